This is an optimization exercise on Yosys and OpenROAD, whose aim is small area, a short achievable clock period and few clock cycles per item, not a production implementation.
In this exercise RTL edits were held to simulation tests only and were not proved equivalent to the original.
Order is by start time. A run may have started before the one above it ended, and the first run may already hold edits.
The series may have gaps, and a smaller design here may also do less where the tests do not look.
Power and IR drop assume default switching activity.

### flow/run.sh
#!/bin/bash
# synth_recipe.tcl (not shown) runs the flow's synth.tcl, then flattens the netlist and writes it again
# the make line also repeats each setting of config.mk as NAME=value (left out here)
make -C /OpenROAD-flow-scripts/flow DESIGN_CONFIG=/design/flow/config.mk WORK_HOME=/design/flow/orfs CLKGATE_MAP_FILE= SYNTH_SCRIPT=/design/flow/synth_recipe.tcl finish
### flow/config.mk
export PLATFORM = sky130hd
export DESIGN_NAME = mdu_iterative
export DESIGN_NICKNAME = mdu_iterative
export VERILOG_FILES = /design/flow/design.v
export SDC_FILE = /design/flow/constraint.sdc
export NUM_CORES = 4
export LEC_CHECK = 0
export CAP_MARGIN = 20
export CORE_MARGIN = 2
export CORE_UTILIZATION = 40
export SLEW_MARGIN = 20
### flow/constraint.sdc
create_clock -name core_clock -period 5.5 [get_ports {clk}]
set_input_delay 1.1000 -clock core_clock [delete_from_list [all_inputs] [get_ports {clk}]]
set_output_delay 1.1000 -clock core_clock [all_outputs]
set_load 0.01 [all_outputs]
### flow/design.v
package mdu_pkg;
    localparam int MDU_XLEN = 64;
    localparam logic [2:0] OP_MUL    = 3'b000;
    localparam logic [2:0] OP_MULH   = 3'b001;
    localparam logic [2:0] OP_MULHSU = 3'b010;
    localparam logic [2:0] OP_MULHU  = 3'b011;
    localparam logic [2:0] OP_DIV    = 3'b100;
    localparam logic [2:0] OP_DIVU   = 3'b101;
    localparam logic [2:0] OP_REM    = 3'b110;
    localparam logic [2:0] OP_REMU   = 3'b111;
    localparam logic [MDU_XLEN-1:0] MIN_INT = {1'b1, {(MDU_XLEN-1){1'b0}}};
    typedef enum logic [1:0] {IDLE, CALC, FIX, DONE} state_t;
endpackage
module mdu_neg #(
    parameter int W = 64
) (
    input  logic         neg,
    input  logic [W-1:0] din,
    output logic [W-1:0] dout
);
    assign dout = neg ? (~din + W'(1)) : din;
endmodule
module mdu_iterative #(
    parameter int XLEN       = mdu_pkg::MDU_XLEN,
    parameter int REG_ADDR_W = 5
) (
    input  logic                  clk,
    input  logic                  reset,
    input  logic                  start,
    input  logic [2:0]            op,
    input  logic [XLEN-1:0]       rs1_val,
    input  logic [XLEN-1:0]       rs2_val,
    input  logic [REG_ADDR_W-1:0] rd_addr,
    input  logic                  kill,
    output logic                  busy,
    output logic                  done,
    output logic [XLEN-1:0]       result,
    output logic [REG_ADDR_W-1:0] wr_addr,
    output logic                  wr_en
);
    localparam int CNT_W = $clog2(XLEN) + 1;
    function automatic op_is_div(input logic [2:0] op);
        op_is_div = op[2];
    endfunction
    function automatic op_a_signed(input logic [2:0] op);
        op_a_signed = (op == mdu_pkg::OP_MULH) || (op == mdu_pkg::OP_MULHSU) || (op == mdu_pkg::OP_DIV) || (op == mdu_pkg::OP_REM);
    endfunction
    function automatic op_b_signed(input logic [2:0] op);
        op_b_signed = (op == mdu_pkg::OP_MULH) || (op == mdu_pkg::OP_DIV) || (op == mdu_pkg::OP_REM);
    endfunction
    mdu_pkg::state_t                state, state_nxt;
    logic [CNT_W-1:0]      cnt;
    logic                  fix_p1;
    logic [2:0]            op_q;
    logic [REG_ADDR_W-1:0] rd_q;
    logic [XLEN-1:0]       res_q, res_sel;
    logic [XLEN-1:0]       a_mag, b_mag, quo, rem;
    logic [2*XLEN-1:0]     prod;
    logic                  neg_prod, neg_quo, neg_rem;
    logic signed [XLEN-1:0] rs1_s, rs2_s;
    logic                   a_neg, b_neg, accept, div0, ovf, special;
    logic [XLEN-1:0]        rs1_abs, rs2_abs, quo_fix, rem_fix, addend;
    logic [2*XLEN-1:0]      prod_fix;
    logic [XLEN:0]          mul_sum, div_sh, div_diff;
    assign rs1_s   = $signed(rs1_val);
    assign rs2_s   = $signed(rs2_val);
    assign a_neg   = op_a_signed(op) && (rs1_s < 0);
    assign b_neg   = op_b_signed(op) && (rs2_s < 0);
    assign accept  = (state == mdu_pkg::IDLE) && start && !kill;
    assign div0    = op_is_div(op) && (rs2_val == '0);
    assign ovf     = ((op == mdu_pkg::OP_DIV) || (op == mdu_pkg::OP_REM)) &&
                     (rs1_val == mdu_pkg::MIN_INT) && (rs2_val == '1);
    assign special = div0 || ovf;
    mdu_neg #(.W(XLEN))   u_abs_a    (.neg(a_neg),    .din(rs1_val), .dout(rs1_abs));
    mdu_neg #(.W(XLEN))   u_abs_b    (.neg(b_neg),    .din(rs2_val), .dout(rs2_abs));
    mdu_neg #(.W(2*XLEN)) u_fix_prod (.neg(neg_prod), .din(prod),        .dout(prod_fix));
    mdu_neg #(.W(XLEN))   u_fix_quo  (.neg(neg_quo),  .din(quo),         .dout(quo_fix));
    mdu_neg #(.W(XLEN))   u_fix_rem  (.neg(neg_rem),  .din(rem),         .dout(rem_fix));
    assign addend   = prod[0] ? a_mag : '0;
    assign mul_sum  = {1'b0, prod[2*XLEN-1:XLEN]} + {1'b0, addend};
    assign div_sh   = {rem, quo[XLEN-1]};
    assign div_diff = div_sh - {1'b0, b_mag};
    always_comb begin
        case (op_q)
            mdu_pkg::OP_MUL:                        res_sel = prod[XLEN-1:0];
            mdu_pkg::OP_MULH, mdu_pkg::OP_MULHSU, mdu_pkg::OP_MULHU:  res_sel = prod[2*XLEN-1:XLEN];
            mdu_pkg::OP_DIV, mdu_pkg::OP_DIVU:               res_sel = quo;
            mdu_pkg::OP_REM, mdu_pkg::OP_REMU:               res_sel = rem;
            default:                       res_sel = '0;
        endcase
    end
    always_ff @(posedge clk or posedge reset) begin
        if (reset) state <= mdu_pkg::IDLE;
        else       state <= state_nxt;
    end
    always_comb begin
        state_nxt = state;
        case (state)
            mdu_pkg::IDLE: if (accept) state_nxt = special ? mdu_pkg::FIX : mdu_pkg::CALC;
            mdu_pkg::CALC: begin
                if (kill)                      state_nxt = mdu_pkg::IDLE;
                else if (cnt == CNT_W'(1))     state_nxt = mdu_pkg::FIX;
            end
            mdu_pkg::FIX: begin
                if (kill)        state_nxt = mdu_pkg::IDLE;
                else if (fix_p1) state_nxt = mdu_pkg::DONE;
            end
            mdu_pkg::DONE:    state_nxt = mdu_pkg::IDLE;
            default: state_nxt = mdu_pkg::IDLE;
        endcase
    end
    always_ff @(posedge clk or posedge reset) begin
        if (reset) begin
            cnt    <= '0;
            fix_p1 <= 1'b0;
            rd_q   <= '0;
            res_q  <= '0;
        end else begin
            case (state)
                mdu_pkg::IDLE: if (accept) begin
                    rd_q   <= rd_addr;
                    cnt    <= special ? '0 : CNT_W'(XLEN);
                    fix_p1 <= 1'b0;
                end
                mdu_pkg::CALC: cnt <= cnt - CNT_W'(1);
                mdu_pkg::FIX: begin
                    fix_p1 <= ~fix_p1;
                    if (fix_p1 && !kill) res_q <= res_sel;
                end
                default: ;
            endcase
        end
    end
    always_ff @(posedge clk) begin
        case (state)
            mdu_pkg::IDLE: if (accept) begin
                op_q     <= op;
                a_mag    <= rs1_abs;
                b_mag    <= rs2_abs;
                prod     <= {{XLEN{1'b0}}, rs2_abs};
                quo      <= rs1_abs;
                rem      <= '0;
                neg_prod <= a_neg ^ b_neg;
                neg_quo  <= a_neg ^ b_neg;
                neg_rem  <= a_neg;
                if (div0) begin
                    quo     <= '1;
                    rem     <= rs1_val;
                    neg_quo <= 1'b0;
                    neg_rem <= 1'b0;
                end else if (ovf) begin
                    quo     <= mdu_pkg::MIN_INT;
                    rem     <= '0;
                    neg_quo <= 1'b0;
                    neg_rem <= 1'b0;
                end
            end
            mdu_pkg::CALC: begin
                if (op_is_div(op_q)) begin
                    quo <= {quo[XLEN-2:0], ~div_diff[XLEN]};
                    rem <= div_diff[XLEN] ? div_sh[XLEN-1:0] : div_diff[XLEN-1:0];
                end else begin
                    prod <= {mul_sum, prod[XLEN-1:1]};
                end
            end
            mdu_pkg::FIX: if (!fix_p1) begin
                prod <= prod_fix;
                quo  <= quo_fix;
                rem  <= rem_fix;
            end
            default: ;
        endcase
    end
    assign busy    = (state == mdu_pkg::CALC) || (state == mdu_pkg::FIX);
    assign done    = (state == mdu_pkg::DONE) && !kill;
    assign wr_en   = done && (rd_q != '0);
    assign result  = res_q;
    assign wr_addr = rd_q;
endmodule
==> out/results.txt, run 1 <==
Syn-to-layout area delta - 14.96%
Largest net degree at the start of global routing - 129
Most frequent cells in the layout - nor2_1 (438), a21oi_1 (407), edfxtp_1 (390), o21ai_0 (386), nand2_1 (359)
Reg-to-reg slack, setup - 0.49 ns
Power Density - 651.7 nW/µm²
Fmax - 0.1996 GHz
Sequential power share - 0.308
Fin. max-slew vios - 0
Clock Tree Buf Depth - 3
Max VDD drop - 0.0004416 V
Wire length on met2 - 62,560 µm
Largest family of logic cells by synthesized area - compound AO/OA/AOI/OAI gates
Max Clock Skew - 0.01822 ns
Post-synthesis xor/xnor area fraction - 0.1064
WP data arrival - 5.35 ns
Critical path startpoint - prod[0]
Final Power - 27.51 mW
CTS hold repair buffers - 0
Grt total ovfl - 0
Synth Cell Area - 36,720 µm²
Reg-to-Reg End - prod[125]
CTS root buf - clkbuf_16
Post-CTS sizing - 0
Reg2Reg Depth - 15
Site Rows - 111
Share of layout cells above drive strength 1 - 0.05539
GRT Util Overall - 0.3008
Worst skew pair latency - 0.64 ns
Ys flop type - edfxtp_1
Max cap viols - 0
Clock share of power - 0.139
P_leak - 15.42 nW
DRT iter0 DRCs - 4,779
Post-synth ARST share - 0.1684
Synthesis warning total - 1
Input/output buffers - 211
CP Capture Type - register
Final setup violating endpoints - 0
First-pass GRT wire length - 214,400 µm
Die W - 307.0 µm
Syn_area_per_cell - 8.515 µm²
Dpl hpwl - 113,300 µm
Simple-Gate Fraction of Synth Area - 0.2021
Drt drc - 0
Post-layout min period - 5.009 ns
Slew margin rel. - 0.2347
Initial core utilization - 0.4024
Die Footprint - 94,230 µm²
Mux share of post-synthesis cell area - 0.01315
Psw - 13.26 mW
Synthesized flop and latch total - 469
Kind of critical path - reg2reg
Commonest non-fill, non-tap cell in the layout - nor2_1
Critical Path RT - 5.84 ns
P_int - 14.24 mW
Highest Signal Layer - met5
Wire length per cell - 25.75 µm
RSZ-0062 raised after global routing - false
Met3 WL - 14,310 µm
Num CTS Buffers - 57
Vias - 35,060
Register clock-pin slew on the reported worst setup and hold paths - 0.06 ns
Post-CTS Setup Inserts - 0
Outcome - finished clean
Die height - 307.0 µm
Core area - 91,250 µm²
Final WL - 146,000 µm
Mapped Cells - 4,312
Compound-Gate Fraction of Synth Area - 0.2163
Hold Path Sink - res_q[31]
Actual slew at the worst max-slew pin - 1.137 ns
CP Max Fanout - 18
Worst Setup Start Kind - register
Filler cells - 8,825
Vias per cell - 6.184
Hold depth - 2
Final nets - 4,714
Fin crit share - 0.9108
Mapped Nets - 4,595
CTS tree - built
Hold wc startpoint - res_q[31]
Top Ports - 212
GPL Wtd Cong - 0.9658
Sum Neg Setup Slack - 0 ns
WL met1 - 63,050 µm
Post-synth EDFFs - 390
Final hold vios - 0
Vias in the first global route - 32,060
H-Tree Depth - 2
Logic pwr share - 0.553
Min-delay worst type - reg2reg
Pre-antenna DRT Iters - 6
Clk sinks - 469
Initial antenna violation count - 13
Antenna viol nets, final - 0
Seq/Total Area, Yosys - 0.3728
Post-synthesis adder-cell area fraction - 0.04914
Synth cell types - 85
Sw Ratio - 0.4822
Reg2reg start - prod[0]
[registers in the layout, summed over array words and instances (netlist names), 2 cells and up]
name and cells:
cnt 7, state 2, b_mag 64, prod 128, rem 64, quo 64, rd_q 5, op_q 3
res_q 64, a_mag 64
[through the flow]
step | instance area (µm²) | std cells | utilization | setup slack [ns] | hold slack, ns
3_3_place_gp | 40340 | 5558 | 0.4422 | 0.4656 | 0.4683
5_1_grt | 42190 | 5663 | 0.4624 | 0.1026 | 0.5097
6_report | 42210 | 5669 | 0.4626 | 0.4906 | 0.4873
4_1_cts | 42190 | 5663 | 0.4624 | 0.5600 | 0.4885
3_5_place_dp | 40340 | 5558 | 0.4422 | 0.3450 | 0.4737
2_1_floorplan | 36730 | 4312 | - | 0.1864 | 0.4647
[layer usage]
metal / vias up / GRT usage
met5: - / 0
met4: 2 / 0.1133
met3: 230 / 0.04990
met2: 1842 / 0.4504
met1: 16860 / 0.4337
li1: 16130 / -
[layout make-up]
type	count	area [µm²]	share of cell area
clock inverters	27	198.9	0.004713
well taps	1186	1484	0.03516
multi-input cells	3453	21690	0.5138
flip-flops and latches	469	13690	0.3243
inverters	141	538.0	0.01275
repair buffers	309	2948	0.06984
clock buffers	78	1649	0.03907
diodes	6	15.01	0.0003557
[worst max-delay path: stages, from the launching register on]
cell	delay (ns)
edfxtp_1	0.83
and2_1	0.22
ha_1	0.30
inv_1	0.09
fa_1	0.40
nand2b_1	0.20
a21oi_1	0.23
o41a_1	0.34
a221o_1	0.41
a31oi_1	0.14
a21bo_2	0.27
a21oi_1	0.36
a41oi_1	0.34
o21ai_0	0.33
or4_1	0.16
a31oi_1	0.08
[logic make-up (layout without fill, tap and decap cells)]
kind of cell             after synthesis  after routing
AND/OR/NAND/NOR                     1507           1507
AO/OA/AOI/OAI                       1309           1309
flip-flops                           469            469
XOR/XNOR                             446            446
buffers and inverters                390            555
adder cells (fa/ha/maj)              143            143
multiplexers                          48             48
other                                  0              6
[cells in the mapped netlist, types with 10 or more instances]
library cell / instances / area share
or4_1: 45 / 0.0092
a31oi_1: 70 / 0.012
nor3b_1: 10 / 0.0020
o21bai_1: 29 / 0.0059
nand3b_1: 17 / 0.0035
a21oi_1: 409 / 0.056
a22oi_1: 66 / 0.013
edfxtp_1: 390 / 0.32
nor3_1: 135 / 0.018
dfrtp_1: 79 / 0.054
o211ai_1: 12 / 0.0025
or3_1: 44 / 0.0075
nor2_1: 441 / 0.045
or2_2: 10 / 0.0017
nor2b_1: 77 / 0.013
nor4_1: 65 / 0.011
o31ai_1: 31 / 0.0063
xor2_1: 197 / 0.047
a21o_1: 62 / 0.013
a211oi_1: 13 / 0.0027
nand2_1: 362 / 0.037
mux2i_1: 46 / 0.013
o21ai_0: 386 / 0.053
nand2b_1: 39 / 0.0066
and2_1: 81 / 0.014
buf_1: 10 / 0.0010
and3_1: 26 / 0.0044
o41ai_1: 15 / 0.0036
ha_1: 141 / 0.048
inv_1: 140 / 0.014
o22ai_1: 36 / 0.0061
clkbuf_1: 232 / 0.024
xnor2_1: 249 / 0.059
nand4_1: 63 / 0.011
a221oi_1: 91 / 0.022
nand3_1: 54 / 0.0074
a32oi_1: 10 / 0.0024
[power by group through the flow]
stage / clock network, mW / logic (mW) / registers, mW
6_report: 3.82 / 15.2 / 8.46
5_1_grt: 3.97 / 16.5 / 8.65
4_1_cts: 3.84 / 15.0 / 8.35
3_5_place_dp: 0 / 14.9 / 8.38
3_3_place_gp: 0 / 14.8 / 8.39
2_1_floorplan: 0 / 10.2 / 7.83
[worst max path at each step]
stage                      to  slack (ns)  depth (start not counted)
floorplan              quo[0]        0.19                          5
detailed placement     quo[7]        0.34                         11
CTS                 prod[125]        0.56                         14
global placement      quo[19]        0.47                         11
finish              prod[125]        0.49                         15
global route        prod[125]        0.10                         14
Testbench counts, summed over its fixed seeds: cycles 162,624, items 2,400.
==> run 2: changes to the inputs <==
==> flow/design.v (replaced) <==
package mdu_pkg;
    localparam int MDU_XLEN = 64;
    localparam logic [2:0] OP_MUL    = 3'b000;
    localparam logic [2:0] OP_MULH   = 3'b001;
    localparam logic [2:0] OP_MULHSU = 3'b010;
    localparam logic [2:0] OP_MULHU  = 3'b011;
    localparam logic [2:0] OP_DIV    = 3'b100;
    localparam logic [2:0] OP_DIVU   = 3'b101;
    localparam logic [2:0] OP_REM    = 3'b110;
    localparam logic [2:0] OP_REMU   = 3'b111;
    typedef enum logic [2:0] {IDLE, PRE, RUN, FIX, NEG, DONE} state_t;
endpackage
module mdu_neg #(
    parameter int W = 64
) (
    input  logic         neg,
    input  logic [W-1:0] din,
    output logic [W-1:0] dout
);
    logic [W-1:0] x, p, pn;
    always_comb begin
        x = din ^ {W{neg}};
        p = x;
        for (int d = 1; d < W; d = d * 2) begin
            pn = p;
            for (int i = 0; i < W; i++)
                if ((i / d) % 2 == 1) pn[i] = p[i] & p[(i / d) * d - 1];
            p = pn;
        end
        dout[0] = x[0] ^ neg;
        for (int i = 1; i < W; i++) dout[i] = x[i] ^ (neg & p[i-1]);
    end
endmodule
module mdu_add #(
    parameter int W = 67
) (
    input  logic [W-1:0] a,
    input  logic [W-1:0] b,
    input  logic         ci,
    output logic [W-1:0] s
);
    localparam int N = W + 1;
    logic [N-1:0] g0, p0, g, p;
    always_comb begin
        g0[0] = ci; p0[0] = 1'b0;
        for (int i = 0; i < W; i++) begin
            g0[i+1] = a[i] & b[i];
            p0[i+1] = a[i] ^ b[i];
        end
        g = g0; p = p0;
        for (int d = 1; d < N; d = d * 2)
            for (int i = 2 * d - 1; i < N; i += 2 * d) begin
                g[i] = g[i] | (p[i] & g[i-d]);
                p[i] = p[i] & p[i-d];
            end
        for (int d = 64; d >= 1; d = d / 2)
            for (int i = 3 * d - 1; i < N; i += 2 * d) begin
                g[i] = g[i] | (p[i] & g[i-d]);
                p[i] = p[i] & p[i-d];
            end
        for (int i = 0; i < W; i++) s[i] = p0[i+1] ^ g[i];
    end
endmodule
module mdu_lzc64 (
    input  logic [63:0] din,
    output logic [6:0]  cnt
);
    logic [31:0] v1; logic [31:0]   c1;
    logic [15:0] v2; logic [15:0][1:0] c2;
    logic [7:0]  v3; logic [7:0][2:0]  c3;
    logic [3:0]  v4; logic [3:0][3:0]  c4;
    logic [1:0]  v5; logic [1:0][4:0]  c5;
    logic        v6; logic [5:0]       c6;
    always_comb begin
        for (int i = 0; i < 32; i++) begin
            v1[i] = din[2*i+1] | din[2*i];
            c1[i] = ~din[2*i+1];
        end
        for (int i = 0; i < 16; i++) begin
            v2[i] = v1[2*i+1] | v1[2*i];
            c2[i] = v1[2*i+1] ? {1'b0, c1[2*i+1]} : {1'b1, c1[2*i]};
        end
        for (int i = 0; i < 8; i++) begin
            v3[i] = v2[2*i+1] | v2[2*i];
            c3[i] = v2[2*i+1] ? {1'b0, c2[2*i+1]} : {1'b1, c2[2*i]};
        end
        for (int i = 0; i < 4; i++) begin
            v4[i] = v3[2*i+1] | v3[2*i];
            c4[i] = v3[2*i+1] ? {1'b0, c3[2*i+1]} : {1'b1, c3[2*i]};
        end
        for (int i = 0; i < 2; i++) begin
            v5[i] = v4[2*i+1] | v4[2*i];
            c5[i] = v4[2*i+1] ? {1'b0, c4[2*i+1]} : {1'b1, c4[2*i]};
        end
        v6 = v5[1] | v5[0];
        c6 = v5[1] ? {1'b0, c5[1]} : {1'b1, c5[0]};
        cnt = v6 ? {1'b0, c6} : 7'd64;
    end
endmodule
module mdu_iterative #(
    parameter int XLEN       = mdu_pkg::MDU_XLEN,
    parameter int REG_ADDR_W = 5
) (
    input  logic                  clk,
    input  logic                  reset,
    input  logic                  start,
    input  logic [2:0]            op,
    input  logic [XLEN-1:0]       rs1_val,
    input  logic [XLEN-1:0]       rs2_val,
    input  logic [REG_ADDR_W-1:0] rd_addr,
    input  logic                  kill,
    output logic                  busy,
    output logic                  done,
    output logic [XLEN-1:0]       result,
    output logic [REG_ADDR_W-1:0] wr_addr,
    output logic                  wr_en
);
    mdu_pkg::state_t state, state_nxt;
    logic [63:0] X;           
    logic        xs;          
    logic [64:0] H;           
    logic [63:0] L;           
    logic        y;           
    logic        is_div, is_rem, res_hi, corr, a_neg, neg_res, early, div0_q;
    logic [2:0]  skc;         
    logic [6:0]  stc;         
    logic [REG_ADDR_W-1:0] rd_q;
    logic        rd_nz;
    logic in_div, a_sg, b_sg, dsg, fa, fb, swap, div0;
    logic [6:0]  lza, lzb;
    logic [7:0]  kq;
    assign in_div = op[2];
    assign dsg    = in_div & ~op[0];                        
    assign a_sg   = ~in_div & (op[1:0] != 2'b11);           
    assign b_sg   = ~in_div & ~op[1];                       
    assign fa = (~in_div | dsg) & rs1_val[63];
    assign fb = (~in_div | dsg) & rs2_val[63];
    mdu_lzc64 u_lza (.din(rs1_val ^ {64{fa}}), .cnt(lza));
    mdu_lzc64 u_lzb (.din(rs2_val ^ {64{fb}}), .cnt(lzb));
    assign kq   = {1'b0, lzb} - {1'b0, lza} + {7'd0, fa} + 8'd1;
    assign div0 = (lzb == 7'd64) & ~fb;
    assign swap = in_div | (lza > lzb);
    logic [3:0] chunks;
    logic [6:0] kc;
    assign kc     = kq[7:6] != 2'b00 ? 7'd64 : {1'b0, kq[5:0]};
    assign chunks = 4'((7'd64 - kc) >> 3);
    logic [64:0] xe;                  
    logic        b_neg;
    logic [2:0]  bd;                  
    logic        m_one, m_two, m_neg;
    logic [66:0] opnd, sum, hin;
    logic        sel_skip_mul;
    assign xe    = {xs & X[63], X};
    assign b_neg = xs & X[63];
    assign bd    = {L[1:0], y};
    always_comb begin
        m_one = 1'b0; m_two = 1'b0; m_neg = 1'b0;
        if (state == mdu_pkg::FIX) begin
            m_one = 1'b1;
            m_neg = is_div & b_neg;               
        end else if (is_div) begin
            m_one = 1'b1;
            m_neg = H[64] ? b_neg : ~b_neg;       
        end else begin
            case (bd)
                3'b001, 3'b010: m_one = 1'b1;
                3'b011:         m_two = 1'b1;
                3'b100:         begin m_two = 1'b1; m_neg = 1'b1; end
                3'b101, 3'b110: begin m_one = 1'b1; m_neg = 1'b1; end
                default: ;
            endcase
        end
    end
    assign opnd = (({67{m_one}} & {{2{xe[64]}}, xe}) |
                   ({67{m_two}} & {xe[64], xe, 1'b0})) ^ {67{m_neg}};
    assign hin = (is_div && state == mdu_pkg::RUN) ? {H[64], H, L[63]} : {{2{H[64]}}, H};
    mdu_add #(.W(67)) u_add (.a(hin), .b(opnd), .ci(m_neg), .s(sum));
    assign sel_skip_mul = (stc >= 7'd4) && (L[7:0] == {8{y}});
    logic [63:0] res_sel, nego;
    assign res_sel = res_hi ? H[63:0] : L;
    mdu_neg #(.W(64)) u_neg (.neg(state == mdu_pkg::NEG || a_neg), .din(res_sel), .dout(nego));
    logic accept;
    assign accept = (state == mdu_pkg::IDLE) && start && !kill;
    always_comb begin
        state_nxt = state;
        case (state)
            mdu_pkg::IDLE: if (accept) state_nxt = in_div ? mdu_pkg::PRE : mdu_pkg::RUN;
            mdu_pkg::PRE: begin
                if (kill)       state_nxt = mdu_pkg::IDLE;
                else if (early) state_nxt = mdu_pkg::DONE;
                else            state_nxt = mdu_pkg::RUN;
            end
            mdu_pkg::RUN: begin
                if (kill) state_nxt = mdu_pkg::IDLE;
                else if (is_div) begin
                    if (skc == 3'd0 && stc == 7'd1)
                        state_nxt = (is_rem & sum[66]) ? mdu_pkg::FIX :
                                    neg_res ? mdu_pkg::NEG : mdu_pkg::DONE;
                end else begin
                    if ((sel_skip_mul && stc == 7'd4) || (!sel_skip_mul && stc == 7'd1))
                        state_nxt = corr ? mdu_pkg::FIX : mdu_pkg::DONE;
                end
            end
            mdu_pkg::FIX:  state_nxt = kill ? mdu_pkg::IDLE :
                                       (is_div & neg_res) ? mdu_pkg::NEG : mdu_pkg::DONE;
            mdu_pkg::NEG:  state_nxt = kill ? mdu_pkg::IDLE : mdu_pkg::DONE;
            mdu_pkg::DONE: state_nxt = mdu_pkg::IDLE;
            default:       state_nxt = mdu_pkg::IDLE;
        endcase
    end
    always_ff @(posedge clk or posedge reset) begin
        if (reset) state <= mdu_pkg::IDLE;
        else       state <= state_nxt;
    end
    always_ff @(posedge clk) begin
        case (state)
            mdu_pkg::IDLE: if (accept) begin
                rd_q    <= rd_addr;
                rd_nz   <= rd_addr != '0;
                is_div  <= in_div;
                is_rem  <= in_div & op[1];
                res_hi  <= ~in_div & (op[1:0] != 2'b00);
                y       <= 1'b0;
                X       <= swap ? rs2_val : rs1_val;
                xs      <= swap ? (b_sg | dsg) : a_sg;
                corr    <= ~in_div & (swap ? (~a_sg & rs1_val[63]) : (~b_sg & rs2_val[63]));
                a_neg   <= in_div & fa;
                neg_res <= in_div & (op[1] ? fa : (fa ^ fb));
                early   <= div0 | kq[7] | (kq == 8'd0);    
                div0_q  <= div0;
                skc     <= in_div ? chunks[2:0] : 3'd0;
                stc     <= in_div ? 7'd64 - {chunks[2:0], 3'b000} : 7'd32;
                H       <= '0;
                L       <= swap ? rs1_val : rs2_val;
            end
            mdu_pkg::PRE: begin
                a_neg <= 1'b0;
                if (early) begin
                    if (!is_rem) L <= {64{div0_q}};
                end else begin
                    res_hi <= is_rem;
                    L      <= nego;
                end
            end
            mdu_pkg::RUN: begin
                if (is_div) begin
                    if (skc != 3'd0) begin
                        skc <= skc - 3'd1;
                        H   <= {H[56:0], L[63:56]};
                        L   <= {L[55:0], 8'd0};
                    end else begin
                        stc <= stc - 7'd1;
                        H   <= sum[64:0];
                        L   <= {L[62:0], ~sum[66]};
                    end
                end else begin
                    if (sel_skip_mul) begin
                        stc <= stc - 7'd4;
                        H   <= {{8{H[64]}}, H[64:8]};
                        L   <= {H[7:0], L[63:8]};
                        y   <= L[7];
                    end else begin
                        stc <= stc - 7'd1;
                        H   <= sum[66:2];
                        L   <= {sum[1:0], L[63:2]};
                        y   <= L[1];
                    end
                end
            end
            mdu_pkg::FIX: H <= sum[64:0];
            mdu_pkg::NEG: begin
                L      <= nego;
                res_hi <= 1'b0;
            end
            default: ;
        endcase
    end
    assign result  = res_sel;
    assign busy    = (state == mdu_pkg::PRE) || (state == mdu_pkg::RUN) ||
                     (state == mdu_pkg::FIX) || (state == mdu_pkg::NEG);
    assign done    = (state == mdu_pkg::DONE) && !kill;
    assign wr_en   = done && rd_nz;
    assign wr_addr = rd_q;
endmodule
==> out/results.txt, run 2 <==
Outcome - finished clean
Vias per cell - 6.095
Commonest non-fill, non-tap cell in the layout - nand2_1
Clock Tree Buf Depth - 3
Filler cells - 5,681
Syn-to-layout area delta - 35.53%
Min-delay worst type - reg2reg
Mapped Nets - 3,437
Register clock-pin slew on the reported worst setup and hold paths - 0.06 ns
Dominant cell type by area after synthesis - edfxtp_1
Dpl hpwl - 87,290 µm
Die Footprint - 62,450 µm²
CTS hold repair buffers - 0
Synthesized flop and latch total - 222
CP Max Fanout - 10
DRT iter0 DRCs - 3,524
Top cells by area, synth - edfxtp_1 (27%), nand2_1 (11%), ha_1 (4.9%)
Clk sinks - 222
Most common library cells after synthesis - nand2_1 (692), a21oi_1 (226), edfxtp_1 (219), o21ai_0 (212), nor2_1 (210)
Slew margin rel. - 0.2124
Kind of critical path - in2reg
Pre-antenna DRT Iters - 6
GRT Util Overall - 0.3420
Antenna cells - 0
Antenna viol nets, final - 0
Final nets - 4,023
WP data arrival - 5.76 ns
Actual slew at the worst max-slew pin - 1.181 ns
CTS tree - built
Wire length per cell - 24.59 µm
Reg-to-reg slack, setup - 0.12 ns
Fin. max-slew vios - 0
GPL Wtd Cong - 1.019
Final Util - 0.5462
Initial antenna violation count - 0
Vias - 27,780
Worst stage delay on the critical path - 0.36 ns
Top delay family on crit path - simple AND/OR/NAND/NOR gates
Most common cell in the synthesized netlist - nand2_1
Yosys top cell area share - 0.2719
Met3 Use GR - 0.04829
Max cap viols - 0
Post-synth EDFFs - 219
GR Util met1 - 0.4888
Final setup violating endpoints - 0
Synth cell types - 81
Mapped Cells - 3,167
RSZ-0062 raised after global routing - true
Site Rows - 90
Final WL - 112,100 µm
Placed Area - 30,700 µm²
Final hold vios - 0
Setup WS pre-CTS - -1.043 ns
Drt drc - 0
Fin crit share - 0.9855
First-pass GRT wire length - 162,500 µm
Synthesis warning total - 4
Ys flop type - edfxtp_1
Largest net degree at the start of global routing - 75
CTS root buf - clkbuf_16
Post-layout min period - 5.420 ns
GRT met2 Usage - 0.5229
Gr busiest metal - met2
Seq/Total Area, Yosys - 0.2750
Post-synth ARST share - 0.01351
Max reg flops - 65
Worst skew pair latency - 0.60 ns
Sum Neg Setup Slack - 0 ns
CP bufs+invs - 6
CP Capture Type - register
Critical Path RT - 5.84 ns
Final WS setup - 0.07990 ns
Fmax - 0.1845 GHz
Num CTS Buffers - 29
Max Clock Skew - 0.02749 ns
Vias in the first global route - 25,760
Regs by FF count - H: 65 flops, L: 64 flops, X: 64 flops
Slowest-stage cell, CP - or3_4
Top Ports - 212
Input/output buffers - 211
Most frequent cells in the layout - nand2_1 (690), buf_4 (522), edfxtp_1 (219), a21oi_1 (205), clkdlybuf4s50_1 (205)
Syn_area_per_cell - 7.638 µm²
Final instance area - 32,780 µm²
Core area - 60,020 µm²
Worst Setup Start Kind - input pin
Initial core utilization - 0.4030
Top reg by flops - H
H-Tree Depth - 1
Die height - 249.9 µm
Die W - 249.9 µm
Share of layout cells above drive strength 1 - 0.2108
Synth Cell Area - 24,190 µm²
Grt total ovfl - 0
[run 2: changes by cell type after synthesis, moves of 71 or more]
cell,previous run,this run
edfxtp_1,390,219
dfrtp_1,79,3
o21ai_0,386,212
nand2_1,362,692
xor2_1,197,66
a21oi_1,409,226
nor2_1,441,210
xnor2_1,249,104
and2_1,81,10
[run 2: per-layer routing]
layer / wire [µm] / up-vias
met5: 0 / -
met4: 4681 / 0
met3: 11320 / 238
met2: 48530 / 1714
met1: 47550 / 13210
li1: - / 12620
[run 2: worst paths after layout]
kind                       endpoint   startpoint  cells after the start
max in group asynchronous  state[2]        reset                      2
min reg2reg                  skc[0]       skc[0]                      1
max                          stc[5]  rs2_val[63]                     27
min                          skc[0]       skc[0]                      1
min in group asynchronous  state[0]        reset                      2
max reg2reg                   H[38]         L[0]                     25
[run 2: stage by stage]
stage	std cells	hold WS, ns
floorplan	3167	0.5693
global placement	4467	0.6112
detailed placement	4467	0.6111
global route	4558	0.6514
CTS	4538	0.6207
finish	4558	0.6195
[run 2: repair_timing]
item	in CTS	in global routing
setup buffers	14	19
pin swaps	33	67
endpoints found under the setup margin	123	94
gates resized for setup	79	122
cloned	4	1
[run 2: final cells by class]
type | count | area (µm²) | area share
clock buffer | 34 | 744.5 | 0.02271
clock inverter | 20 | 192.7 | 0.005878
tap | 782 | 978.4 | 0.02985
inverter | 185 | 694.4 | 0.02118
sequential | 222 | 6651 | 0.2029
multi-input combinational | 2551 | 16920 | 0.5161
timing repair buffer | 764 | 6603 | 0.2014
[run 2: kinds of logic (layout without fill, tap and decap cells)]
logic type / Yosys count / in the layout / share of synthesized area
AOI/OAI and AO/OA: 885 / 885 / 0.2434
xor gates and xnor gates: 170 / 170 / 0.06156
buffers and inverters: 394 / 1003 / 0.06300
muxes: 131 / 131 / 0.05525
DFF: 222 / 222 / 0.2750
adders and majority gates: 130 / 130 / 0.07842
and+or+nand+nor: 1235 / 1235 / 0.2234
Testbench counts for the RTL of run 2, summed over its fixed seeds: cycles 51,855, items 2,400.
Power of run 2 is not shown: the default activity estimate is doubtful for this run.
==> run 3: changes to the inputs <==
--- a/flow/design.v
+++ b/flow/design.v
@@ -117,14 +117,18 @@
 );
     mdu_pkg::state_t state, state_nxt;
-    logic [63:0] X;           
-    logic        xs;          
-    logic [64:0] H;           
-    logic [63:0] L;           
-    logic        y;           
-    logic        is_div, is_rem, res_hi, corr, a_neg, neg_res, early, div0_q;
-    logic [2:0]  skc;         
-    logic [6:0]  stc;         
+    logic [63:0] X, X_d;      
+    logic        xs, xs_d;    
+    logic [64:0] H, H_d;      
+    logic [63:0] L, L_d;      
+    logic        y, y_d;      
+    logic        is_div, is_rem, res_hi, res_hi_d, corr, a_neg, neg_res, early, div0_q;
+    logic [2:0]  skc, skc_d;  
+    logic [6:0]  stc, stc_d;  
     logic [REG_ADDR_W-1:0] rd_q;
     logic        rd_nz;
+    logic        k_mstep, k_mskip, k_dstep, k_dskip, k_fix;
+    logic        m_one, m_two, m_neg, m_one1, m_two1, m_neg1;
+    logic        n_mstep, n_mskip, n_dstep, n_dskip, n_fix, n_one, n_two, n_neg;
+    logic        n_one1, n_two1, n_neg1;
     logic in_div, a_sg, b_sg, dsg, fa, fb, swap, div0;
     logic [6:0]  lza, lzb;
@@ -145,41 +149,25 @@
     assign kc     = kq[7:6] != 2'b00 ? 7'd64 : {1'b0, kq[5:0]};
     assign chunks = 4'((7'd64 - kc) >> 3);
-    logic [64:0] xe;                  
     logic        b_neg;
-    logic [2:0]  bd;                  
-    logic        m_one, m_two, m_neg;
-    logic [66:0] opnd, sum, hin;
-    logic        sel_skip_mul;
+    logic [64:0] xe;
+    logic [68:0] pp0, pp1, hin, cs_s, cs_c, sum;
+    logic [66:0] mag0, mag1;
     assign xe    = {xs & X[63], X};
     assign b_neg = xs & X[63];
-    assign bd    = {L[1:0], y};
-    always_comb begin
-        m_one = 1'b0; m_two = 1'b0; m_neg = 1'b0;
-        if (state == mdu_pkg::FIX) begin
-            m_one = 1'b1;
-            m_neg = is_div & b_neg;               
-        end else if (is_div) begin
-            m_one = 1'b1;
-            m_neg = H[64] ? b_neg : ~b_neg;       
-        end else begin
-            case (bd)
-                3'b001, 3'b010: m_one = 1'b1;
-                3'b011:         m_two = 1'b1;
-                3'b100:         begin m_two = 1'b1; m_neg = 1'b1; end
-                3'b101, 3'b110: begin m_one = 1'b1; m_neg = 1'b1; end
-                default: ;
-            endcase
-        end
-    end
-    assign opnd = (({67{m_one}} & {{2{xe[64]}}, xe}) |
-                   ({67{m_two}} & {xe[64], xe, 1'b0})) ^ {67{m_neg}};
-    assign hin = (is_div && state == mdu_pkg::RUN) ? {H[64], H, L[63]} : {{2{H[64]}}, H};
-    mdu_add #(.W(67)) u_add (.a(hin), .b(opnd), .ci(m_neg), .s(sum));
-    assign sel_skip_mul = (stc >= 7'd4) && (L[7:0] == {8{y}});
+    assign mag0 = ({67{m_one}}  & {{2{xe[64]}}, xe}) | ({67{m_two}}  & {xe[64], xe, 1'b0});
+    assign mag1 = ({67{m_one1}} & {{2{xe[64]}}, xe}) | ({67{m_two1}} & {xe[64], xe, 1'b0});
+    assign pp0  = {{2{mag0[66] ^ m_neg}}, mag0 ^ {67{m_neg}}};
+    assign pp1  = {mag1 ^ {67{m_neg1}}, {2{m_neg1}}};
+    assign hin  = k_dstep ? {{3{H[64]}}, H, L[63]} : {{4{H[64]}}, H};
+    assign cs_s = hin ^ pp0 ^ pp1;
+    assign cs_c = {(hin[67:0] & pp0[67:0]) | (hin[67:0] & pp1[67:0]) | (pp0[67:0] & pp1[67:0]), m_neg};
+    mdu_add #(.W(69)) u_add (.a(cs_s), .b(cs_c), .ci(m_neg1), .s(sum));
     logic [63:0] res_sel, nego;
     assign res_sel = res_hi ? H[63:0] : L;
     mdu_neg #(.W(64)) u_neg (.neg(state == mdu_pkg::NEG || a_neg), .din(res_sel), .dout(nego));
-    logic accept;
+    logic accept, mlast, dlast;
     assign accept = (state == mdu_pkg::IDLE) && start && !kill;
+    assign mlast  = (k_mskip && stc == 7'd8) || (k_mstep && stc == 7'd2);
+    assign dlast  = k_dstep && stc == 7'd1;
     always_comb begin
         state_nxt = state;
@@ -193,12 +181,9 @@
             mdu_pkg::RUN: begin
                 if (kill) state_nxt = mdu_pkg::IDLE;
-                else if (is_div) begin
-                    if (skc == 3'd0 && stc == 7'd1)
-                        state_nxt = (is_rem & sum[66]) ? mdu_pkg::FIX :
-                                    neg_res ? mdu_pkg::NEG : mdu_pkg::DONE;
-                end else begin
-                    if ((sel_skip_mul && stc == 7'd4) || (!sel_skip_mul && stc == 7'd1))
-                        state_nxt = corr ? mdu_pkg::FIX : mdu_pkg::DONE;
-                end
+                else if (dlast)
+                    state_nxt = (is_rem & sum[68]) ? mdu_pkg::FIX :
+                                neg_res ? mdu_pkg::NEG : mdu_pkg::DONE;
+                else if (mlast)
+                    state_nxt = corr ? mdu_pkg::FIX : mdu_pkg::DONE;
             end
             mdu_pkg::FIX:  state_nxt = kill ? mdu_pkg::IDLE :
@@ -209,70 +194,120 @@
         endcase
     end
+    always_comb begin
+        X_d = X; xs_d = xs; H_d = H; L_d = L; y_d = y; skc_d = skc; stc_d = stc;
+        res_hi_d = res_hi;
+        if (accept) begin
+            X_d   = swap ? rs2_val : rs1_val;
+            xs_d  = swap ? (b_sg | dsg) : a_sg;
+            H_d   = '0;
+            L_d   = swap ? rs1_val : rs2_val;
+            y_d   = 1'b0;
+            skc_d = in_div ? chunks[2:0] : 3'd0;
+            stc_d = in_div ? 7'd64 - {chunks[2:0], 3'b000} : 7'd32;
+            res_hi_d = ~in_div & (op[1:0] != 2'b00);
+        end
+        if (state == mdu_pkg::PRE) begin
+            if (early) begin
+                if (!is_rem) L_d = {64{div0_q}};
+            end else begin
+                res_hi_d = is_rem;
+                L_d      = nego;
+            end
+        end
+        if (state == mdu_pkg::NEG) begin
+            L_d      = nego;
+            res_hi_d = 1'b0;
+        end
+        if (k_dskip) begin
+            skc_d = skc - 3'd1;
+            H_d   = {H[56:0], L[63:56]};
+            L_d   = {L[55:0], 8'd0};
+        end
+        if (k_dstep) begin
+            stc_d = stc - 7'd1;
+            H_d   = sum[64:0];
+            L_d   = {L[62:0], ~sum[68]};
+        end
+        if (k_mskip) begin
+            stc_d = stc - 7'd8;
+            H_d   = {{16{H[64]}}, H[64:16]};
+            L_d   = {H[15:0], L[63:16]};
+            y_d   = L[15];
+        end
+        if (k_mstep) begin
+            stc_d = stc - 7'd2;
+            H_d   = sum[68:4];
+            L_d   = {sum[3:0], L[63:4]};
+            y_d   = L[3];
+        end
+        if (k_fix) H_d = sum[64:0];
+    end
+    logic       div_nx, bneg_nx;
+    always_comb begin
+        n_mstep = 1'b0; n_mskip = 1'b0; n_dstep = 1'b0; n_dskip = 1'b0; n_fix = 1'b0;
+        n_one = 1'b0; n_two = 1'b0; n_neg = 1'b0;
+        n_one1 = 1'b0; n_two1 = 1'b0; n_neg1 = 1'b0;
+        div_nx  = accept ? in_div : is_div;
+        bneg_nx = xs_d & X_d[63];
+        if (state_nxt == mdu_pkg::FIX) begin
+            n_fix = 1'b1;
+            n_one = 1'b1;
+            n_neg = div_nx & bneg_nx;               
+        end else if (state_nxt == mdu_pkg::RUN || state_nxt == mdu_pkg::PRE) begin
+            if (div_nx) begin
+                n_dskip = skc_d != 3'd0;
+                n_dstep = skc_d == 3'd0;
+                n_one   = 1'b1;
+                n_neg   = H_d[64] ? bneg_nx : ~bneg_nx;
+            end else begin
+                if (stc_d >= 7'd8 && L_d[15:0] == {16{y_d}}) n_mskip = 1'b1;
+                else                                          n_mstep = 1'b1;
+                case ({L_d[1:0], y_d})
+                    3'b001, 3'b010: n_one = 1'b1;
+                    3'b011:         n_two = 1'b1;
+                    3'b100:         begin n_two = 1'b1; n_neg = 1'b1; end
+                    3'b101, 3'b110: begin n_one = 1'b1; n_neg = 1'b1; end
+                    default: ;
+                endcase
+                case (L_d[3:1])
+                    3'b001, 3'b010: n_one1 = 1'b1;
+                    3'b011:         n_two1 = 1'b1;
+                    3'b100:         begin n_two1 = 1'b1; n_neg1 = 1'b1; end
+                    3'b101, 3'b110: begin n_one1 = 1'b1; n_neg1 = 1'b1; end
+                    default: ;
+                endcase
+            end
+        end
+        if (state_nxt == mdu_pkg::PRE) begin
+            n_dskip = 1'b0; n_dstep = 1'b0;
+        end
+    end
     always_ff @(posedge clk or posedge reset) begin
-        if (reset) state <= mdu_pkg::IDLE;
-        else       state <= state_nxt;
+        if (reset) begin
+            state   <= mdu_pkg::IDLE;
+            k_mstep <= 1'b0; k_mskip <= 1'b0; k_dstep <= 1'b0; k_dskip <= 1'b0; k_fix <= 1'b0;
+        end else begin
+            state   <= state_nxt;
+            k_mstep <= n_mstep; k_mskip <= n_mskip; k_dstep <= n_dstep;
+            k_dskip <= n_dskip; k_fix <= n_fix;
+        end
     end
     always_ff @(posedge clk) begin
-        case (state)
-            mdu_pkg::IDLE: if (accept) begin
-                rd_q    <= rd_addr;
-                rd_nz   <= rd_addr != '0;
-                is_div  <= in_div;
-                is_rem  <= in_div & op[1];
-                res_hi  <= ~in_div & (op[1:0] != 2'b00);
-                y       <= 1'b0;
-                X       <= swap ? rs2_val : rs1_val;
-                xs      <= swap ? (b_sg | dsg) : a_sg;
-                corr    <= ~in_div & (swap ? (~a_sg & rs1_val[63]) : (~b_sg & rs2_val[63]));
-                a_neg   <= in_div & fa;
-                neg_res <= in_div & (op[1] ? fa : (fa ^ fb));
-                early   <= div0 | kq[7] | (kq == 8'd0);    
-                div0_q  <= div0;
-                skc     <= in_div ? chunks[2:0] : 3'd0;
-                stc     <= in_div ? 7'd64 - {chunks[2:0], 3'b000} : 7'd32;
-                H       <= '0;
-                L       <= swap ? rs1_val : rs2_val;
-            end
-            mdu_pkg::PRE: begin
-                a_neg <= 1'b0;
-                if (early) begin
-                    if (!is_rem) L <= {64{div0_q}};
-                end else begin
-                    res_hi <= is_rem;
-                    L      <= nego;
-                end
-            end
-            mdu_pkg::RUN: begin
-                if (is_div) begin
-                    if (skc != 3'd0) begin
-                        skc <= skc - 3'd1;
-                        H   <= {H[56:0], L[63:56]};
-                        L   <= {L[55:0], 8'd0};
-                    end else begin
-                        stc <= stc - 7'd1;
-                        H   <= sum[64:0];
-                        L   <= {L[62:0], ~sum[66]};
-                    end
-                end else begin
-                    if (sel_skip_mul) begin
-                        stc <= stc - 7'd4;
-                        H   <= {{8{H[64]}}, H[64:8]};
-                        L   <= {H[7:0], L[63:8]};
-                        y   <= L[7];
-                    end else begin
-                        stc <= stc - 7'd1;
-                        H   <= sum[66:2];
-                        L   <= {sum[1:0], L[63:2]};
-                        y   <= L[1];
-                    end
-                end
-            end
-            mdu_pkg::FIX: H <= sum[64:0];
-            mdu_pkg::NEG: begin
-                L      <= nego;
-                res_hi <= 1'b0;
-            end
-            default: ;
-        endcase
+        X <= X_d; xs <= xs_d; H <= H_d; L <= L_d; y <= y_d;
+        skc <= skc_d; stc <= stc_d; res_hi <= res_hi_d;
+        m_one <= n_one; m_two <= n_two; m_neg <= n_neg;
+        m_one1 <= n_one1; m_two1 <= n_two1; m_neg1 <= n_neg1;
+        if (accept) begin
+            rd_q    <= rd_addr;
+            rd_nz   <= rd_addr != '0;
+            is_div  <= in_div;
+            is_rem  <= in_div & op[1];
+            corr    <= ~in_div & (swap ? (~a_sg & rs1_val[63]) : (~b_sg & rs2_val[63]));
+            a_neg   <= in_div & fa;
+            neg_res <= in_div & (op[1] ? fa : (fa ^ fb));
+            early   <= div0 | kq[7] | (kq == 8'd0);    
+            div0_q  <= div0;
+        end
+        if (state == mdu_pkg::PRE) a_neg <= 1'b0;
     end
     assign result  = res_sel;
--- a/flow/config.mk
+++ b/flow/config.mk
@@ -9,3 +9,4 @@
 export CORE_MARGIN = 2
 export CORE_UTILIZATION = 40
+export SETUP_SLACK_MARGIN = 1.0
 export SLEW_MARGIN = 20
==> out/results.txt, run 3 <==
Final hold vios - 0
Synthesis warning total - 4
Site Rows - 96
Pre-antenna DRT Iters - 8
Post-synth ARST share - 0.03433
Post-placement cell count - 5,084
Reg-to-Reg End - m_neg1
Most frequent cells in the layout - buf_4 (731), inv_1 (245), nand2_1 (239), nor2_1 (212), clkdlybuf4s50_1 (199)
Hold wc startpoint - skc[0]
Vias - 32,800
Top Ports - 212
Most common cell in the synthesized netlist - inv_1
Clk sinks - 233
Final setup violating endpoints - 108
Clock Tree Buf Depth - 3
CP Max Fanout - 15
Vias in the first global route - 30,840
Mapped Cells - 3,468
First-pass GRT wire length - 205,600 µm
Initial core utilization - 0.4060
Die W - 268.5 µm
CTS tree - built
Yosys top cell area share - 0.1480
Die Footprint - 72,110 µm²
CP Capture Type - register
Hold depth - 1
Final std cells w/o fill - 5,297
CTS hold repair buffers - 0
DRT iter0 DRCs - 3,911
Post-layout min period - 6.413 ns
Max cap viols - 0
Initial antenna violation count - 11
Worst Setup Start Kind - register
Top cells by area, synth - edfxtp_1 (15%), fa_1 (7.5%), dfxtp_1 (6.2%)
Vias per cell - 6.193
Post-synthesis xor/xnor area fraction - 0.07478
Min-delay worst type - reg2reg
WP data arrival - 6.98 ns
Final instance area - 41,700 µm²
Placed Area - 36,300 µm²
Fmax - 0.1559 GHz
Num CTS Buffers - 31
Core area - 68,950 µm²
Kind of critical path - reg2reg
Syn_area_per_cell - 8.071 µm²
Seq/Total Area, Yosys - 0.2174
Slowest-stage cell, CP - fa_1
Mux share of post-synthesis cell area - 0.08998
Outcome - complete, but fails checks
Input/output buffers - 211
CTS root buf - clkbuf_16
Share of layout cells above drive strength 1 - 0.3290
Worst stage delay on the critical path - 0.56 ns
H-Tree Depth - 1
Slew margin rel. - 0.2590
GRT Util Overall - 0.3859
Commonest non-fill, non-tap cell in the layout - buf_4
Compound-Gate Fraction of Synth Area - 0.2751
Synth cell types - 100
Mapped Nets - 3,812
Grt total ovfl - 0
Post-synthesis adder-cell area fraction - 0.1193
Simple-Gate Fraction of Synth Area - 0.1518
Synth Cell Area - 27,990 µm²
Dpl hpwl - 109,500 µm
Fin crit share - 1.166
Die height - 268.5 µm
Antenna viol nets, final - 0
Critical path startpoint - k_dstep
Failing Checks - setup timing
Synthesized flop and latch total - 233
GPL Wtd Cong - 1.035
Critical Path RT - 6.07 ns
Sum Neg Setup Slack - -32.08 ns
Drt drc - 0
RSZ-0062 raised after global routing - true
Worst skew pair latency - 0.64 ns
Max Clock Skew - 0.05149 ns
Post-synth EDFFs - 138
Max reg flops - 65
Syn-to-layout area delta - 48.96%
Regs by FF count - H: 65 flops, L: 64 flops, X: 64 flops
Reg2Reg Depth - 30
Top reg by flops - H
Register clock-pin slew on the reported worst setup and hold paths - 0.07 ns
Largest net degree at the start of global routing - 89
Largest family of logic cells by synthesized area - compound AO/OA/AOI/OAI gates
Reg2reg start - k_dstep
Wire length per cell - 27.23 µm
Final WL - 144,200 µm
Reg-to-reg slack, setup - -0.91 ns
Ys flop type - edfxtp_1
Final WS setup - -0.9128 ns
Setup WS pre-CTS - -1.682 ns
Final nets - 4,682
Actual slew at the worst max-slew pin - 1.106 ns
Dominant cell type by area after synthesis - edfxtp_1
Fin. max-slew vios - 0
Hold Path Sink - skc[0]
Most common library cells after synthesis - inv_1 (263), nand2_1 (257), o21ai_0 (247), a21oi_1 (242), nor2_1 (236)
Most used cell, CP - buf_4
==> run 3: logic make-up after synthesis <==
| kind of cell | after synthesis |
|---|---|
| compound gates | 1154 |
| simple gates | 884 |
| buf+inv | 516 |
| xor+xnor | 239 |
| mux | 238 |
| flops | 233 |
| fa+ha+maj | 204 |
==> run 3: worst max-delay path: cells and delay by family (launching register included) <==
kind	cells	cell delay [ns]
compound gates	12	1.96
xor+xnor	2	0.33
fa+ha+maj	3	1.15
buf+inv	8	1.32
flops	1	0.55
mux	1	0.28
simple gates	4	0.71
==> run 3: layer usage <==
layer,global-route usage,vias to the layer above,share of wire
met1,0.4843,15770,0.38
met3,0.08548,525,0.10
met5,0,-,0.0010
met4,0.2586,16,0.086
li1,-,14570,-
met2,0.5944,1924,0.43
==> run 3: per-stage QoR <==
stage                 util  hold WS (ns)
finish              0.6048        0.4931
global route        0.6046        0.5194
CTS                 0.5810        0.4732
detailed placement  0.5265        0.4614
global placement    0.5265        0.4625
floorplan                -        0.4390
==> run 3: how the worst max path moves through the flow <==
stage | cells past startpoint | slack [ns] | end
after floorplan | 31 | -0.54 | m_neg
after global placement | 28 | -1.61 | k_mskip
after detailed placement | 25 | -1.68 | k_mstep
after CTS | 24 | -0.92 | k_dstep
after global routing | 31 | -1.14 | m_neg1
final | 30 | -0.91 | m_neg1
==> run 3: timing repair <==
item,CTS,global route
gates cloned,14,1
setup buffers,81,56
gates resized for setup,434,243
endpoints found under the setup margin,201,209
pin swaps,156,155
==> run 3: cell type report <==
| cell class | count | area (µm²) |
|---|---|---|
| inverter | 270 | 1023 |
| tap | 931 | 1165 |
| sequential | 233 | 6113 |
| timing repair buffer | 1082 | 9819 |
| fill | 6182 | 27250 |
| clock inverter | 21 | 276.5 |
| antenna | 4 | 10.01 |
| clock buffer | 36 | 794.5 |
| multi-input combinational | 2720 | 22490 |
Testbench counts for the RTL of run 3, summed over its fixed seeds: cycles 34,959, items 2,400.
Power of run 3 is not shown: the default activity estimate is doubtful for this run.
==> run 4: changes to the inputs <==
--- a/flow/design.v
+++ b/flow/design.v
@@ -41,5 +41,5 @@
 );
     localparam int N = W + 1;
-    logic [N-1:0] g0, p0, g, p;
+    logic [N-1:0] g0, p0, g, p, gn, pn;
     always_comb begin
         g0[0] = ci; p0[0] = 1'b0;
@@ -49,14 +49,13 @@
         end
         g = g0; p = p0;
-        for (int d = 1; d < N; d = d * 2)
-            for (int i = 2 * d - 1; i < N; i += 2 * d) begin
-                g[i] = g[i] | (p[i] & g[i-d]);
-                p[i] = p[i] & p[i-d];
-            end
-        for (int d = 64; d >= 1; d = d / 2)
-            for (int i = 3 * d - 1; i < N; i += 2 * d) begin
-                g[i] = g[i] | (p[i] & g[i-d]);
-                p[i] = p[i] & p[i-d];
-            end
+        for (int d = 1; d < N; d = d * 2) begin
+            gn = g; pn = p;
+            for (int i = 0; i < N; i++)
+                if ((i / d) % 2 == 1) begin
+                    gn[i] = g[i] | (p[i] & g[(i / d) * d - 1]);
+                    pn[i] = p[i] & p[(i / d) * d - 1];
+                end
+            g = gn; p = pn;
+        end
         for (int i = 0; i < W; i++) s[i] = p0[i+1] ^ g[i];
     end
@@ -64,5 +63,6 @@
 module mdu_lzc64 (
     input  logic [63:0] din,
-    output logic [6:0]  cnt
+    output logic [6:0]  cnt,
+    output logic [7:0]  bnz
 );
     logic [31:0] v1; logic [31:0]   c1;
@@ -96,4 +96,5 @@
         c6 = v5[1] ? {1'b0, c5[1]} : {1'b1, c5[0]};
         cnt = v6 ? {1'b0, c6} : 7'd64;
+        bnz = v3;
     end
 endmodule
@@ -122,5 +123,6 @@
     logic [63:0] L, L_d;      
     logic        y, y_d;      
-    logic        is_div, is_rem, res_hi, res_hi_d, corr, a_neg, neg_res, early, div0_q;
+    logic        is_div, is_rem, res_hi, res_hi_d, corr, neg_res, a_neg;
+    logic [6:0]  lza_q, lzb_q;    
     logic [2:0]  skc, skc_d;  
     logic [6:0]  stc, stc_d;  
@@ -128,10 +130,11 @@
     logic        rd_nz;
     logic        k_mstep, k_mskip, k_dstep, k_dskip, k_fix;
-    logic        m_one, m_two, m_neg, m_one1, m_two1, m_neg1;
+    logic        m_one, m_two, m_neg, m_one1, m_two1, m_neg1, m_resh, m_resl;
     logic        n_mstep, n_mskip, n_dstep, n_dskip, n_fix, n_one, n_two, n_neg;
-    logic        n_one1, n_two1, n_neg1;
+    logic        n_one1, n_two1, n_neg1, n_resh, n_resl;
     logic in_div, a_sg, b_sg, dsg, fa, fb, swap, div0;
     logic [6:0]  lza, lzb;
     logic [7:0]  kq;
+    logic        early;
     assign in_div = op[2];
     assign dsg    = in_div & ~op[0];                        
@@ -140,9 +143,20 @@
     assign fa = (~in_div | dsg) & rs1_val[63];
     assign fb = (~in_div | dsg) & rs2_val[63];
-    mdu_lzc64 u_lza (.din(rs1_val ^ {64{fa}}), .cnt(lza));
-    mdu_lzc64 u_lzb (.din(rs2_val ^ {64{fb}}), .cnt(lzb));
-    assign kq   = {1'b0, lzb} - {1'b0, lza} + {7'd0, fa} + 8'd1;
-    assign div0 = (lzb == 7'd64) & ~fb;
-    assign swap = in_div | (lza > lzb);
+    logic [7:0] bnza, bnzb;
+    mdu_lzc64 u_lza (.din(rs1_val ^ {64{fa}}), .cnt(lza), .bnz(bnza));
+    mdu_lzc64 u_lzb (.din(rs2_val ^ {64{fb}}), .cnt(lzb), .bnz(bnzb));
+    assign kq    = {1'b0, lzb_q} - {1'b0, lza_q} + {7'd0, a_neg} + 8'd1;
+    assign div0  = lzb_q == 7'd64 && !X[63];
+    assign early = div0 | kq[7] | (kq == 8'd0);    
+    logic [7:0] sba, sbb;             
+    always_comb begin
+        sba = bnza;
+        sbb = bnzb;
+        for (int j = 6; j >= 0; j--) begin
+            sba[j] = sba[j] | sba[j+1];
+            sbb[j] = sbb[j] | sbb[j+1];
+        end
+    end
+    assign swap = in_div | ((sbb & ~sba) != 8'd0);
     logic [3:0] chunks;
     logic [6:0] kc;
@@ -155,15 +169,16 @@
     assign xe    = {xs & X[63], X};
     assign b_neg = xs & X[63];
+    logic [63:0] res_sel;
+    assign res_sel = res_hi ? H[63:0] : L;
     assign mag0 = ({67{m_one}}  & {{2{xe[64]}}, xe}) | ({67{m_two}}  & {xe[64], xe, 1'b0});
     assign mag1 = ({67{m_one1}} & {{2{xe[64]}}, xe}) | ({67{m_two1}} & {xe[64], xe, 1'b0});
     assign pp0  = {{2{mag0[66] ^ m_neg}}, mag0 ^ {67{m_neg}}};
     assign pp1  = {mag1 ^ {67{m_neg1}}, {2{m_neg1}}};
-    assign hin  = k_dstep ? {{3{H[64]}}, H, L[63]} : {{4{H[64]}}, H};
+    assign hin  = k_dstep ? {{3{H[64]}}, H, L[63]} :
+                  m_resh  ? ~{5'd0, H[63:0]} :
+                  m_resl  ? ~{5'd0, L} : {{4{H[64]}}, H};
     assign cs_s = hin ^ pp0 ^ pp1;
-    assign cs_c = {(hin[67:0] & pp0[67:0]) | (hin[67:0] & pp1[67:0]) | (pp0[67:0] & pp1[67:0]), m_neg};
+    assign cs_c = {(hin[67:0] & pp0[67:0]) | (hin[67:0] & pp1[67:0]) | (pp0[67:0] & pp1[67:0]), m_neg | m_resh | m_resl};
     mdu_add #(.W(69)) u_add (.a(cs_s), .b(cs_c), .ci(m_neg1), .s(sum));
-    logic [63:0] res_sel, nego;
-    assign res_sel = res_hi ? H[63:0] : L;
-    mdu_neg #(.W(64)) u_neg (.neg(state == mdu_pkg::NEG || a_neg), .din(res_sel), .dout(nego));
     logic accept, mlast, dlast;
     assign accept = (state == mdu_pkg::IDLE) && start && !kill;
@@ -182,5 +197,5 @@
                 if (kill) state_nxt = mdu_pkg::IDLE;
                 else if (dlast)
-                    state_nxt = (is_rem & sum[68]) ? mdu_pkg::FIX :
+                    state_nxt = is_rem ? mdu_pkg::FIX :
                                 neg_res ? mdu_pkg::NEG : mdu_pkg::DONE;
                 else if (mlast)
@@ -203,18 +218,20 @@
             L_d   = swap ? rs1_val : rs2_val;
             y_d   = 1'b0;
-            skc_d = in_div ? chunks[2:0] : 3'd0;
-            stc_d = in_div ? 7'd64 - {chunks[2:0], 3'b000} : 7'd32;
+            skc_d = 3'd0;
+            stc_d = 7'd32;
             res_hi_d = ~in_div & (op[1:0] != 2'b00);
         end
         if (state == mdu_pkg::PRE) begin
             if (early) begin
-                if (!is_rem) L_d = {64{div0_q}};
+                if (!is_rem) L_d = {64{div0}};
             end else begin
+                skc_d    = chunks[2:0];
+                stc_d    = 7'd64 - {chunks[2:0], 3'b000};
                 res_hi_d = is_rem;
-                L_d      = nego;
+                if (a_neg) L_d = sum[63:0];
             end
         end
         if (state == mdu_pkg::NEG) begin
-            L_d      = nego;
+            L_d      = sum[63:0];
             res_hi_d = 1'b0;
         end
@@ -243,15 +260,22 @@
         if (k_fix) H_d = sum[64:0];
     end
-    logic       div_nx, bneg_nx;
+    logic       div_nx, bneg_nx, ym_d, rsign_nx;
+    logic [15:0] lm_d;        
     always_comb begin
         n_mstep = 1'b0; n_mskip = 1'b0; n_dstep = 1'b0; n_dskip = 1'b0; n_fix = 1'b0;
         n_one = 1'b0; n_two = 1'b0; n_neg = 1'b0;
-        n_one1 = 1'b0; n_two1 = 1'b0; n_neg1 = 1'b0;
+        n_one1 = 1'b0; n_two1 = 1'b0; n_neg1 = 1'b0; n_resh = 1'b0; n_resl = 1'b0;
         div_nx  = accept ? in_div : is_div;
+        rsign_nx = k_dstep & sum[68];
+        lm_d = accept ? (swap ? rs1_val[15:0] : rs2_val[15:0]) : k_mskip ? L[31:16] : L[19:4];
+        ym_d = accept ? 1'b0 : k_mskip ? L[15] : L[3];
         bneg_nx = xs_d & X_d[63];
         if (state_nxt == mdu_pkg::FIX) begin
             n_fix = 1'b1;
-            n_one = 1'b1;
-            n_neg = div_nx & bneg_nx;               
+            n_one = ~div_nx | rsign_nx;
+            n_neg = div_nx & bneg_nx;
+        end else if (state_nxt == mdu_pkg::NEG || state_nxt == mdu_pkg::PRE) begin
+            n_resh = res_hi_d;                      
+            n_resl = ~res_hi_d;
         end else if (state_nxt == mdu_pkg::RUN || state_nxt == mdu_pkg::PRE) begin
             if (div_nx) begin
@@ -259,9 +283,9 @@
                 n_dstep = skc_d == 3'd0;
                 n_one   = 1'b1;
-                n_neg   = H_d[64] ? bneg_nx : ~bneg_nx;
+                n_neg   = rsign_nx ? bneg_nx : ~bneg_nx;
             end else begin
-                if (stc_d >= 7'd8 && L_d[15:0] == {16{y_d}}) n_mskip = 1'b1;
+                if (stc_d >= 7'd8 && lm_d == {16{ym_d}}) n_mskip = 1'b1;
                 else                                          n_mstep = 1'b1;
-                case ({L_d[1:0], y_d})
+                case ({lm_d[1:0], ym_d})
                     3'b001, 3'b010: n_one = 1'b1;
                     3'b011:         n_two = 1'b1;
@@ -270,5 +294,5 @@
                     default: ;
                 endcase
-                case (L_d[3:1])
+                case (lm_d[3:1])
                     3'b001, 3'b010: n_one1 = 1'b1;
                     3'b011:         n_two1 = 1'b1;
@@ -298,4 +322,5 @@
         m_one <= n_one; m_two <= n_two; m_neg <= n_neg;
         m_one1 <= n_one1; m_two1 <= n_two1; m_neg1 <= n_neg1;
+        m_resh <= n_resh; m_resl <= n_resl;
         if (accept) begin
             rd_q    <= rd_addr;
@@ -304,10 +329,9 @@
             is_rem  <= in_div & op[1];
             corr    <= ~in_div & (swap ? (~a_sg & rs1_val[63]) : (~b_sg & rs2_val[63]));
-            a_neg   <= in_div & fa;
             neg_res <= in_div & (op[1] ? fa : (fa ^ fb));
-            early   <= div0 | kq[7] | (kq == 8'd0);    
-            div0_q  <= div0;
+            a_neg   <= in_div & fa;
+            lza_q   <= lza;
+            lzb_q   <= lzb;
         end
-        if (state == mdu_pkg::PRE) a_neg <= 1'b0;
     end
     assign result  = res_sel;
--- a/flow/config.mk
+++ b/flow/config.mk
@@ -9,4 +9,4 @@
 export CORE_MARGIN = 2
 export CORE_UTILIZATION = 40
-export SETUP_SLACK_MARGIN = 1.0
+export SETUP_SLACK_MARGIN = 0.4
 export SLEW_MARGIN = 20
==> out/results.txt, run 4 <==
Compound-Gate Fraction of Synth Area - 0.2937
Regs by FF count - H: 65 flops, L: 64 flops, X: 64 flops
Most frequent cells in the layout - nand2_1 (578), buf_4 (551), o21ai_0 (270), nor2_1 (234), a21oi_1 (212)
Initial antenna violation count - 6
Site Rows - 96
Actual slew at the worst max-slew pin - 1.233 ns
Final Util - 0.5381
Worst skew pair latency - 0.62 ns
Slew margin rel. - 0.1704
Top cells by area, synth - edfxtp_1 (16%), nand2_1 (7.8%), dfxtp_1 (6.2%)
Clock Tree Buf Depth - 3
Post-synth EDFFs - 152
Final hold vios - 0
Initial core utilization - 0.4060
Final std cells w/o fill - 5,160
Grt total ovfl - 0
Vias in the first global route - 30,730
Ys flop type - edfxtp_1
Final nets - 4,514
GPL Wtd Cong - 1.090
Kind of critical path - reg2reg
Simple-Gate Fraction of Synth Area - 0.1885
Sum Neg Setup Slack - 0 ns
Clk sinks - 246
CTS tree - built
RSZ-0062 raised after global routing - true
Die height - 268.5 µm
Fmax - 0.1900 GHz
GRT Util Overall - 0.4163
CP Max Fanout - 10
H-Tree Depth - 1
Largest family of logic cells by synthesized area - compound AO/OA/AOI/OAI gates
Final setup violating endpoints - 0
Syn_area_per_cell - 7.692 µm²
Largest net degree at the start of global routing - 96
Die W - 268.5 µm
Register clock-pin slew on the reported worst setup and hold paths - 0.07 ns
Mapped Nets - 3,953
Register area - 6523 µm²
Top reg by flops - H
Pre-antenna DRT Iters - 10
Wire length per cell - 30.28 µm
Multi-input logic area - 20,510 µm²
Synth cell types - 91
Top Ports - 212
Max reg flops - 65
Vias per cell - 6.564
Vias - 33,870
Post-synth ARST share - 0.03252
Min-delay worst type - reg2reg
Yosys top cell area share - 0.1631
WP data arrival - 5.80 ns
Num CTS Buffers - 31
Synth Cell Area - 27,990 µm²
Post-synthesis xor/xnor area fraction - 0.06289
Filler cells - 6,665
DRT iter0 DRCs - 5,540
Post-layout min period - 5.264 ns
Mux share of post-synthesis cell area - 0.05994
Post-placement cell count - 5,063
First-pass GRT wire length - 217,400 µm
Dominant cell type by area after synthesis - edfxtp_1
Share of layout cells above drive strength 1 - 0.2247
Seq/Total Area, Yosys - 0.2317
Fin. max-slew vios - 0
Most common library cells after synthesis - nand2_1 (580), o21ai_0 (306), nor2_1 (244), a21oi_1 (223), clkbuf_1 (218)
Synthesis warning total - 3
CTS root buf - clkbuf_16
Synthesized flop and latch total - 246
Critical Path RT - 6.04 ns
Outcome - finished clean
Syn-to-layout area delta - 32.54%
Mapped Cells - 3,639
Max Clock Skew - 0.03074 ns
Max cap viols - 0
Most common cell in the synthesized netlist - nand2_1
Antenna viol nets, final - 0
Drt drc - 0
Core area - 68,950 µm²
Commonest non-fill, non-tap cell in the layout - nand2_1
Input/output buffers - 211
Dpl hpwl - 121,900 µm
Die Footprint - 72,110 µm²
Final WL - 156,200 µm
Worst Setup Start Kind - register
CP Capture Type - register
Fin crit share - 0.9571
Post-synthesis adder-cell area fraction - 0.09816
-- run 4: cell types whose count changed after synthesis, moves of 20 or more --
cell / previous run / this run
o21ai_0: 247 / 306
xor2_1: 84 / 60
a21o_1: 38 / 18
nand2_1: 257 / 580
a31oi_1: 35 / 81
o221ai_1: 21 / 45
fa_1: 105 / 76
nor3_1: 95 / 60
inv_1: 263 / 176
a221o_1: 20 / 40
clkbuf_1: 172 / 218
mux2i_1: 143 / 33
mux2_2: 88 / 116
-- run 4: kinds of logic after synthesis --
kind of cell / Yosys count
compound gates: 1232
xor+xnor: 201
fa+ha+maj: 174
buf+inv: 464
flops: 246
mux: 152
simple gates: 1170
-- run 4: repair_timing --
action / CTS / global route
endpoints found under the setup margin: 93 / 87
hold buffers: 0 / 0
setup buffers: 10 / 16
pin swaps: 16 / 60
resized for setup: 76 / 125
gates cloned: 2 / 7
-- run 4: layout make-up --
cell class | count | area share
Multi-Input combinational cell | 2930 | 0.5528
Sequential cell | 246 | 0.1758
Clock inverter | 25 | 0.007791
Timing Repair Buffer | 812 | 0.1923
Antenna cell | 5 | 0.0003373
Clock buffer | 32 | 0.02128
Inverter | 179 | 0.01825
Tap cell | 931 | 0.03140
-- run 4: metal layers --
layer / up-vias / GRT usage / routed length (µm)
met5: - / 0 / 63
met4: 8 / 0.2123 / 9900
met3: 547 / 0.1463 / 22190
met2: 2632 / 0.5962 / 63080
met1: 16070 / 0.5504 / 61000
li1: 14610 / - / -
-- run 4: per-stage QoR --
step	cell area (µm²)	setup WS, ns	hold slack (ns)
after floorplan	28020	0.2608	0.4184
after global placement	34720	-0.2083	0.4344
after detailed placement	34720	-0.2412	0.4481
after CTS	36230	0.3437	0.4580
after global routing	37090	0.07670	0.4755
final	37100	0.2358	0.4547
-- run 4: critical path, stage by stage, from the launching register on --
cell and delay, ns:
dfxtp_4 0.46, buf_8 0.15, buf_6 0.15, buf_12 0.17
o21ai_0 0.10, mux2_2 0.26, nor2_1 0.08, a21oi_1 0.06
fa_1 0.51, inv_1 0.05, ha_1 0.31, a21o_1 0.19
a21o_1 0.22, a31o_4 0.25, o221ai_4 0.19, buf_6 0.16
nand4_1 0.13, buf_4 0.23, a31oi_4 0.21, o21bai_1 0.10
buf_4 0.14, xor2_1 0.13, buf_4 0.20, o21ai_1 0.07
a221o_1 0.44, a31oi_1 0.21
-- run 4: worst paths after layout --
kind | from | end | slack [ns] | cells past startpoint
max in group asynchronous | reset | k_dstep | 4.46 | 2
setup / recovery | m_resl | L[59] | 0.24 | 25
hold / removal | skc[0] | skc[0] | 0.45 | 1
setup reg to reg | m_resl | L[59] | 0.24 | 25
min in group asynchronous | reset | state[2] | 0.75 | 2
hold reg to reg | skc[0] | skc[0] | 0.45 | 1
Testbench counts for the RTL of run 4, summed over its fixed seeds: cycles 35,066, items 2,400.
Power of run 4 is not shown: the default activity estimate is doubtful for this run.
==> run 5: changes to the inputs <==
--- a/flow/design.v
+++ b/flow/design.v
@@ -130,7 +130,7 @@
     logic        rd_nz;
     logic        k_mstep, k_mskip, k_dstep, k_dskip, k_fix;
-    logic        m_one, m_two, m_neg, m_one1, m_two1, m_neg1, m_resh, m_resl;
+    logic        m_one, m_two, m_neg, m_one1, m_two1, m_neg1, m_l;
     logic        n_mstep, n_mskip, n_dstep, n_dskip, n_fix, n_one, n_two, n_neg;
-    logic        n_one1, n_two1, n_neg1, n_resh, n_resl;
+    logic        n_one1, n_two1, n_neg1, n_l;
     logic in_div, a_sg, b_sg, dsg, fa, fb, swap, div0;
     logic [6:0]  lza, lzb;
@@ -171,13 +171,12 @@
     logic [63:0] res_sel;
     assign res_sel = res_hi ? H[63:0] : L;
-    assign mag0 = ({67{m_one}}  & {{2{xe[64]}}, xe}) | ({67{m_two}}  & {xe[64], xe, 1'b0});
+    assign mag0 = ({67{m_one}}  & {{2{xe[64]}}, xe}) | ({67{m_two}}  & {xe[64], xe, 1'b0}) |
+                  ({67{m_l}}    & {3'b000, L});
     assign mag1 = ({67{m_one1}} & {{2{xe[64]}}, xe}) | ({67{m_two1}} & {xe[64], xe, 1'b0});
     assign pp0  = {{2{mag0[66] ^ m_neg}}, mag0 ^ {67{m_neg}}};
     assign pp1  = {mag1 ^ {67{m_neg1}}, {2{m_neg1}}};
-    assign hin  = k_dstep ? {{3{H[64]}}, H, L[63]} :
-                  m_resh  ? ~{5'd0, H[63:0]} :
-                  m_resl  ? ~{5'd0, L} : {{4{H[64]}}, H};
+    assign hin  = k_dstep ? {{3{H[64]}}, H, L[63]} : {{4{H[64]}}, H};
     assign cs_s = hin ^ pp0 ^ pp1;
-    assign cs_c = {(hin[67:0] & pp0[67:0]) | (hin[67:0] & pp1[67:0]) | (pp0[67:0] & pp1[67:0]), m_neg | m_resh | m_resl};
+    assign cs_c = {(hin[67:0] & pp0[67:0]) | (hin[67:0] & pp1[67:0]) | (pp0[67:0] & pp1[67:0]), m_neg};
     mdu_add #(.W(69)) u_add (.a(cs_s), .b(cs_c), .ci(m_neg1), .s(sum));
     logic accept, mlast, dlast;
@@ -228,5 +227,4 @@
                 skc_d    = chunks[2:0];
                 stc_d    = 7'd64 - {chunks[2:0], 3'b000};
-                res_hi_d = is_rem;
                 if (a_neg) L_d = sum[63:0];
             end
@@ -243,5 +241,5 @@
         if (k_dstep) begin
             stc_d = stc - 7'd1;
-            H_d   = sum[64:0];
+            H_d   = (stc == 7'd1 && !is_rem) ? 65'd0 : sum[64:0];
             L_d   = {L[62:0], ~sum[68]};
         end
@@ -258,5 +256,12 @@
             y_d   = L[3];
         end
-        if (k_fix) H_d = sum[64:0];
+        if (k_fix) begin
+            if (is_div) begin
+                H_d = '0;
+                L_d = sum[63:0];
+            end else begin
+                H_d = sum[64:0];
+            end
+        end
     end
     logic       div_nx, bneg_nx, ym_d, rsign_nx;
@@ -265,5 +270,5 @@
         n_mstep = 1'b0; n_mskip = 1'b0; n_dstep = 1'b0; n_dskip = 1'b0; n_fix = 1'b0;
         n_one = 1'b0; n_two = 1'b0; n_neg = 1'b0;
-        n_one1 = 1'b0; n_two1 = 1'b0; n_neg1 = 1'b0; n_resh = 1'b0; n_resl = 1'b0;
+        n_one1 = 1'b0; n_two1 = 1'b0; n_neg1 = 1'b0; n_l = 1'b0;
         div_nx  = accept ? in_div : is_div;
         rsign_nx = k_dstep & sum[68];
@@ -276,6 +281,6 @@
             n_neg = div_nx & bneg_nx;
         end else if (state_nxt == mdu_pkg::NEG || state_nxt == mdu_pkg::PRE) begin
-            n_resh = res_hi_d;                      
-            n_resl = ~res_hi_d;
+            n_l   = 1'b1;                           
+            n_neg = 1'b1;
         end else if (state_nxt == mdu_pkg::RUN || state_nxt == mdu_pkg::PRE) begin
             if (div_nx) begin
@@ -322,5 +327,5 @@
         m_one <= n_one; m_two <= n_two; m_neg <= n_neg;
         m_one1 <= n_one1; m_two1 <= n_two1; m_neg1 <= n_neg1;
-        m_resh <= n_resh; m_resl <= n_resl;
+        m_l <= n_l;
         if (accept) begin
             rd_q    <= rd_addr;
--- a/flow/config.mk
+++ b/flow/config.mk
@@ -9,4 +9,4 @@
 export CORE_MARGIN = 2
 export CORE_UTILIZATION = 40
-export SETUP_SLACK_MARGIN = 0.4
+export SETUP_SLACK_MARGIN = 0.7
 export SLEW_MARGIN = 20
==> out/results.txt, run 5 <==
CP Capture Type - register
CP bufs+invs - 7
Crit path cell chain - buf_12 -> buf_8 -> a222oi_1 -> xor2_1 -> fa_1 -> inv_2 -> ha_4 -> nand4_1 -> nor4_4 -> buf_4 -> buf_4 -> nand4_1 -> o211ai_1 -> buf_4 -> o311ai_4 -> buf_6 -> a21boi_4 -> nor2_2 -> fa_2 -> o21ai_1 -> a21o_1 -> a41o_1 -> and2_1
Regs by FF count - H: 65 flops, L: 64 flops, X: 64 flops
RSZ-0062 raised after global routing - true
Drt drc - 0
CTS tree - built
Num CTS Buffers - 29
Initial core utilization - 0.4039
GRT Util Overall - 0.4108
CTS root buf - clkbuf_16
Dpl hpwl - 121,700 µm
Final setup violating endpoints - 0
Post-placement cell count - 5,010
Final nets - 4,463
Final hold vios - 0
Post-synth EDFFs - 152
Clk sinks - 245
Max cap viols - 0
Clock Tree Buf Depth - 3
Placed Area - 35,540 µm²
Die W - 272.4 µm
Most frequent cells in the layout - buf_4 (544), nor2_1 (304), nand2_1 (286), a21oi_1 (237), clkdlybuf4s50_1 (208)
Worst skew pair latency - 0.61 ns
Top Ports - 212
Ys flop type - edfxtp_1
Register clock-pin slew on the reported worst setup and hold paths - 0.07 ns
Final std cells w/o fill - 5,130
Max Clock Skew - 0.01302 ns
Top delay family on crit path - adder cells
Site Rows - 98
Most common library cells after synthesis - nor2_1 (320), nand2_1 (289), a21oi_1 (258), clkbuf_1 (224), o21ai_0 (220)
First-pass GRT wire length - 223,800 µm
Input/output buffers - 211
Max reg flops - 65
H-Tree Depth - 1
Outcome - finished clean
Slew margin rel. - 0.1875
Top cells by area, synth - edfxtp_1 (16%), dfxtp_1 (5.9%), fa_1 (5.3%)
Die height - 272.4 µm
Kind of critical path - reg2reg
Synthesis warning total - 3
Mapped Cells - 3,587
Min-delay worst type - reg2reg
Die Footprint - 74,220 µm²
Synth Cell Area - 28,820 µm²
Final instance area - 38,260 µm²
GPL Wtd Cong - 1.061
Commonest non-fill, non-tap cell in the layout - buf_4
DRT iter0 DRCs - 6,048
Most used cell, CP - buf_4
Synth cell types - 97
Fin crit share - 0.9458
Post-synth ARST share - 0.03265
Actual slew at the worst max-slew pin - 1.206 ns
Syn_area_per_cell - 8.035 µm²
Worst stage delay on the critical path - 0.59 ns
Vias per cell - 6.722
Final WL - 160,200 µm
Synthesized flop and latch total - 245
Most common cell in the synthesized netlist - nor2_1
Mapped Nets - 3,901
Top reg by flops - H
Initial antenna violation count - 15
Fmax - 0.1922 GHz
Slowest-stage cell, CP - fa_2
WP data arrival - 5.56 ns
CP Max Fanout - 6
Fin. max-slew vios - 0
Share of layout cells above drive strength 1 - 0.2402
Core area - 71,360 µm²
Vias in the first global route - 31,770
Largest net degree at the start of global routing - 76
Worst Setup Start Kind - register
Setup WS pre-CTS - -0.1972 ns
Antenna viol nets, final - 0
Wire length per cell - 31.22 µm
Critical Path RT - 5.85 ns
Seq/Total Area, Yosys - 0.2244
Pre-antenna DRT Iters - 10
Final WS setup - 0.2984 ns
Yosys top cell area share - 0.1584
Post-layout min period - 5.202 ns
Grt total ovfl - 0
Dominant cell type by area after synthesis - edfxtp_1
Syn-to-layout area delta - 32.76%
Vias - 34,490
==> run 5: cell count changes in the layout (fill, tap and decap cells not counted), sizes merged, moves of 24 or more <==
cell,previous run,this run
mux2i,36,129
nor2,244,320
nand2,580,289
a21oi,224,258
o21ai,313,250
a22oi,150,125
a211oi,36,60
xor2,60,86
a31oi,81,31
a222oi,22,70
==> run 5: per-stage QoR <==
step	setup TNS [ns]	util	hold WS (ns)
2_1_floorplan	0	-	0.4258
3_3_place_gp	-0.3307	0.4981	0.4393
5_1_grt	0	0.5360	0.4786
6_report	0	0.5362	0.4566
3_5_place_dp	-0.4235	0.4981	0.4409
4_1_cts	0	0.5219	0.4489
==> run 5: repair_timing <==
item,in CTS,in global routing
gates cloned,1,2
hold buffers,0,0
gates resized for setup,114,142
endpoints found under the hold margin,0,0
pin swaps,89,114
setup buffers,17,37
endpoints found under the setup margin,101,105
==> run 5: area by class of cell <==
class	instances	area (µm²)
multi-input combinational	2851	21580
clock inverter	18	207.7
sequential	245	6497
tap	950	1189
timing repair buffer	823	7247
inverter	199	752.0
antenna	8	20.02
fill	6784	33100
clock buffer	36	772.0
==> run 5: final timing paths <==
path	from	to	slack [ns]	depth (start not counted)
max	m_one	H[63]	0.30	23
min reg2reg	skc[0]	skc[0]	0.46	1
max reg2reg	m_one	H[63]	0.30	23
max in group asynchronous	reset	k_mskip	4.37	2
min	skc[0]	skc[0]	0.46	1
min in group asynchronous	reset	k_dstep	0.79	2
==> run 5: logic make-up after synthesis <==
logic type | synth area share
buffers and inverters | 0.06729
AOI/OAI and AO/OA | 0.2987
adders and majority gates | 0.09533
DFF | 0.2244
and+or+nand+nor | 0.1585
xor gates and xnor gates | 0.06412
muxes | 0.09169
==> run 5: metal layers <==
layer / global-route usage / vias up / wire length [µm]
met1: 0.5207 / 16190 / 58770
met5: 0 / - / 40
met4: 0.2420 / 6 / 12360
met3: 0.1310 / 714 / 22830
met2: 0.6102 / 2923 / 66160
li1: - / 14650 / -
Testbench counts for the RTL of run 5, summed over its fixed seeds: cycles 35,066, items 2,400.
Power of run 5 is not shown: the default activity estimate is doubtful for this run.
==> run 6: changes to the inputs <==
--- a/flow/design.v
+++ b/flow/design.v
@@ -129,7 +129,8 @@
     logic [REG_ADDR_W-1:0] rd_q;
     logic        rd_nz;
-    logic        k_mstep, k_mskip, k_dstep, k_dskip, k_fix;
+    logic        k_mstep, k_mskip, k_dstep, k_dskip, k_fix, k_hsum, k_hzero, k_lsum;
     logic        m_one, m_two, m_neg, m_one1, m_two1, m_neg1, m_l;
     logic        n_mstep, n_mskip, n_dstep, n_dskip, n_fix, n_one, n_two, n_neg;
+    logic        n_hsum, n_hzero, n_lsum;
     logic        n_one1, n_two1, n_neg1, n_l;
     logic in_div, a_sg, b_sg, dsg, fa, fb, swap, div0;
@@ -208,12 +209,17 @@
         endcase
     end
+    logic [64:0] H_ns;
+    logic [63:0] L_ns;
+    logic        pre_early;
+    assign pre_early = (state == mdu_pkg::PRE) && early;
     always_comb begin
-        X_d = X; xs_d = xs; H_d = H; L_d = L; y_d = y; skc_d = skc; stc_d = stc;
+        X_d = X; xs_d = xs; y_d = y; skc_d = skc; stc_d = stc;
         res_hi_d = res_hi;
+        H_ns = H; L_ns = L;
         if (accept) begin
             X_d   = swap ? rs2_val : rs1_val;
             xs_d  = swap ? (b_sg | dsg) : a_sg;
-            H_d   = '0;
-            L_d   = swap ? rs1_val : rs2_val;
+            H_ns  = '0;
+            L_ns  = swap ? rs1_val : rs2_val;
             y_d   = 1'b0;
             skc_d = 3'd0;
@@ -221,48 +227,35 @@
             res_hi_d = ~in_div & (op[1:0] != 2'b00);
         end
-        if (state == mdu_pkg::PRE) begin
-            if (early) begin
-                if (!is_rem) L_d = {64{div0}};
-            end else begin
-                skc_d    = chunks[2:0];
-                stc_d    = 7'd64 - {chunks[2:0], 3'b000};
-                if (a_neg) L_d = sum[63:0];
-            end
-        end
-        if (state == mdu_pkg::NEG) begin
-            L_d      = sum[63:0];
-            res_hi_d = 1'b0;
+        if (state == mdu_pkg::PRE && !early) begin
+            skc_d = chunks[2:0];
+            stc_d = 7'd64 - {chunks[2:0], 3'b000};
         end
+        if (state == mdu_pkg::NEG) res_hi_d = 1'b0;
         if (k_dskip) begin
             skc_d = skc - 3'd1;
-            H_d   = {H[56:0], L[63:56]};
-            L_d   = {L[55:0], 8'd0};
+            H_ns  = {H[56:0], L[63:56]};
+            L_ns  = {L[55:0], 8'd0};
         end
         if (k_dstep) begin
             stc_d = stc - 7'd1;
-            H_d   = (stc == 7'd1 && !is_rem) ? 65'd0 : sum[64:0];
-            L_d   = {L[62:0], ~sum[68]};
+            L_ns  = {L[62:0], 1'b0};
         end
         if (k_mskip) begin
             stc_d = stc - 7'd8;
-            H_d   = {{16{H[64]}}, H[64:16]};
-            L_d   = {H[15:0], L[63:16]};
+            H_ns  = {{16{H[64]}}, H[64:16]};
+            L_ns  = {H[15:0], L[63:16]};
             y_d   = L[15];
         end
         if (k_mstep) begin
             stc_d = stc - 7'd2;
-            H_d   = sum[68:4];
-            L_d   = {sum[3:0], L[63:4]};
             y_d   = L[3];
         end
-        if (k_fix) begin
-            if (is_div) begin
-                H_d = '0;
-                L_d = sum[63:0];
-            end else begin
-                H_d = sum[64:0];
-            end
-        end
+        if (k_hzero) H_ns = '0;
     end
+    assign H_d = k_mstep ? sum[68:4] : k_hsum ? sum[64:0] : H_ns;
+    assign L_d = pre_early ? (is_rem ? L : {64{div0}}) :
+                 k_mstep   ? {sum[3:0], L[63:4]} :
+                 k_lsum    ? sum[63:0] :
+                 {L_ns[63:1], L_ns[0] | (k_dstep & ~sum[68])};
     logic       div_nx, bneg_nx, ym_d, rsign_nx;
     logic [15:0] lm_d;        
@@ -311,4 +304,8 @@
             n_dskip = 1'b0; n_dstep = 1'b0;
         end
+        n_hsum  = (n_dstep & ~(stc_d == 7'd1 & ~is_rem)) | (n_fix & ~div_nx);
+        n_hzero = (n_dstep &  (stc_d == 7'd1 & ~is_rem)) | (n_fix &  div_nx);
+        n_lsum  = (state_nxt == mdu_pkg::PRE & accept & fa) | (state_nxt == mdu_pkg::NEG) |
+                  (n_fix & div_nx);
     end
     always_ff @(posedge clk or posedge reset) begin
@@ -316,8 +313,10 @@
             state   <= mdu_pkg::IDLE;
             k_mstep <= 1'b0; k_mskip <= 1'b0; k_dstep <= 1'b0; k_dskip <= 1'b0; k_fix <= 1'b0;
+            k_hsum  <= 1'b0; k_hzero <= 1'b0; k_lsum <= 1'b0;
         end else begin
             state   <= state_nxt;
             k_mstep <= n_mstep; k_mskip <= n_mskip; k_dstep <= n_dstep;
             k_dskip <= n_dskip; k_fix <= n_fix;
+            k_hsum  <= n_hsum; k_hzero <= n_hzero; k_lsum <= n_lsum;
         end
     end
--- a/flow/config.mk
+++ b/flow/config.mk
@@ -9,4 +9,4 @@
 export CORE_MARGIN = 2
 export CORE_UTILIZATION = 40
-export SETUP_SLACK_MARGIN = 0.7
+export SETUP_SLACK_MARGIN = 0.4
 export SLEW_MARGIN = 20
==> out/results.txt, run 6 <==
CTS tree - built
Die Footprint - 70,980 µm²
Synthesis warning total - 3
Worst hold slack - 0.4818 ns
Worst skew pair latency - 0.64 ns
CTS root buf - clkbuf_16
Max reg flops - 65
Seq/Total Area, Yosys - 0.2598
Syn-to-layout area delta - 28.63%
Actual slew at the worst max-slew pin - 1.244 ns
Die W - 266.4 µm
Antenna viol nets, final - 0
Drt drc - 0
Input/output buffers - 211
WP data arrival - 5.82 ns
Grt total ovfl - 0
Initial core utilization - 0.4030
CP Max Fanout - 13
Most common library cells after synthesis - a21oi_1 (264), nand2_1 (256), inv_1 (224), edfxtp_1 (216), o21ai_0 (212)
Most common cell in the synthesized netlist - a21oi_1
Slew margin rel. - 0.1600
Synth Cell Area - 27,550 µm²
Top cells by area, synth - edfxtp_1 (24%), fa_1 (5.5%), mux2i_1 (5.1%)
Final Util - 0.5184
Initial antenna violation count - 4
H-Tree Depth - 1
Vias in the first global route - 27,740
Reg2Reg Depth - 23
Regs by FF count - H: 65 flops, L: 64 flops, X: 64 flops
Largest net degree at the start of global routing - 86
Most frequent cells in the layout - buf_4 (386), nand2_1 (254), a21oi_1 (238), edfxtp_1 (216), inv_1 (211)
Critical Path RT - 6.03 ns
Final hold vios - 0
Commonest non-fill, non-tap cell in the layout - buf_4
Core area - 68,350 µm²
Filler cells - 6,383
Die height - 266.4 µm
Site Rows - 96
Pre-antenna DRT Iters - 11
Fin. max-slew vios - 0
Reg2reg start - m_one
Share of layout cells above drive strength 1 - 0.2102
Register clock-pin slew on the reported worst setup and hold paths - 0.07 ns
Top delay family on crit path - compound AO/OA/AOI/OAI gates
Most used cell, CP - buf_4
Mapped Nets - 3,550
First-pass GRT wire length - 191,400 µm
Fmax - 0.1888 GHz
Final WL - 134,300 µm
DRT iter0 DRCs - 4,867
Top reg by flops - H
Post-synth ARST share - 0.04049
Synth cell types - 92
Syn_area_per_cell - 8.512 µm²
Hold depth - 1
Max Clock Skew - 0.03701 ns
Kind of critical path - reg2reg
Final nets - 3,971
Dpl hpwl - 102,900 µm
Critical path startpoint - m_one
CP Capture Type - register
Wire length per cell - 29.40 µm
Vias - 30,120
GPL Wtd Cong - 1.044
Num CTS Buffers - 31
Yosys top cell area share - 0.2355
Final instance area - 35,430 µm²
CP bufs+invs - 7
Crit path cell chain - buf_12 -> buf_12 -> a222oi_1 -> buf_4 -> xor2_2 -> fa_1 -> inv_2 -> ha_4 -> nand4_1 -> buf_4 -> nor2_2 -> a221oi_2 -> nand3_2 -> and2_4 -> o31ai_4 -> a211oi_2 -> buf_4 -> o221ai_4 -> o2111ai_4 -> buf_4 -> mux2_4 -> o41a_1 -> o221ai_1
RSZ-0062 raised after global routing - true
Placed Area - 33,200 µm²
Worst path depth - 23
Min-delay worst type - reg2reg
Top Ports - 212
Worst stage delay on the critical path - 0.46 ns
Fin crit share - 0.9630
Synthesized flop and latch total - 247
Outcome - finished clean
Vias per cell - 6.594
Dominant cell type by area after synthesis - edfxtp_1
Final setup violating endpoints - 0
Ys flop type - edfxtp_1
Clock Tree Buf Depth - 3
Worst Setup Start Kind - register
Slowest-stage cell, CP - a222oi_1
GRT Util Overall - 0.3648
Max cap viols - 0
Clk sinks - 247
Hold wc startpoint - skc[0]
Post-synth EDFFs - 216
Mapped Cells - 3,236
Post-layout min period - 5.296 ns
-- run 6: final timing paths --
check / to / slack [ns]
min reg2reg: skc[0] / 0.48
max reg2reg: m_neg / 0.20
min in group asynchronous: k_hzero / 0.84
min: skc[0] / 0.48
max in group asynchronous: k_mstep / 4.24
max: m_neg / 0.20
-- run 6: final cells by class --
cell class,count,area (µm²),area share
Antenna cell,4,10.01,0.0002825
Clock buffer,33,783.3,0.02211
Clock inverter,25,236.5,0.006674
Inverter,228,862.1,0.02433
Multi-Input combinational cell,2509,19470,0.5495
Sequential cell,247,7186,0.2028
Tap cell,882,1104,0.03115
Timing Repair Buffer,640,5782,0.1632
-- run 6: logic make-up after synthesis --
logic type               Yosys count  synth area share
XOR/XNOR                         213           0.06772
AND/OR/NAND/NOR                  772            0.1338
multiplexers                     261            0.1005
AO/OA/AOI/OAI                   1088            0.2705
adder cells (fa/ha/maj)          174           0.09975
buffers and inverters            481           0.06795
flip-flops                       247            0.2598
-- run 6: layer usage --
metal	part of all wire	wire (µm)	track usage	vias up
li1	-	-	-	13040
met1	0.39	52630	0.4942	14290
met2	0.41	54840	0.5257	2305
met3	0.14	18270	0.1125	480
met4	0.063	8446	0.1723	4
met5	0.00092	124	0.01178	-
-- run 6: repair_timing --
item,4_1_cts,5_1_grt
hold buffers,0,0
setup buffers,13,13
cloned,2,2
endpoints found under the setup margin,56,83
resized for setup,78,104
pin swaps,68,91
-- run 6: metrics by stage --
stage                     worst slack [ns]  setup TNS, ns  std cells
after global placement             -0.1844        -0.5337       4475
after global routing                0.1001              0       4566
after floorplan                     0.4173              0       3236
after detailed placement           -0.2020        -0.9113       4476
final                               0.2037              0       4568
after CTS                           0.2582              0       4549
Testbench counts for the RTL of run 6, summed over its fixed seeds: cycles 35,066, items 2,400.
Power of run 6 is not shown: the default activity estimate is doubtful for this run.
==> run 7: changes to the inputs <==
--- a/flow/config.mk
+++ b/flow/config.mk
@@ -9,4 +9,4 @@
 export CORE_MARGIN = 2
 export CORE_UTILIZATION = 40
-export SETUP_SLACK_MARGIN = 0.4
+export SETUP_SLACK_MARGIN = 0.2
 export SLEW_MARGIN = 20
==> out/results.txt, run 7 <==
Top Ports - 212
Fmax - 0.1896 GHz
Grt total ovfl - 0
Post-layout min period - 5.276 ns
Antenna viol nets, final - 0
Filler cells - 6,536
DRT iter0 DRCs - 5,239
Mapped Cells - 3,236
Vias - 29,330
CTS root buf - clkbuf_16
Die W - 266.4 µm
Worst hold slack - 0.4894 ns
Max Clock Skew - 0.01041 ns
CP bufs+invs - 4
Top delay family on crit path - compound AO/OA/AOI/OAI gates
Synthesis warning total - 3
CP Max Fanout - 40
Slew margin rel. - 0.2590
Final nets - 3,879
Worst skew pair latency - 0.60 ns
Fin crit share - 0.9592
Kind of critical path - reg2reg
Core area - 68,350 µm²
Largest net degree at the start of global routing - 89
Vias in the first global route - 27,310
Pre-antenna DRT Iters - 10
Initial core utilization - 0.4030
Critical Path RT - 6.01 ns
WP data arrival - 5.79 ns
Initial antenna violation count - 1
Slowest-stage cell, CP - a222oi_1
Fin. max-slew vios - 0
Die height - 266.4 µm
Post-synth EDFFs - 216
GRT Util Overall - 0.3634
Syn-to-layout area delta - 23.37%
Synth Cell Area - 27,550 µm²
Seq/Total Area, Yosys - 0.2598
Clock Tree Buf Depth - 3
Top cells by area, synth - edfxtp_1 (24%), fa_1 (5.5%), mux2i_1 (5.1%)
Synth cell types - 92
Num CTS Buffers - 29
Most common cell in the synthesized netlist - a21oi_1
Reg-to-reg slack, setup - 0.22 ns
H-Tree Depth - 1
Mapped Nets - 3,550
Multi-input logic area - 18,950 µm²
Wire length per cell - 29.77 µm
Regs by FF count - H: 65 flops, L: 64 flops, X: 64 flops
Worst Setup Start Kind - register
Final setup violating endpoints - 0
Drt drc - 0
Post-synth ARST share - 0.04049
Min-delay worst type - reg2reg
Dpl hpwl - 103,200 µm
Register area - 7184 µm²
Input/output buffers - 211
Syn_area_per_cell - 8.512 µm²
First-pass GRT wire length - 189,400 µm
Share of layout cells above drive strength 1 - 0.1689
Most frequent cells in the layout - buf_4 (321), nand2_1 (255), a21oi_1 (252), inv_1 (222), edfxtp_1 (216)
Dominant cell type by area after synthesis - edfxtp_1
Worst stage delay on the critical path - 0.57 ns
Crit path cell chain - buf_12 -> buf_4 -> a222oi_1 -> xor2_1 -> fa_1 -> inv_1 -> ha_1 -> nand3_1 -> nor3_2 -> nand3_2 -> a21oi_4 -> buf_6 -> o31ai_4 -> a211oi_2 -> o221ai_2 -> o2111ai_2 -> mux2_4 -> o41a_1 -> o221ai_1
Final hold vios - 0
Die Footprint - 70,980 µm²
Commonest non-fill, non-tap cell in the layout - buf_4
Outcome - finished clean
Final WL - 133,100 µm
Vias per cell - 6.556
Most common library cells after synthesis - a21oi_1 (264), nand2_1 (256), inv_1 (224), edfxtp_1 (216), o21ai_0 (212)
RSZ-0062 raised after global routing - true
Top reg by flops - H
Clk sinks - 247
Actual slew at the worst max-slew pin - 1.107 ns
GPL Wtd Cong - 1.066
Synthesized flop and latch total - 247
Max cap viols - 0
CP Capture Type - register
Site Rows - 96
Register clock-pin slew on the reported worst setup and hold paths - 0.06 ns
Yosys top cell area share - 0.2355
CTS tree - built
Max reg flops - 65
Ys flop type - edfxtp_1
## run 7: cell counts after synthesis
Identical to the previous run, type by type.
## run 7: final timing paths
check                        from       end  cells past startpoint
max                         m_one     m_neg                     19
min                        skc[0]    skc[0]                      1
max reg2reg                 m_one     m_neg                     19
min reg2reg                skc[0]    skc[0]                      1
max in group asynchronous   reset   k_mskip                      2
min in group asynchronous   reset  state[1]                      2
## run 7: cell type report
class,count,share of cell area
Clock inverter,16,0.005302
Antenna cell,4,0.0002945
Inverter,228,0.02529
Multi-Input combinational cell,2508,0.5575
Tap cell,882,0.03247
Timing Repair Buffer,551,0.1440
Sequential cell,247,0.2114
Clock buffer,37,0.02375
## run 7: logic make-up (layout without fill, tap and decap cells)
family / after synthesis / after routing / share of synthesized area
xor gates and xnor gates: 213 / 213 / 0.06772
AOI/OAI and AO/OA: 1088 / 1088 / 0.2705
muxes: 261 / 261 / 0.1005
and+or+nand+nor: 772 / 772 / 0.1338
other: 0 / 4 / 0
buffers and inverters: 481 / 832 / 0.06795
adders and majority gates: 174 / 174 / 0.09975
DFF: 247 / 247 / 0.2598
## run 7: per-layer routing
layer	GRT usage	routed length, µm	vias up
li1	-	-	12850
met1	0.4999	53240	13900
met2	0.5194	53780	2168
met3	0.1034	18150	409
met4	0.1773	7961	2
met5	0	13	-
## run 7: timing repair
item / CTS / global route
gates cloned: 0 / 0
setup buffers: 1 / 5
resized for setup: 15 / 52
hold buffers: 0 / 0
pin swaps: 6 / 43
endpoints found under the setup margin: 16 / 60
## run 7: per-stage QoR
stage | cell area, µm² | setup TNS, ns | std cells | utilization | setup WS (ns)
3_3_place_gp | 32520 | -1.990 | 4408 | 0.4759 | -0.1734
4_1_cts | 33600 | 0 | 4462 | 0.4917 | 0.1692
6_report | 33980 | 0 | 4473 | 0.4972 | 0.2244
3_5_place_dp | 32520 | -2.310 | 4408 | 0.4759 | -0.1623
2_1_floorplan | 27600 | 0 | 3236 | - | 0.2083
5_1_grt | 33970 | 0 | 4469 | 0.4971 | 0.08793
Power of run 7 is not shown: the default activity estimate is doubtful for this run.
==> run 8: changes to the inputs <==
--- a/flow/config.mk
+++ b/flow/config.mk
@@ -9,4 +9,4 @@
 export CORE_MARGIN = 2
 export CORE_UTILIZATION = 40
-export SETUP_SLACK_MARGIN = 0.2
+export SETUP_SLACK_MARGIN = 0.25
 export SLEW_MARGIN = 20
==> out/results.txt, run 8 <==
Post-synth ARST share - 0.04049
H-Tree Depth - 1
Post-layout min period - 5.207 ns
Critical Path RT - 5.86 ns
DRT iter0 DRCs - 5,248
Initial core utilization - 0.4030
GPL Wtd Cong - 1.059
Max cap viols - 0
Max Clock Skew - 0.02251 ns
First-pass GRT wire length - 187,200 µm
Clock Tree Buf Depth - 3
Fmax - 0.1920 GHz
Filler cells - 6,462
Post-synth EDFFs - 216
WP data arrival - 5.57 ns
Crit path to - L[46]
Seq/Total Area, Yosys - 0.2598
Die Footprint - 70,980 µm²
Vias - 29,600
Max reg flops - 65
Drt drc - 0
Reg2reg start - m_one
Synthesis warning total - 3
Mapped Cells - 3,236
Reg-to-Reg End - L[46]
Final WL - 131,600 µm
Antenna viol nets, final - 0
Initial antenna violation count - 3
Critical path startpoint - m_one
Synthesized flop and latch total - 247
Reg2Reg Depth - 19
Register clock-pin slew on the reported worst setup and hold paths - 0.07 ns
Wire length per cell - 29.51 µm
Pre-antenna DRT Iters - 11
Fin. max-slew vios - 0
Core area - 68,350 µm²
Dominant cell type by area after synthesis - edfxtp_1
CTS tree - built
Site Rows - 96
Regs by FF count - H: 65 flops, L: 64 flops, X: 64 flops
Synth cell types - 92
Worst Setup Start Kind - register
Grt total ovfl - 0
Vias in the first global route - 27,210
Most frequent cells in the layout - buf_4 (301), nand2_1 (254), a21oi_1 (254), inv_1 (219), edfxtp_1 (216)
Ys flop type - edfxtp_1
Kind of critical path - reg2reg
Slew margin rel. - 0.1975
Reg-to-reg slack, setup - 0.29 ns
Largest net degree at the start of global routing - 102
Dpl hpwl - 101,600 µm
Input/output buffers - 211
Final nets - 3,865
Die W - 266.4 µm
CP Max Fanout - 8
Actual slew at the worst max-slew pin - 1.204 ns
Worst skew pair latency - 0.63 ns
Top cells by area, synth - edfxtp_1 (24%), fa_1 (5.5%), mux2i_1 (5.1%)
Syn_area_per_cell - 8.512 µm²
Clk sinks - 247
Share of layout cells above drive strength 1 - 0.1678
CTS root buf - clkbuf_16
RSZ-0062 raised after global routing - true
Commonest non-fill, non-tap cell in the layout - buf_4
Syn-to-layout area delta - 23.66%
Die height - 266.4 µm
Top reg by flops - H
Sum Neg Setup Slack - 0 ns
Most common cell in the synthesized netlist - a21oi_1
Most common library cells after synthesis - a21oi_1 (264), nand2_1 (256), inv_1 (224), edfxtp_1 (216), o21ai_0 (212)
Synth Cell Area - 27,550 µm²
Final setup violating endpoints - 0
Fin crit share - 0.9467
Final hold vios - 0
CP Capture Type - register
GRT Util Overall - 0.3561
Num CTS Buffers - 31
Min-delay worst type - reg2reg
Vias per cell - 6.639
Mapped Nets - 3,550
Yosys top cell area share - 0.2355
Outcome - finished clean
Top Ports - 212
-- run 8: cell counts after synthesis --
Identical to the previous run, type by type.
-- run 8: kinds of logic (layout without fill, tap and decap cells) --
| logic type | count (synthesis) | in the layout | share of synthesized area |
|---|---|---|---|
| simple gates | 772 | 772 | 0.1338 |
| compound gates | 1088 | 1088 | 0.2705 |
| other cells | 0 | 1 | 0 |
| flops | 247 | 247 | 0.2598 |
| xor+xnor | 213 | 213 | 0.06772 |
| buf+inv | 481 | 820 | 0.06795 |
| mux | 261 | 261 | 0.1005 |
| fa+ha+maj | 174 | 174 | 0.09975 |
-- run 8: final cells by class --
| type | count | area (µm²) | share of cell area |
|---|---|---|---|
| clock buffer | 37 | 839.6 | 0.02465 |
| timing repair buffer | 535 | 4837 | 0.1420 |
| multi-input combinational | 2508 | 19010 | 0.5582 |
| inverter | 228 | 859.6 | 0.02523 |
| tap | 882 | 1104 | 0.03240 |
| sequential | 247 | 7186 | 0.2109 |
| antenna | 1 | 2.502 | 0.00007346 |
| clock inverter | 20 | 221.5 | 0.006501 |
-- run 8: per-stage QoR --
step	instance area, µm²	worst slack (ns)	cells	util	hold slack [ns]
after floorplan	27600	0.2577	3236	-	0.4487
after global placement	32400	-0.2129	4387	0.4740	0.4812
after detailed placement	32400	-0.1858	4387	0.4741	0.4733
after CTS	33600	0.2194	4446	0.4916	0.4842
after global routing	34060	0.1595	4457	0.4984	0.5404
final	34060	0.2929	4458	0.4984	0.4837
-- run 8: routing by layer --
layer | up-vias | track usage | wire length (µm)
met5 | - | 0 | 33
met4 | 4 | 0.1485 | 7603
met3 | 418 | 0.09189 | 18040
met2 | 2317 | 0.5198 | 53600
met1 | 14030 | 0.4970 | 52290
li1 | 12820 | - | -
-- run 8: critical path, stage by stage, from the launching register on --
cell and delay, ns:
dfxtp_4 0.44, clkbuf_16 0.21, a222oi_1 0.43, xor2_1 0.24, fa_1 0.46, inv_1 0.10
ha_4 0.22, and4_4 0.19, a221o_1 0.35, a221oi_2 0.25, buf_4 0.18, nand2_4 0.07
a211o_1 0.33, a21oi_2 0.23, o21bai_4 0.12, a211oi_2 0.25, xor2_1 0.24, buf_4 0.19
a21oi_2 0.06, a221o_1 0.39
-- run 8: repair_timing --
action	in CTS	in global routing
pin swaps	11	74
resized for setup	21	58
cloned	0	3
hold buffers	0	0
endpoints found under the setup margin	26	57
setup buffers	2	8
endpoints found under the hold margin	0	0
-- run 8: worst min-delay path by stage --
stage               depth (start not counted)  startpoint  slack (ns)      to
floorplan                                   1      skc[0]        0.45  skc[0]
global placement                            1      skc[0]        0.48  skc[0]
detailed placement                          1      skc[0]        0.47  skc[0]
CTS                                         1      skc[0]        0.48  skc[0]
global route                                1      skc[0]        0.54  skc[0]
finish                                      1      skc[0]        0.48  skc[0]
Power of run 8 is not shown: the default activity estimate is doubtful for this run.

## re-timing with driven ports
The results above use ideal ports. As a check the final layouts listed here were re-extracted and re-timed, cells and wires unchanged. Step 1 assumes that a clkbuf_16 drives the clock port and a buf_2 every other input. Step 2 times the ports against the registers' clock, not the clock port: input delays grow and output delays shrink by t, the midpoint of the rising clock arrivals with the driver on. a / b / c = ideal ports / drivers / drivers and shift; a / b = the first two.
run | shift t [ns] | slack for setup (ns) | worst setup path at the end | slew at the worst register clock pin (ns) | worst slew at a driven data input, ns
run 1 | 0.697 | 0.491 / 0.491 / 0.191 | input to register | 0.07 / 0.07 | 0.16
run 2 | 0.636 | 0.080 / 0.114 / -0.522 | input to register | 0.07 / 0.07 | 0.06
run 3 | 0.682 | -0.913 / -0.913 / -1.225 | input to register | 0.07 / 0.07 | 0.05
run 4 | 0.672 | 0.236 / 0.236 / -0.125 | input to register | 0.07 / 0.07 | 0.08
run 5 | 0.661 | 0.298 / 0.298 / 0.220 | input to register | 0.07 / 0.07 | 0.08
run 6 | 0.685 | 0.204 / 0.204 / -0.293 | input to register | 0.07 / 0.07 | 0.07
run 7 | 0.657 | 0.224 / 0.224 / -0.130 | input to register | 0.07 / 0.07 | 0.06
run 8 | 0.686 | 0.293 / 0.293 / 0.034 | input to register | 0.07 / 0.07 | 0.06
Met with ideal ports but missed after step 2: setup timing in run 2, run 4, run 6 and run 7. For run 2, which loses most, drivers alone change the setup slack by +0.034 ns; drivers and shift together by -0.602 ns.
